This is an optimization exercise on Yosys and OpenROAD, whose aim is small area, a short achievable clock period and few clock cycles per item, not a production implementation. In this exercise RTL edits were held to simulation tests only and were not proved equivalent to the original. The runs stand in the order in which they began. Some may have run side by side, so a run need not build on the results above it, and the first need not be the original design. Not every run is shown, and edits may drop behaviour that the tests do not exercise.

==> flow/design.v <==
module md_unit #(
  parameter int MULT_CYCLES = 5,
  parameter int DIV_CYCLES  = 10
) (
  input  logic        clk,
  input  logic        reset,
  input  logic        MD_start,
  input  logic [1:0]  MDop,
  input  logic        MD_mtHI,
  input  logic        MD_mtLO,
  input  logic        MD_Rsel,
  input  logic        usehl_D,
  input  logic [31:0] A,
  input  logic [31:0] B,
  output logic [31:0] rd_data,
  output logic        busy,
  output logic        md_stall,
  output logic [31:0] HI_out,
  output logic [31:0] LO_out
);
  localparam int MAX_CYCLES = (MULT_CYCLES > DIV_CYCLES) ? MULT_CYCLES : DIV_CYCLES;
  localparam int CW = $clog2(MAX_CYCLES) + 1;
  typedef enum logic {IDLE, RUN} state_e;
  state_e        state_q, state_d;
  logic [CW-1:0] cnt_q, cnt_d;
  logic [31:0]   hi_q, hi_d, lo_q, lo_d;
  logic [31:0]   op_a_q, op_a_d, op_b_q, op_b_d;
  logic [1:0]    op_q, op_d;
  logic        is_signed;
  logic [63:0] mul_a, mul_b, prod;
  logic [31:0] abs_a, abs_b, quo_u, rem_u, quo, rem;
  always_comb begin
    is_signed = ~op_q[0];
    mul_a = is_signed ? {{32{op_a_q[31]}}, op_a_q} : {32'b0, op_a_q};
    mul_b = is_signed ? {{32{op_b_q[31]}}, op_b_q} : {32'b0, op_b_q};
    prod  = mul_a * mul_b;
    abs_a = (is_signed && op_a_q[31]) ? -op_a_q : op_a_q;
    abs_b = (is_signed && op_b_q[31]) ? -op_b_q : op_b_q;
    quo_u = 32'b0;
    rem_u = 32'b0;
    if (abs_b != 32'b0) begin
      quo_u = abs_a / abs_b;
      rem_u = abs_a % abs_b;
    end
    quo = (is_signed && (op_a_q[31] ^ op_b_q[31])) ? -quo_u : quo_u;
    rem = (is_signed && op_a_q[31]) ? -rem_u : rem_u;
  end
  always_comb begin
    state_d = state_q;
    cnt_d   = cnt_q;
    hi_d    = hi_q;
    lo_d    = lo_q;
    op_a_d  = op_a_q;
    op_b_d  = op_b_q;
    op_d    = op_q;
    case (state_q)
      IDLE: begin
        if (MD_start) begin
          op_a_d  = A;
          op_b_d  = B;
          op_d    = MDop;
          cnt_d   = MDop[1] ? CW'(DIV_CYCLES) : CW'(MULT_CYCLES);
          state_d = RUN;
        end else begin
          if (MD_mtHI) hi_d = A;
          if (MD_mtLO) lo_d = A;
        end
      end
      RUN: begin
        if (cnt_q > CW'(1)) begin
          cnt_d = cnt_q - CW'(1);
        end else begin
          cnt_d   = '0;
          state_d = IDLE;
          if (!op_q[1]) begin
            hi_d = prod[63:32];
            lo_d = prod[31:0];
          end else if (op_b_q != 32'b0) begin
            hi_d = rem;
            lo_d = quo;
          end
        end
      end
      default: state_d = IDLE;
    endcase
  end
  always_ff @(posedge clk or posedge reset) begin
    if (reset) begin
      state_q <= IDLE;
      cnt_q   <= '0;
      hi_q    <= 32'b0;
      lo_q    <= 32'b0;
      op_a_q  <= 32'b0;
      op_b_q  <= 32'b0;
      op_q    <= 2'b0;
    end else begin
      state_q <= state_d;
      cnt_q   <= cnt_d;
      hi_q    <= hi_d;
      lo_q    <= lo_d;
      op_a_q  <= op_a_d;
      op_b_q  <= op_b_d;
      op_q    <= op_d;
    end
  end
  assign busy     = (state_q == RUN);
  assign md_stall = usehl_D & (MD_start | busy);
  assign rd_data  = MD_Rsel ? lo_q : hi_q;
  assign HI_out   = hi_q;
  assign LO_out   = lo_q;
endmodule
==> flow/run.sh <==
#!/bin/bash
# synth_recipe.tcl (not shown) runs the flow's synth.tcl, then flattens the netlist and writes it again
# the make line also repeats each setting of config.mk as NAME=value (left out here)
make -C /OpenROAD-flow-scripts/flow DESIGN_CONFIG=/design/flow/config.mk WORK_HOME=/design/flow/orfs CLKGATE_MAP_FILE= SYNTH_SCRIPT=/design/flow/synth_recipe.tcl finish
==> flow/config.mk <==
export PLATFORM = sky130hd
export DESIGN_NAME = md_unit
export DESIGN_NICKNAME = md_unit
export VERILOG_FILES = /design/flow/design.v
export SDC_FILE = /design/flow/constraint.sdc
export NUM_CORES = 4
export LEC_CHECK = 0
export CAP_MARGIN = 20
export CORE_MARGIN = 2
export CORE_UTILIZATION = 40
export SLEW_MARGIN = 20
==> flow/constraint.sdc <==
create_clock -name core_clock -period 90.0 [get_ports {clk}]
set_input_delay 18.0000 -clock core_clock [delete_from_list [all_inputs] [get_ports {clk}]]
set_output_delay 18.0000 -clock core_clock [all_outputs]
set_load 0.01 [all_outputs]
==> results.json, run 1 <==
{
  "fin_nets": 14404,
  "clockBufferDepth": 2,
  "gp_congestion": 1.08,
  "grt_max_degree": 63,
  "viasPerCell": 5.92,
  "finalSetupTns_ps": 0,
  "worstMarginPinSlew_ps": 1370,
  "synthDistinctLibCells": 108,
  "end_kind": "register",
  "synth_area_um2": 87800,
  "path_common_cell": "buf_4",
  "worstSetupPathType": "register to register",
  "finalClockSkew_ps": 50.8,
  "synthCells": 10932,
  "cts_root_buffer": "clkbuf_16",
  "yosysWarnings": 1,
  "clk_pin_slew_ps": 90,
  "drc_errors": 0,
  "synth_nets": 13281,
  "area.growth.synth_to_final_pct": 17.7,
  "ff2ff_setup_slack_ps": 3920,
  "grt.total_usage": 0.389,
  "initial_core_util": 0.403,
  "drive_above_1_share": 0.147,
  "cts_tree": "built",
  "postCtsHoldBufs": 0,
  "dp_hpwl_mm": 360,
  "wirelength_mm": 440,
  "seq_area_frac_synth": 0.0388,
  "antenna_left": 0,
  "antenna_found_initial": 17,
  "hold_class": "register to register",
  "syn_area_per_cell_um2": 8.03,
  "maxSlewHeadroom": 0.0888,
  "slowest_delay_ps": 740,
  "io_buffers": 170,
  "min_period_over_period": 0.956,
  "crit_slowest_cell": "or4b_1",
  "cap_violations": 0,
  "rsz0062_at_grt": "no",
  "outcome": "timing/DRC/antenna clean",
  "numCtsBuffers": 17,
  "period_needed_ps": 86080,
  "setup_viol": 0,
  "cp.arrival_ps": 86470,
  "async_reset_ff_frac": 1.00,
  "die_y_um": 472,
  "fp.dieArea_um2": 223000,
  "grt_pass1_vias": 89795,
  "cp.required_ps": 90380,
  "synth_edf_count": 0,
  "ys_ff_latch": 136,
  "dr.pass1.iters": 6,
  "finalHoldViolations": 0,
  "fmax_mhz": 11.6,
  "routedWlPerCell_um": 29.4,
  "cp-start-kind": "register",
  "grt_pass1_wl_mm": 632,
  "drt-initial-drc-count": 8999,
  "clock_latency_ps": 540,
  "cp_max_fo": 41,
  "ys.flop_type": "dfrtp_1",
  "fillCellCount": 21414,
  "numClockSinks": 136,
  "gr-total-overflow": 0,
  "rows": 171,
  "vias": 88394,
  "io_pins": 171,
  "core_um2": 218000,
  "h-tree-depth": 4,
  "drv_slew": 0,
  "die_width_um": 472
}
-- synthesized netlist by cell type (all sizes together), types with 69 or more instances --
library cell  count  area [µm²]
mux2             69         777
a21o            178        1340
inv            1515        5690
nand3           189         946
nor2            732        2750
xor2            219        1920
xnor2           370        3240
a211oi           74         578
nand2          1577        5920
dfrtp           136        3400
or3              80         500
a31oi           106         669
o21a            154        1160
fa             1442       28900
o211ai           91         688
ha              834       10400
nor3            202        1060
and2            373        2330
nand4            83         532
clkbuf          355        1330
o21ai           466        2340
a21oi           595        2980
buf             137         547
-- stage by stage --
step | utilization | area [µm²] | worst slack, ps | hold WS (ps) | cells
floorplan | - | 87800 | 8890 | 512 | 10932
global route | 0.475 | 103000 | 36.8 | 553 | 14927
finish | 0.475 | 103000 | 3920 | 517 | 14937
global placement | 0.470 | 102000 | 1390 | 494 | 14866
CTS | 0.473 | 103000 | 35.2 | 524 | 14898
detailed placement | 0.470 | 102000 | 130 | 507 | 14866
-- per-layer routing --
layer,vias up,share of wire,global-route usage
met1,44350,0.40,0.499
met3,1125,0.085,0.0683
li1,38456,-,-
met4,14,0.077,0.248
met5,-,0.00021,0
met2,4449,0.44,0.608
-- cell families (layout without fill, tap and decap cells) --
group,Yosys count,count (layout),synth area share
AND/OR/NAND/NOR,3577,3577,0.187
flip-flops,136,136,0.0388
buffers and inverters,2008,3144,0.0863
adder cells (fa/ha/maj),2276,2276,0.448
XOR/XNOR,589,589,0.0588
other,0,15,0
AO/OA/AOI/OAI,2236,2236,0.167
multiplexers,110,110,0.0135
-- worst max-delay path, delay by kind of cell, from the launching register on --
kind / cells / cell delay, ps
AOI/OAI and AO/OA: 179 / 44810
and+or+nand+nor: 88 / 19880
adders and majority gates: 31 / 9810
buffers and inverters: 43 / 8370
muxes: 4 / 1670
xor gates and xnor gates: 3 / 700
DFF: 1 / 470
-- repair_timing --
action                                  in CTS  in global routing
setup buffers                                0                 23
pin swaps                                    0                  5
endpoints found under the setup margin       5                 64
gates resized for setup                      1                 53
-- layout by cell type, fill, tap and decap left out, drive strengths merged, types with 41 or more instances in the layout --
cell / n
inv: 1521
nor2: 732
dfrtp: 136
or3: 80
nand2: 1577
nand2b: 56
nor2b: 56
nand3: 189
o21a: 154
o21ai: 466
o31ai: 55
nand4: 83
clkdlybuf4s50: 170
nor4: 59
mux2: 69
xnor2: 370
mux2i: 41
buf: 1425
fa: 1442
xor2: 219
a21oi: 595
a31oi: 106
a211oi: 74
and2: 373
and3: 51
o21bai: 59
or2: 49
o211ai: 91
nor3: 202
a21o: 178
ha: 834
-- layout make-up --
| type | count | area, µm² | share of cell area |
|---|---|---|---|
| Tap cell | 2854 | 3570 | 0.0346 |
| Inverter | 1516 | 5700 | 0.0551 |
| Sequential cell | 136 | 3430 | 0.0332 |
| Clock inverter | 14 | 164 | 0.00159 |
| Clock buffer | 18 | 439 | 0.00425 |
| Timing Repair Buffer | 1596 | 12500 | 0.121 |
| Multi-Input combinational cell | 8788 | 77500 | 0.750 |
| Antenna cell | 15 | 37.5 | 0.000363 |
-- path summary, 6_finish.rpt --
kind                       cells past startpoint                     end                  start
max in group asynchronous                      3     hi_q[4]$_DFFE_PP0P_                  reset
min in group asynchronous                      2  op_b_q[10]$_DFFE_PP0P_                  reset
hold reg to reg                                2     hi_q[6]$_DFFE_PP0P_    hi_q[6]$_DFFE_PP0P_
hold / removal                                 2     hi_q[6]$_DFFE_PP0P_    hi_q[6]$_DFFE_PP0P_
setup reg to reg                             348    lo_q[31]$_DFFE_PP0P_  op_b_q[2]$_DFFE_PP0P_
setup / recovery                             348    lo_q[31]$_DFFE_PP0P_  op_b_q[2]$_DFFE_PP0P_
-- state kept, by name, summed over array words and instances, names as in the netlist --
name / count
cnt_q: 5
hi_q: 32
lo_q: 32
op_a_q: 32
op_b_q: 32
op_q: 2
state_q: 1
Testbench counts, summed over its fixed seeds: cycles 27,433, ops 3,200.
Power of run 1 is not shown: default switching activity piles up to over one toggle a cycle in this logic, so the estimate is an artifact.
==> run 2, diff against run 1 <==
==> flow/design.v (replaced) <==
module md_unit (
  input  logic        clk,
  input  logic        reset,
  input  logic        MD_start,
  input  logic [1:0]  MDop,
  input  logic        MD_mtHI,
  input  logic        MD_mtLO,
  input  logic        MD_Rsel,
  input  logic        usehl_D,
  input  logic [31:0] A,
  input  logic [31:0] B,
  output logic [31:0] rd_data,
  output logic        busy,
  output logic        md_stall,
  output logic [31:0] HI_out,
  output logic [31:0] LO_out
);
  localparam int K  = 8;           
  localparam int NC = 32 / K;      
  localparam int CW = $clog2(NC + 1);
  localparam int AW = $clog2(NC);
  logic [31:0]   hi_q, lo_q, m_q;
  logic [CW-1:0] cnt_q;            
  logic [AW-1:0] al_q;             
  logic          nr_q, nq_q;       
  logic          div_q, sgn_q, nb_q;
  logic [31:0]   hi_d, lo_d, m_d;
  logic [CW-1:0] cnt_d;
  logic [AW-1:0] al_d;
  logic          nr_d, nq_d, div_d, sgn_d, nb_d;
  logic [31:0] hi_o, lo_o, hi_or, lo_or;
  logic        fill;
  always_comb begin
    fill = sgn_q & hi_q[31];
    hi_or[0] = 1'b0;
    lo_or[0] = 1'b0;
    for (int j = 1; j < 32; j++) begin
      hi_or[j] = hi_or[j-1] | hi_q[j-1];
      lo_or[j] = lo_or[j-1] | lo_q[j-1];
    end
    hi_o = hi_q ^ ({32{nr_q}} & hi_or);
    lo_o = lo_q ^ ({32{nq_q}} & lo_or);
    for (int a = 1; a < NC; a++) begin
      if (al_q == AW'(a)) begin
        hi_o = 32'({{32{fill}}, hi_q} >> (K * a));
        lo_o = (lo_q >> (K * a)) | (hi_q << (32 - K * a));
      end
    end
  end
  assign busy     = (cnt_q != '0);
  assign HI_out   = hi_o;
  assign LO_out   = lo_o;
  assign rd_data  = MD_Rsel ? lo_o : hi_o;
  assign md_stall = usehl_D & (MD_start | busy);
  logic          op_sgn, a_neg, b_neg, quick, bzero, swap;
  logic [31:0]   a_or, abs_a, b_mag;
  logic [5:0]    wa, wb;
  logic signed [7:0] nqb;
  logic [CW-1:0] cdiv, cmul, ca, cb;
  always_comb begin
    op_sgn = ~MDop[0];
    a_neg  = op_sgn & A[31];
    b_neg  = op_sgn & B[31];
    a_or[0] = 1'b0;
    for (int j = 1; j < 32; j++) a_or[j] = a_or[j-1] | A[j-1];
    abs_a = A ^ ({32{a_neg}} & a_or);
    b_mag = B ^ {32{b_neg}};           
    bzero = (B == 32'b0);
    wa = '0;
    wb = '0;
    for (int j = 0; j < 32; j++) begin
      if (abs_a[j]) wa = 6'(j + 1);
      if (b_mag[j]) wb = 6'(j + 1);
    end
    nqb   = 8'(wa) - 8'(wb) + 8'd1;
    quick = (nqb <= 0);
    cdiv  = CW'(NC);
    for (int c = NC - 1; c >= 1; c--)
      if (nqb <= K * c) cdiv = CW'(c);
    ca = CW'(NC);
    cb = CW'(NC);
    for (int c = NC - 1; c >= 1; c--) begin
      if (op_sgn ? ((A >> (K * c - 1)) == '0 || (~A >> (K * c - 1)) == '0)
                 : ((A >> (K * c)) == '0)) ca = CW'(c);
      if (op_sgn ? ((B >> (K * c - 1)) == '0 || (~B >> (K * c - 1)) == '0)
                 : ((B >> (K * c)) == '0)) cb = CW'(c);
    end
    swap = (ca < cb);                  
    cmul = swap ? ca : cb;
  end
  logic [31+K:0] xs [0:K];
  logic [K-1:0]  qb, bb;
  logic [31:0]   mm, mlt;
  logic          cdv, csg, clast, y32;
  always_comb begin
    mlt   = swap ? A : B;              
    mm    = busy ? m_q : (swap ? B : A);
    bb    = busy ? lo_q[K-1:0] : mlt[K-1:0];
    cdv   = busy & div_q;
    csg   = busy ? sgn_q : op_sgn;
    clast = busy ? (cnt_q == CW'(1)) : (cmul == CW'(1));
    y32   = cdv | (csg & mm[31]);
    xs[0] = '0;
    if (busy) xs[0] = div_q ? {hi_q, lo_q[31:32-K]} : {{K{sgn_q & hi_q[31]}}, hi_q};
    for (int i = 0; i < K; i++) begin
      logic [32+K:0] xw, yw, sw;
      logic          ci, sub, sel;
      sub = ~cdv & csg & clast & (i == 0);      
      xw  = {1'b0, xs[i]} >> (K - 1 - i);
      yw  = ({{(K+1){y32}}, mm} ^ {(33+K){sub}}) & ({(33+K){1'b1}} >> (K - i));
      ci  = cdv ? ~nb_q : sub;
      sw  = xw + yw + {{(32+K){1'b0}}, ci};
      sel = cdv ? sw[33+i] : bb[K-1-i];
      qb[K-1-i] = sw[33+i];
      xs[i+1] = xs[i];
      if (sel)
        xs[i+1] = (xs[i] & ~({(32+K){1'b1}} << (K - 1 - i))) | (sw[31+K:0] << (K - 1 - i));
    end
  end
  always_comb begin
    hi_d  = hi_q;
    lo_d  = lo_q;
    m_d   = m_q;
    cnt_d = cnt_q;
    al_d  = al_q;
    nr_d  = nr_q;
    nq_d  = nq_q;
    div_d = div_q;
    sgn_d = sgn_q;
    nb_d  = nb_q;
    if (busy) begin
      cnt_d = cnt_q - CW'(1);
      hi_d  = div_q ? xs[K][31:0] : xs[K][31+K:K];
      lo_d  = div_q ? {lo_q[31-K:0], qb} : {xs[K][K-1:0], lo_q[31:K]};
    end else begin
      hi_d = hi_o;
      lo_d = lo_o;
      al_d = '0;
      nr_d = 1'b0;
      nq_d = 1'b0;
      if (MD_start) begin
        if (!MDop[1]) begin
          hi_d  = xs[K][31+K:K];
          lo_d  = {xs[K][K-1:0], mlt[31:K]};
          m_d   = mm;
          cnt_d = cmul - CW'(1);
          al_d  = AW'(NC - cmul);
          div_d = 1'b0;
          sgn_d = op_sgn;
        end else if (!bzero) begin
          div_d = 1'b1;
          sgn_d = 1'b0;
          nb_d  = b_neg;
          m_d   = b_neg ? B : ~B;
          if (quick) begin
            hi_d = A;
            lo_d = 32'b0;
          end else begin
            cnt_d = cdiv;
            nr_d  = a_neg;
            nq_d  = a_neg ^ b_neg;
            hi_d  = 32'b0;
            lo_d  = abs_a;
            for (int c = 1; c < NC; c++) begin
              if (cdiv == CW'(c)) begin
                hi_d = abs_a >> (K * c);
                lo_d = abs_a << (32 - K * c);
              end
            end
          end
        end
      end else begin
        if (MD_mtHI) hi_d = A;
        if (MD_mtLO) lo_d = A;
      end
    end
  end
  always_ff @(posedge clk or posedge reset) begin
    if (reset) begin
      hi_q  <= 32'b0;
      lo_q  <= 32'b0;
      cnt_q <= '0;
      al_q  <= '0;
      nr_q  <= 1'b0;
      nq_q  <= 1'b0;
    end else begin
      hi_q  <= hi_d;
      lo_q  <= lo_d;
      cnt_q <= cnt_d;
      al_q  <= al_d;
      nr_q  <= nr_d;
      nq_q  <= nq_d;
    end
  end
  always_ff @(posedge clk) begin
    m_q   <= m_d;
    div_q <= div_d;
    sgn_q <= sgn_d;
    nb_q  <= nb_d;
  end
endmodule
==> results.json, run 2 <==
{
  "outcome": "timing/DRC/antenna clean",
  "die_y_um": 301,
  "fmax_mhz": 18.7,
  "core_um2": 87200,
  "async_reset_ff_frac": 0.670,
  "utilization": 0.443,
  "path_common_cell": "ha_1",
  "rows": 108,
  "cts_tree": "built",
  "period_needed_ps": 53490,
  "antenna_left": 0,
  "cap_violations": 0,
  "routedWlPerCell_um": 31.4,
  "synth_area_um2": 35300,
  "slowest_delay_ps": 1070,
  "grt_max_degree": 91,
  "wirelength_mm": 195,
  "ys.flop_type": "dfrtp_1",
  "regToRegEndpoint": "hi_q[29]$_DFF_PP0_",
  "dp_worst_setup_slack_ps": 37630,
  "ff2ff_setup_slack_ps": 57070,
  "synthDistinctLibCells": 126,
  "viasPerCell": 6.91,
  "clock_latency_ps": 410,
  "synth_top_cell_by_area": "ha_1",
  "fp.dieArea_um2": 90700,
  "numClockSinks": 106,
  "final_cell_mix": "622 x nand2_1, 429 x nor2_1, 402 x a21oi_1, 396 x o21ai_0, 299 x ha_1",
  "gp_congestion": 1.08,
  "dr.pass1.iters": 9,
  "initial_core_util": 0.405,
  "io_buffers": 170,
  "drive_above_1_share": 0.0764,
  "cts_root_buffer": "clkbuf_16",
  "rsz0062_at_grt": "no",
  "finalHoldViolations": 0,
  "cp_max_fo": 45,
  "io_pins": 171,
  "cts.repair.resized": 0,
  "crit_end": "hi_q[29]$_DFF_PP0_",
  "yosysWarnings": 2,
  "cp.arrival_ps": 53810,
  "ys_top_cells_by_count": "622 x nand2_1, 432 x nor2_1, 402 x a21oi_1",
  "hold_start": "cnt_q[2]$_DFFE_PP0P_",
  "synthCells": 5075,
  "fin_nets": 5434,
  "cp-start-kind": "input port",
  "vias": 42942,
  "numCtsBuffers": 9,
  "h-tree-depth": 3,
  "synth_top_area_frac": 0.106,
  "drv_slew": 0,
  "post_cts_buffers": 0,
  "setup_ws_ps": 36510,
  "clk_pin_slew_ps": 90,
  "cp.required_ps": 90320,
  "dp_hpwl_mm": 152,
  "finalSetupTns_ps": 0,
  "grt_pass1_vias": 38814,
  "synth_area_leaders": "ha_1 11%, nand2_1 6.6%, xnor2_1 6.3%, a21oi_1 5.7%, o21ai_0 5.6%",
  "crit_slowest_cell": "o31ai_1",
  "top_regs": "hi_q (32), lo_q (32), m_q (32)",
  "area.growth.synth_to_final_pct": 9.23,
  "timing.rr.start": "cnt_q[0]$_DFFE_PP0P_",
  "grt_pass1_wl_mm": 276,
  "worstMarginPinSlew_ps": 1260,
  "syn_area_per_cell_um2": 6.96,
  "antenna_found_initial": 10,
  "drc_errors": 0,
  "reg2reg_depth": 96,
  "die_width_um": 301,
  "synthMostInstantiatedCell": "nand2_1",
  "seq_area_frac_synth": 0.0801,
  "final_common_cell": "nand2_1",
  "worstSetupPathType": "input port to register",
  "clockBufferDepth": 2,
  "setup_viol": 0,
  "end_kind": "register",
  "drt-initial-drc-count": 6276,
  "grt.total_usage": 0.413,
  "hold_class": "register to register",
  "finalClockSkew_ps": 23.6,
  "gr-total-overflow": 0,
  "synth_nets": 5464,
  "critPathLaunch": "A[18]",
  "maxSlewHeadroom": 0.137,
  "synth_edf_count": 35,
  "min_period_over_period": 0.594,
  "postCtsHoldBufs": 0,
  "ys_ff_latch": 106
}
[run 2: changes by cell type after synthesis, moves of 72 or more]
cell and change:
fa_1 -1425, inv_1 -1346, nand2_1 -955, ha_1 -535, and2_1 -326, nor2_1 -300, a21oi_1 -193, clkbuf_1 -121
xnor2_1 -116, xor2_1 -98, nor3_1 -88, o21a_1 -84, nand3_1 -81, buf_1 -72
[run 2: worst min-delay path by stage]
stage / end / depth (start not counted)
finish: cnt_q[2]$_DFFE_PP0P_ / 1
global placement: cnt_q[1]$_DFFE_PP0P_ / 2
detailed placement: cnt_q[2]$_DFFE_PP0P_ / 1
global route: cnt_q[2]$_DFFE_PP0P_ / 1
CTS: cnt_q[2]$_DFFE_PP0P_ / 1
floorplan: cnt_q[2]$_DFFE_PP0P_ / 1
[run 2: logic make-up (layout without fill, tap and decap cells)]
logic type	Yosys count	after routing	synth area share
simple gates	1716	1716	0.229
fa+ha+maj	316	316	0.116
xor+xnor	375	375	0.0930
compound gates	1860	1860	0.354
flops	106	106	0.0801
mux	202	202	0.0716
other cells	0	5	0
buf+inv	500	475	0.0567
[run 2: worst max-delay path: cells and delay by family]
family	cells	cell delay [ps]
AO/OA/AOI/OAI	54	18020
XOR/XNOR	1	150
multiplexers	2	560
AND/OR/NAND/NOR	29	9130
buffers and inverters	10	4150
adder cells (fa/ha/maj)	10	3580
[run 2: metrics by stage]
step           cell area, µm²  instances  hold WS, ps
2_1_floorplan           35300       5075          465
3_3_place_gp            38200       6187          531
3_5_place_dp            38200       6188          547
4_1_cts                 38500       6204          560
5_1_grt                 38600       6205          603
6_report                38600       6210          563
[run 2: cell type report]
cell class              instances  area (µm²)
fillers                      9231       48600
multi-input cells            4469       30800
flip-flops and latches        106        2830
repair buffers                283        2580
well taps                    1155        1450
inverters                     176         667
clock buffers                   9         225
clock inverters                 7        68.8
diodes                          5        12.5
[run 2: routing by layer]
layer | share of wire | track usage
met3 | 0.12 | 0.116
met5 | 0.000067 | 0
met4 | 0.082 | 0.283
met1 | 0.39 | 0.526
met2 | 0.40 | 0.601
Testbench counts for the RTL of run 2, summed over its fixed seeds: cycles 6,136, ops 3,200.
Power of run 2 is left out for the same reason.
==> run 3, diff against run 2 <==
--- a/flow/design.v
+++ b/flow/design.v
@@ -89,18 +89,37 @@
     cmul = swap ? ca : cb;
   end
+  function automatic logic [32+K:0] sk_add(input logic [32+K:0] x, input logic [32+K:0] y,
+                                           input logic ci, input int w);
+    logic [32+K:0] p, g, gg, pp, r;
+    p  = x ^ y;
+    g  = x & y;
+    g[0] = g[0] | (p[0] & ci);
+    gg = g;
+    pp = p;
+    for (int l = 1; l < w; l = l * 2)
+      for (int i = 0; i < w; i++)
+        if ((i / l) % 2 == 1) begin
+          gg[i] = gg[i] | (pp[i] & gg[(i / l) * l - 1]);
+          pp[i] = pp[i] & pp[(i / l) * l - 1];
+        end
+    r = '0;
+    r[0] = p[0] ^ ci;
+    for (int i = 1; i <= 32 + K; i++)
+      if (i < w) r[i] = p[i] ^ gg[i-1];
+      else if (i == w) r[i] = gg[i-1];
+    sk_add = r;
+  endfunction
   logic [31+K:0] xs [0:K];
   logic [K-1:0]  qb, bb;
-  logic [31:0]   mm, mlt;
+  logic [31:0]   mm;
   logic          cdv, csg, clast, y32;
   always_comb begin
-    mlt   = swap ? A : B;              
-    mm    = busy ? m_q : (swap ? B : A);
-    bb    = busy ? lo_q[K-1:0] : mlt[K-1:0];
-    cdv   = busy & div_q;
-    csg   = busy ? sgn_q : op_sgn;
-    clast = busy ? (cnt_q == CW'(1)) : (cmul == CW'(1));
+    mm    = m_q;
+    bb    = lo_q[K-1:0];
+    cdv   = div_q;
+    csg   = sgn_q;
+    clast = (cnt_q == CW'(1));
     y32   = cdv | (csg & mm[31]);
-    xs[0] = '0;
-    if (busy) xs[0] = div_q ? {hi_q, lo_q[31:32-K]} : {{K{sgn_q & hi_q[31]}}, hi_q};
+    xs[0] = div_q ? {hi_q, lo_q[31:32-K]} : {{K{sgn_q & hi_q[31]}}, hi_q};
     for (int i = 0; i < K; i++) begin
       logic [32+K:0] xw, yw, sw;
@@ -110,5 +129,5 @@
       yw  = ({{(K+1){y32}}, mm} ^ {(33+K){sub}}) & ({(33+K){1'b1}} >> (K - i));
       ci  = cdv ? ~nb_q : sub;
-      sw  = xw + yw + {{(32+K){1'b0}}, ci};
+      sw  = sk_add(xw, yw, ci, 33 + i);
       sel = cdv ? sw[33+i] : bb[K-1-i];
       qb[K-1-i] = sw[33+i];
@@ -141,8 +160,8 @@
       if (MD_start) begin
         if (!MDop[1]) begin
-          hi_d  = xs[K][31+K:K];
-          lo_d  = {xs[K][K-1:0], mlt[31:K]};
-          m_d   = mm;
-          cnt_d = cmul - CW'(1);
+          hi_d  = 32'b0;
+          lo_d  = swap ? A : B;
+          m_d   = swap ? B : A;
+          cnt_d = cmul;
           al_d  = AW'(NC - cmul);
           div_d = 1'b0;
--- a/flow/config.mk
+++ b/flow/config.mk
@@ -6,6 +6,7 @@
 export NUM_CORES = 4
 export LEC_CHECK = 0
+export ABC_AREA = 1
 export CAP_MARGIN = 20
 export CORE_MARGIN = 2
-export CORE_UTILIZATION = 40
+export CORE_UTILIZATION = 60
 export SLEW_MARGIN = 20
==> results.json, run 3 <==
{
  "cts_root_buffer": "clkbuf_16",
  "io_pins": 171,
  "finalSetupTns_ps": 0,
  "core_um2": 51100,
  "cp_max_fo": 35,
  "top_regs": "hi_q (32), lo_q (32), m_q (32)",
  "cts.repair.resized": 0,
  "viasPerCell": 6.59,
  "initial_core_util": 0.604,
  "ys_top_cells_by_count": "1,273 x nand2_1, 561 x inv_1, 502 x nand3_1",
  "worstSetupPathType": "input port to output pin",
  "setup_viol": 0,
  "hold_slack_ps": 628,
  "drt-initial-drc-count": 5751,
  "finalHoldViolations": 0,
  "seq_area_frac_synth": 0.0916,
  "syn_area_per_cell_um2": 6.06,
  "cp.required_ps": 72000,
  "ys_ff_latch": 106,
  "routedWlPerCell_um": 25.4,
  "setup_ws_ps": 51870,
  "wirelength_mm": 147,
  "clk_pin_slew_ps": 90,
  "synthMostInstantiatedCell": "nand2_1",
  "area.growth.synth_to_final_pct": 7.34,
  "rsz0062_at_grt": "no",
  "dr.pass1.iters": 13,
  "h-tree-depth": 3,
  "crit_slowest_cell": "clkdlybuf4s50_1",
  "final_cell_mix": "1,270 x nand2_1, 560 x inv_1, 502 x nand3_1, 440 x o21ai_0, 352 x a21oi_1",
  "grt.total_usage": 0.535,
  "maxSlewHeadroom": 0.174,
  "fin_nets": 5544,
  "synth_top_area_frac": 0.155,
  "cp-start-kind": "input port",
  "fmax_mhz": 26.2,
  "drv_slew": 0,
  "die_width_um": 231,
  "clockBufferDepth": 2,
  "grt_pass1_wl_mm": 214,
  "rows": 83,
  "gp_congestion": 1.13,
  "synthCells": 5093,
  "synth_area_leaders": "nand2_1 15%, ha_1 12%, nand3_1 8.1%, o21ai_0 7.2%, inv_1 6.8%",
  "cp.arrival_ps": 20130,
  "crit_chain": "clkdlybuf4s50_1 -> buf_4 -> inv_1 -> o21ai_0 -> clkdlybuf4s50_1",
  "numClockSinks": 106,
  "synth_nets": 5511,
  "synth_top_cell_by_area": "nand2_1",
  "dp_hpwl_mm": 115,
  "post_cts_buffers": 0,
  "fp.dieArea_um2": 53300,
  "clock_latency_ps": 390,
  "postCtsHoldBufs": 0,
  "yosysWarnings": 2,
  "synth_area_um2": 30900,
  "drc_errors": 0,
  "cts_tree": "built",
  "period_needed_ps": 38130,
  "cap_violations": 0,
  "synthDistinctLibCells": 84,
  "final_common_cell": "nand2_1",
  "ys.flop_type": "dfrtp_1",
  "path_common_cell": "clkdlybuf4s50_1",
  "worstMarginPinSlew_ps": 1230,
  "gr-total-overflow": 0,
  "drive_above_1_share": 0.0579,
  "numCtsBuffers": 9,
  "outcome": "timing/DRC/antenna clean",
  "io_buffers": 170,
  "grt_max_degree": 131,
  "utilization": 0.649,
  "antenna_left": 0,
  "slowest_delay_ps": 590,
  "synth_edf_count": 35,
  "vias": 38342,
  "hold_class": "register to register",
  "grt_pass1_vias": 35051,
  "dp_worst_setup_slack_ps": 51920,
  "die_y_um": 231,
  "antenna_found_initial": 11,
  "min_period_over_period": 0.424,
  "finalClockSkew_ps": 13.1,
  "async_reset_ff_frac": 0.670,
  "end_kind": "output pin"
}
-- run 3: changes by cell type after synthesis, moves of 72 or more --
cell / before / now
clkbuf_1: 234 / 107
mux2i_1: 104 / 4
inv_1: 167 / 561
nor2_1: 432 / 258
a21o_1: 171 / 14
nand2_1: 622 / 1273
nand3_1: 108 / 502
xor2_1: 121 / 193
a31oi_1: 101 / 28
xnor2_1: 254 / 91
-- run 3: final cells by class --
type | instances | area [µm²]
repair buffers | 230 | 2160
flip-flops and latches | 106 | 2830
clock inverters | 7 | 78.8
multi-input cells | 4179 | 24700
inverters | 600 | 2260
well taps | 680 | 851
fillers | 4718 | 17900
diodes | 3 | 7.51
clock buffers | 9 | 225
-- run 3: per-layer routing --
metal  vias to the layer above  GRT usage  wire (µm)
li1                      17211          -          -
met3                       830      0.172      20800
met1                     17392      0.624      51500
met5                         -          0         79
met4                        12      0.460      15400
met2                      2897      0.790      59700
-- run 3: through the flow --
step                      cells  instance area [µm²]
after global placement     5795                32800
after global routing       5811                33100
after CTS                  5811                33100
final                      5814                33100
after detailed placement   5795                32800
after floorplan            5093                30900
-- run 3: path summary, 6_finish.rpt --
path                            slack [ps]  cells after the start            startpoint                   end
worst max register to register       58130                    167   div_q$_SDFFCE_PN0P_    lo_q[25]$_DFF_PP0_
worst max-delay path                 51870                      5               MD_Rsel           rd_data[25]
min in group asynchronous            17790                      2                 reset    lo_q[20]$_DFF_PP0_
worst min register to register         630                      2  cnt_q[0]$_DFFE_PP0P_  cnt_q[0]$_DFFE_PP0P_
worst min-delay path                   630                      2  cnt_q[0]$_DFFE_PP0P_  cnt_q[0]$_DFFE_PP0P_
max in group asynchronous            71030                      3                 reset     hi_q[1]$_DFF_PP0_
-- run 3: kinds of logic after synthesis --
logic type | after synthesis | share of synthesized area
DFF | 106 | 0.0916
AOI/OAI and AO/OA | 1167 | 0.219
xor gates and xnor gates | 287 | 0.0825
buffers and inverters | 808 | 0.108
and+or+nand+nor | 2376 | 0.344
muxes | 4 | 0.00130
adders and majority gates | 345 | 0.154
-- run 3: critical path, delay by kind of cell --
kind	cells	cell delay, ps
compound gates	1	340
buf+inv	4	1770
Testbench counts for the RTL of run 3, summed over its fixed seeds: cycles 7,691, ops 3,200.
Power of run 3 is left out for the same reason.
==> run 4, diff against run 3 <==
--- a/flow/config.mk
+++ b/flow/config.mk
@@ -7,6 +7,6 @@
 export LEC_CHECK = 0
 export ABC_AREA = 1
-export CAP_MARGIN = 20
+export CAP_MARGIN = 5
 export CORE_MARGIN = 2
-export CORE_UTILIZATION = 60
-export SLEW_MARGIN = 20
+export CORE_UTILIZATION = 50
+export SLEW_MARGIN = 5
==> results.json, run 4 <==
{
  "cts_root_buffer": "clkbuf_16",
  "synthDistinctLibCells": 84,
  "numClockSinks": 106,
  "grt.total_usage": 0.460,
  "dp_worst_setup_slack_ps": 51340,
  "finalClockSkew_ps": 24.4,
  "post_cts_buffers": 0,
  "async_reset_ff_frac": 0.670,
  "final_cell_mix": "1,270 x nand2_1, 560 x inv_1, 502 x nand3_1, 445 x o21ai_0, 352 x a21oi_1",
  "clk_pin_slew_ps": 80,
  "reg2reg_depth": 171,
  "period_needed_ps": 38750,
  "seq_area_frac_synth": 0.0916,
  "initial_core_util": 0.503,
  "gp_congestion": 1.09,
  "grt_pass1_wl_mm": 218,
  "synthCells": 5093,
  "setup_ws_ps": 51250,
  "dp_hpwl_mm": 119,
  "synth_edf_count": 35,
  "gr-total-overflow": 0,
  "dr.pass1.iters": 6,
  "cp_max_fo": 35,
  "ys_top_cells_by_count": "1,273 x nand2_1, 561 x inv_1, 502 x nand3_1",
  "fp.dieArea_um2": 63800,
  "wirelength_mm": 150,
  "final_common_cell": "nand2_1",
  "postCtsHoldBufs": 0,
  "cp.required_ps": 72000,
  "regToRegEndpoint": "lo_q[30]$_DFF_PP0_",
  "cap_violations": 0,
  "drv_slew": 0,
  "timing.rr.start": "div_q$_SDFFCE_PN0P_",
  "synth_nets": 5511,
  "outcome": "timing/DRC/antenna clean",
  "fin_cells": 5935,
  "ys_ff_latch": 106,
  "rsz0062_at_grt": "no",
  "crit_end": "rd_data[9]",
  "antenna_left": 0,
  "synth_top_area_frac": 0.155,
  "area.growth.synth_to_final_pct": 8.00,
  "antenna_found_initial": 6,
  "cts.repair.resized": 0,
  "grt_pass1_vias": 33860,
  "min_period_over_period": 0.431,
  "io_pins": 171,
  "ff2ff_setup_slack_ps": 58460,
  "die_y_um": 253,
  "syn_area_per_cell_um2": 6.06,
  "cts_tree": "built",
  "clockBufferDepth": 2,
  "setup_viol": 0,
  "crit_slowest_cell": "clkdlybuf4s50_1",
  "hold_class": "register to register",
  "end_kind": "output pin",
  "synthMostInstantiatedCell": "nand2_1",
  "path_common_cell": "clkdlybuf4s50_1",
  "crit_chain": "clkdlybuf4s50_1 -> inv_1 -> o21ai_0 -> clkdlybuf4s50_1",
  "grt_max_degree": 94,
  "rows": 91,
  "drt-initial-drc-count": 4650,
  "worstSetupPathType": "input port to output pin",
  "core_um2": 61400,
  "synth_top_cell_by_area": "nand2_1",
  "drive_above_1_share": 0.0593,
  "yosysWarnings": 2,
  "maxSlewHeadroom": 0.103,
  "drc_errors": 0,
  "placed_cells": 5914,
  "routedWlPerCell_um": 25.3,
  "h-tree-depth": 3,
  "vias": 36783,
  "fin_nets": 5553,
  "cp.arrival_ps": 20750,
  "critPathLaunch": "MD_Rsel",
  "finalHoldViolations": 0,
  "worstMarginPinSlew_ps": 1330,
  "viasPerCell": 6.20,
  "numCtsBuffers": 9,
  "cp-start-kind": "input port",
  "clock_latency_ps": 390,
  "fmax_mhz": 25.8,
  "ys.flop_type": "dfrtp_1",
  "synth_area_leaders": "nand2_1 15%, ha_1 12%, nand3_1 8.1%, o21ai_0 7.2%, inv_1 6.8%",
  "top_regs": "hi_q (32), lo_q (32), m_q (32)",
  "io_buffers": 170,
  "slowest_delay_ps": 1100,
  "finalSetupTns_ps": 0,
  "die_width_um": 253,
  "synth_area_um2": 30900
}
run 4: cell count changes in the layout (fill, tap and decap cells not counted):
cell	previous run	this run
buf_12	1	0
buf_4	59	69
clkbuf_16	9	10
clkinv_4	1	0
clkinvlp_4	0	1
diode_2	3	5
inv_8	2	1
o21ai_0	440	445
o21ai_1	60	55
o221ai_1	46	47
o221ai_2	2	1
run 4: final cells by class:
class	count	area [µm²]
fill	6410	28000
multi-input combinational	4179	24700
sequential	106	2830
inverter	600	2260
timing repair buffer	239	2210
tap	790	988
clock buffer	10	250
clock inverter	6	66.3
antenna	5	12.5
run 4: metal layers:
layer / track usage / up-vias / wire length, µm
met5: 0 / - / 61
met3: 0.106 / 582 / 15800
li1: - / 17236 / -
met4: 0.367 / 8 / 14400
met1: 0.563 / 16825 / 58000
met2: 0.691 / 2132 / 61700
run 4: worst min-delay path by stage:
stage / start / endpoint / depth (start not counted) / slack, ps
after detailed placement: cnt_q[0]$_DFFE_PP0P_ / cnt_q[0]$_DFFE_PP0P_ / 2 / 580
after floorplan: lo_q[8]$_DFF_PP0_ / lo_q[16]$_DFF_PP0_ / 2 / 500
after global routing: cnt_q[0]$_DFFE_PP0P_ / cnt_q[0]$_DFFE_PP0P_ / 2 / 620
final: cnt_q[0]$_DFFE_PP0P_ / cnt_q[0]$_DFFE_PP0P_ / 2 / 600
after CTS: cnt_q[0]$_DFFE_PP0P_ / cnt_q[0]$_DFFE_PP0P_ / 2 / 600
after global placement: cnt_q[1]$_DFFE_PP0P_ / cnt_q[1]$_DFFE_PP0P_ / 2 / 560
run 4: worst max-delay path, delay by kind of cell:
kind	cells	cell delay, ps
buffers and inverters	3	2370
AO/OA/AOI/OAI	1	360
run 4: logic make-up (layout without fill, tap and decap cells):
| family | after synthesis | count (layout) | synth area share |
|---|---|---|---|
| buffers and inverters | 808 | 855 | 0.108 |
| other | 0 | 5 | 0 |
| adders and majority gates | 345 | 345 | 0.154 |
| AOI/OAI and AO/OA | 1167 | 1167 | 0.219 |
| xor gates and xnor gates | 287 | 287 | 0.0825 |
| DFF | 106 | 106 | 0.0916 |
| and+or+nand+nor | 2376 | 2376 | 0.344 |
| muxes | 4 | 4 | 0.00130 |
run 4: through the flow:
stage / cell area (µm²) / hold WS [ps] / utilization
6_report: 33400 / 600 / 0.543
5_1_grt: 33300 / 624 / 0.543
4_1_cts: 33300 / 599 / 0.543
3_5_place_dp: 33000 / 581 / 0.538
3_3_place_gp: 33000 / 564 / 0.538
2_1_floorplan: 30900 / 499 / -
Power of run 4 is left out for the same reason.
==> run 5, diff against run 4 <==
--- a/flow/design.v
+++ b/flow/design.v
@@ -137,61 +137,48 @@
     end
   end
-  always_comb begin
-    hi_d  = hi_q;
-    lo_d  = lo_q;
-    m_d   = m_q;
-    cnt_d = cnt_q;
-    al_d  = al_q;
-    nr_d  = nr_q;
-    nq_d  = nq_q;
-    div_d = div_q;
-    sgn_d = sgn_q;
-    nb_d  = nb_q;
-    if (busy) begin
-      cnt_d = cnt_q - CW'(1);
-      hi_d  = div_q ? xs[K][31:0] : xs[K][31+K:K];
-      lo_d  = div_q ? {lo_q[31-K:0], qb} : {xs[K][K-1:0], lo_q[31:K]};
-    end else begin
-      hi_d = hi_o;
-      lo_d = lo_o;
-      al_d = '0;
-      nr_d = 1'b0;
-      nq_d = 1'b0;
-      if (MD_start) begin
-        if (!MDop[1]) begin
-          hi_d  = 32'b0;
-          lo_d  = swap ? A : B;
-          m_d   = swap ? B : A;
-          cnt_d = cmul;
-          al_d  = AW'(NC - cmul);
-          div_d = 1'b0;
-          sgn_d = op_sgn;
-        end else if (!bzero) begin
-          div_d = 1'b1;
-          sgn_d = 1'b0;
-          nb_d  = b_neg;
-          m_d   = b_neg ? B : ~B;
-          if (quick) begin
-            hi_d = A;
-            lo_d = 32'b0;
-          end else begin
-            cnt_d = cdiv;
-            nr_d  = a_neg;
-            nq_d  = a_neg ^ b_neg;
-            hi_d  = 32'b0;
-            lo_d  = abs_a;
-            for (int c = 1; c < NC; c++) begin
-              if (cdiv == CW'(c)) begin
-                hi_d = abs_a >> (K * c);
-                lo_d = abs_a << (32 - K * c);
-              end
-            end
-          end
-        end
-      end else begin
-        if (MD_mtHI) hi_d = A;
-        if (MD_mtLO) lo_d = A;
-      end
-    end
+  logic s_bdiv, s_bmul, s_smul, s_sdiv, s_idle, s_wHI, s_wLO, s_keepHI, s_keepLO;
+  logic [NC-1:0] s_norm;
+  always_comb begin
+    s_bdiv = busy & div_q;
+    s_bmul = busy & ~div_q;
+    s_idle = ~busy;
+    s_smul = s_idle & MD_start & ~MDop[1];
+    s_sdiv = s_idle & MD_start & MDop[1] & ~bzero;
+    s_wHI    = s_idle & ~MD_start & MD_mtHI;
+    s_wLO    = s_idle & ~MD_start & MD_mtLO;
+    s_keepHI = s_idle & ~s_smul & ~s_sdiv & ~s_wHI;
+    s_keepLO = s_idle & ~s_smul & ~s_sdiv & ~s_wLO;
+    for (int c = 1; c <= NC; c++) s_norm[c-1] = s_sdiv & ~quick & (cdiv == CW'(c));
+    hi_d = ({32{s_bdiv}} & xs[K][31:0])
+         | ({32{s_bmul}} & xs[K][31+K:K])
+         | ({32{s_wHI | (s_sdiv & quick)}} & A)
+         | ({32{s_keepHI}} & hi_o);
+    lo_d = ({32{s_bdiv}} & {lo_q[31-K:0], qb})
+         | ({32{s_bmul}} & {xs[K][K-1:0], lo_q[31:K]})
+         | ({32{s_wLO | (s_smul & swap)}} & A)
+         | ({32{s_smul & ~swap}} & B)
+         | ({32{s_keepLO}} & lo_o);
+    for (int c = 1; c <= NC; c++) begin
+      hi_d = hi_d | ({32{s_norm[c-1]}} & (abs_a >> (K * c)));
+      lo_d = lo_d | ({32{s_norm[c-1]}} & (abs_a << (32 - K * c)));
+    end
+    m_d   = busy ? m_q : (MDop[1] ? (b_neg ? B : ~B) : (swap ? B : A));
+    div_d = busy ? div_q : MDop[1];
+    sgn_d = busy ? sgn_q : (op_sgn & ~MDop[1]);
+    nb_d  = busy ? nb_q : b_neg;
+    cnt_d = busy ? cnt_q - CW'(1) : '0;
+    al_d  = '0;
+    nr_d  = busy & nr_q;
+    nq_d  = busy & nq_q;
+    if (s_smul) begin
+      cnt_d = cmul;
+      al_d  = AW'(NC - cmul);
+    end
+    if (s_sdiv & ~quick) begin
+      cnt_d = cdiv;
+      nr_d  = a_neg;
+      nq_d  = a_neg ^ b_neg;
+    end
+    if (busy) al_d = al_q;
   end
   always_ff @(posedge clk or posedge reset) begin
==> results.json, run 5 <==
{
  "outcome": "timing/DRC/antenna clean",
  "cts.repair.resized": 0,
  "vias": 34347,
  "grt.total_usage": 0.447,
  "crit_chain": "clkdlybuf4s50_1 -> buf_4 -> inv_1 -> nor2_1 -> a31oi_1 -> clkdlybuf4s50_1",
  "period_needed_ps": 38060,
  "slowest_delay_ps": 580,
  "drive_above_1_share": 0.0574,
  "finalClockSkew_ps": 19.3,
  "maxSlewHeadroom": 0.185,
  "numCtsBuffers": 9,
  "seq_area_frac_synth": 0.0976,
  "synth_area_um2": 29000,
  "crit_slowest_cell": "inv_1",
  "hold_class": "register to register",
  "viasPerCell": 6.14,
  "finalSetupTns_ps": 0,
  "grt_pass1_vias": 31792,
  "clock_latency_ps": 410,
  "clk_pin_slew_ps": 90,
  "utilization": 0.548,
  "cap_violations": 0,
  "rows": 88,
  "placed_cells": 5574,
  "fin_nets": 5238,
  "gr-total-overflow": 0,
  "cp-start-kind": "input port",
  "ys.flop_type": "dfrtp_1",
  "grt_pass1_wl_mm": 201,
  "placed_area_um2": 31200,
  "fillCellCount": 6035,
  "ys_top_cells_by_count": "1,307 x nand2_1, 559 x inv_1, 486 x nand3_1",
  "synth_nets": 5165,
  "drv_slew": 0,
  "post_cts_buffers": 0,
  "fp.dieArea_um2": 59900,
  "antenna_found_initial": 1,
  "cts_tree": "built",
  "end_kind": "output pin",
  "async_reset_ff_frac": 0.670,
  "cp.required_ps": 72000,
  "gp_congestion": 1.07,
  "drc_errors": 0,
  "core_um2": 57500,
  "yosysWarnings": 2,
  "cp.arrival_ps": 20060,
  "ys_ff_latch": 106,
  "multi_input_area_um2": 23100,
  "path_common_cell": "clkdlybuf4s50_1",
  "wirelength_mm": 136,
  "final_cell_mix": "1,307 x nand2_1, 558 x inv_1, 485 x nand3_1, 287 x o21ai_0, 287 x ha_1",
  "postCtsHoldBufs": 0,
  "synthMostInstantiatedCell": "nand2_1",
  "min_period_over_period": 0.423,
  "numClockSinks": 106,
  "cts_root_buffer": "clkbuf_16",
  "final_area_um2": 31500,
  "fmax_mhz": 26.3,
  "dr.pass1.iters": 8,
  "finalHoldViolations": 0,
  "synth_top_cell_by_area": "nand2_1",
  "io_pins": 171,
  "initial_core_util": 0.504,
  "drt-initial-drc-count": 4362,
  "worstMarginPinSlew_ps": 1210,
  "path_buf_inv": 4,
  "synth_area_leaders": "nand2_1 17%, ha_1 12%, nand3_1 8.4%, inv_1 7.2%, dfrtp_1 6.1%",
  "crit_family": "buffers and inverters",
  "area.growth.synth_to_final_pct": 8.78,
  "antenna_left": 0,
  "synthDistinctLibCells": 72,
  "routedWlPerCell_um": 24.3,
  "grt_max_degree": 67,
  "worstSetupPathType": "input port to output pin",
  "regArea_um2": 2830,
  "rsz0062_at_grt": "no",
  "h-tree-depth": 3,
  "synth_top_area_frac": 0.169,
  "io_buffers": 170,
  "setup_viol": 0,
  "syn_area_per_cell_um2": 6.10,
  "die_width_um": 245,
  "synth_edf_count": 35,
  "die_y_um": 245,
  "fin_cells": 5591,
  "clockBufferDepth": 2,
  "cp_max_fo": 40,
  "top_regs": "hi_q (32), lo_q (32), m_q (32)",
  "final_common_cell": "nand2_1",
  "dp_hpwl_mm": 109,
  "synthCells": 4747
}
==> run 5: cell types whose count changed after synthesis, moves of 16 or more <==
cell      before   now
nand3_1      502   486
a221oi_1       9    35
o211ai_1      63    27
and2_1        61    41
o21ai_0      447   287
o22ai_1       24    54
a21oi_1      352   278
clkbuf_1     107    72
nand2_1     1273  1307
==> run 5: kinds of logic after synthesis <==
kind of cell,share of synthesized area
XOR/XNOR,0.0839
buffers and inverters,0.108
multiplexers,0.00104
AO/OA/AOI/OAI,0.190
flip-flops,0.0976
AND/OR/NAND/NOR,0.356
adder cells (fa/ha/maj),0.164
==> run 5: path summary, 6_finish.rpt <==
kind                                    startpoint                 end  slack, ps  depth (start not counted)
worst max register to register     div_q$_DFFE_PP_  hi_q[31]$_DFF_PP0_      58130                        174
min in group asynchronous                    reset  cnt_q[0]$_DFF_PP0_      17860                          2
worst min-delay path            lo_q[27]$_DFF_PP0_  lo_q[19]$_DFF_PP0_        600                          2
worst min register to register  lo_q[27]$_DFF_PP0_  lo_q[19]$_DFF_PP0_        600                          2
worst max-delay path                       MD_Rsel         rd_data[22]      51940                          6
max in group asynchronous                    reset   hi_q[3]$_DFF_PP0_      70970                          3
==> run 5: cell type report <==
class	instances	share of cell area
antenna	1	0.0000794
timing repair buffer	230	0.0681
clock inverter	7	0.00258
tap	765	0.0304
sequential	106	0.0897
multi-input combinational	3882	0.732
inverter	591	0.0704
clock buffer	9	0.00715
==> run 5: metrics by stage <==
step	hold slack (ps)	setup WS [ps]
6_report	603	51940
4_1_cts	579	51970
3_5_place_dp	542	51980
3_3_place_gp	545	52010
5_1_grt	638	51780
2_1_floorplan	511	53320
==> run 5: metal layers <==
layer | routed length (µm) | track usage | up-vias
met5 | 72 | 0.00817 | -
met4 | 11700 | 0.310 | 2
met3 | 15900 | 0.118 | 605
met2 | 56300 | 0.671 | 2005
met1 | 52100 | 0.556 | 15680
li1 | - | - | 16055
==> run 5: tightest hold or removal path, cell delays in order, from the launching register on <==
cell and delay (ps):
dfrtp_1 400, a21oi_1 80, o2111ai_1 90
Testbench counts for the RTL of run 5, summed over its fixed seeds: cycles 7,691, ops 3,200.
Power of run 5 is left out for the same reason.
==> run 6, diff against run 5 <==
--- a/flow/design.v
+++ b/flow/design.v
@@ -124,15 +124,28 @@
     for (int i = 0; i < K; i++) begin
       logic [32+K:0] xw, yw, sw;
-      logic          ci, sub, sel;
+      logic [K-1:0]  tp, tn;
+      logic          ci, sub, sel, c33, inc, dec;
       sub = ~cdv & csg & clast & (i == 0);      
       xw  = {1'b0, xs[i]} >> (K - 1 - i);
-      yw  = ({{(K+1){y32}}, mm} ^ {(33+K){sub}}) & ({(33+K){1'b1}} >> (K - i));
+      xw  = xw & {{K{1'b0}}, {33{1'b1}}};
+      yw  = {{K{1'b0}}, {y32, mm} ^ {33{sub}}};
       ci  = cdv ? ~nb_q : sub;
-      sw  = sk_add(xw, yw, ci, 33 + i);
-      sel = cdv ? sw[33+i] : bb[K-1-i];
-      qb[K-1-i] = sw[33+i];
+      sw  = sk_add(xw, yw, ci, 33);
+      c33 = sw[33];
+      sel = cdv ? c33 : bb[K-1-i];
+      qb[K-1-i] = c33;
+      tp  = (K)'(xs[i] >> (K + 32 - i));
+      inc = c33 & ~y32;
+      dec = ~c33 & y32;
+      tn  = tp;
+      for (int k = 0; k < K; k++) if (k < i)
+        tn[k] = tp[k] ^ ((inc & ((tp & ((K)'(1) << k) - (K)'(1)) == ((K)'(1) << k) - (K)'(1)))
+                       | (dec & ((tp & ((K)'(1) << k) - (K)'(1)) == '0)));
       xs[i+1] = xs[i];
-      if (sel)
-        xs[i+1] = (xs[i] & ~({(32+K){1'b1}} << (K - 1 - i))) | (sw[31+K:0] << (K - 1 - i));
+      if (sel) begin
+        xs[i+1] = (xs[i] & ~({(32+K){1'b1}} << (K - 1 - i))) | ((31+K+1)'(sw[32:0]) << (K - 1 - i));
+        if (i > 0)
+          xs[i+1] = (xs[i+1] & ~({(32+K){1'b1}} << (K + 32 - i))) | ((31+K+1)'(tn) << (K + 32 - i));
+      end
     end
   end
--- a/flow/config.mk
+++ b/flow/config.mk
@@ -7,6 +7,6 @@
 export LEC_CHECK = 0
 export ABC_AREA = 1
-export CAP_MARGIN = 5
+export CAP_MARGIN = 20
 export CORE_MARGIN = 2
 export CORE_UTILIZATION = 50
-export SLEW_MARGIN = 5
+export SLEW_MARGIN = 20
==> results.json, run 6 <==
{
  "timing.rr.start": "div_q$_DFFE_PP_",
  "rows": 85,
  "wirelength_mm": 124,
  "hold_slack_ps": 601,
  "synth_edf_count": 35,
  "core_um2": 53900,
  "fmax_mhz": 26.0,
  "area.growth.synth_to_final_pct": 9.96,
  "postCtsHoldBufs": 0,
  "io_pins": 171,
  "maxSlewHeadroom": 0.214,
  "worstSetupPathType": "input port to output pin",
  "finalSetupTns_ps": 0,
  "die_width_um": 238,
  "synthCells": 4600,
  "clk_pin_slew_ps": 90,
  "dr.pass1.iters": 6,
  "synth_top_area_frac": 0.189,
  "synth_nets": 4994,
  "antenna_found_initial": 4,
  "grt_pass1_vias": 29235,
  "viasPerCell": 6.01,
  "outcome": "timing/DRC/antenna clean",
  "gp_congestion": 1.07,
  "cp_max_fo": 37,
  "io_buffers": 170,
  "clock_latency_ps": 390,
  "finalClockSkew_ps": 17.8,
  "dp_hpwl_mm": 99.4,
  "syn_area_per_cell_um2": 5.93,
  "grt_pass1_wl_mm": 183,
  "utilization": 0.556,
  "yosysWarnings": 2,
  "setup_viol": 0,
  "finalHoldViolations": 0,
  "seq_area_frac_synth": 0.104,
  "drive_above_1_share": 0.0415,
  "cp.arrival_ps": 20400,
  "synth_area_leaders": "nand2_1 19%, ha_1 12%, inv_1 7.4%, dfrtp_1 6.5%, o21ai_0 6.3%",
  "final_cell_mix": "1,369 x nand2_1, 539 x inv_1, 343 x o21ai_0, 307 x nor2_1, 301 x nand3_1",
  "critPathLaunch": "MD_Rsel",
  "cts.repair.resized": 0,
  "synthMostInstantiatedCell": "nand2_1",
  "gr-total-overflow": 0,
  "initial_core_util": 0.506,
  "hold_class": "register to register",
  "vias": 32307,
  "antenna_left": 0,
  "synthDistinctLibCells": 66,
  "post_cts_buffers": 0,
  "min_period_over_period": 0.427,
  "ff2ff_setup_slack_ps": 55810,
  "rsz0062_at_grt": "no",
  "period_needed_ps": 38400,
  "cp-start-kind": "input port",
  "synth_area_um2": 27300,
  "cp.required_ps": 72000,
  "drt-initial-drc-count": 3902,
  "ys_top_cells_by_count": "1,375 x nand2_1, 540 x inv_1, 345 x o21ai_0",
  "ys_ff_latch": 106,
  "fp.dieArea_um2": 56500,
  "numClockSinks": 106,
  "reg2reg_depth": 180,
  "grt_max_degree": 72,
  "crit_end": "rd_data[16]",
  "clockBufferDepth": 2,
  "grt.total_usage": 0.432,
  "routedWlPerCell_um": 23.1,
  "die_y_um": 238,
  "fin_nets": 5065,
  "ys.flop_type": "dfrtp_1",
  "regToRegEndpoint": "lo_q[29]$_DFF_PP0_",
  "cts_root_buffer": "clkbuf_16",
  "drv_slew": 0,
  "synth_top_cell_by_area": "nand2_1",
  "cap_violations": 0,
  "h-tree-depth": 3,
  "top_regs": "hi_q (32), lo_q (32), m_q (32)",
  "numCtsBuffers": 9,
  "cts_tree": "built",
  "final_common_cell": "nand2_1",
  "drc_errors": 0,
  "async_reset_ff_frac": 0.670,
  "worstMarginPinSlew_ps": 1180,
  "end_kind": "output pin"
}
==> run 6: cell count changes after synthesis, sizes merged, moves of 31 or more <==
cell and change:
and2 -31, xor2 -60, or2 -35, o21ai +91, a21oi -37, nor2 +63, nand3 -186, nand2 +50
==> run 6: final cells by class <==
| class | count | area [µm²] |
|---|---|---|
| timing repair buffer | 229 | 2140 |
| multi-input combinational | 3757 | 21700 |
| antenna | 2 | 5.00 |
| inverter | 568 | 2130 |
| clock buffer | 9 | 225 |
| sequential | 106 | 2830 |
| fill | 5654 | 23900 |
| clock inverter | 7 | 72.6 |
| tap | 696 | 871 |
==> run 6: kinds of logic after synthesis <==
family / synth area share
and+or+nand+nor: 0.341
AOI/OAI and AO/OA: 0.217
buffers and inverters: 0.103
adders and majority gates: 0.163
xor gates and xnor gates: 0.0715
DFF: 0.104
muxes: 0.00110
==> run 6: routing by layer <==
metal	vias to the layer above	part of all wire	track usage
li1	15532	-	-
met1	14649	0.40	0.551
met2	1692	0.42	0.679
met3	430	0.094	0.0754
met4	4	0.079	0.266
met5	-	0.00024	0
==> run 6: through the flow <==
stage / area, µm² / setup slack (ps) / instances
2_1_floorplan: 27300 / 53200 / 4600
3_3_place_gp: 29700 / 51710 / 5356
3_5_place_dp: 29700 / 51650 / 5356
4_1_cts: 30000 / 51630 / 5372
5_1_grt: 30000 / 51400 / 5372
6_report: 30000 / 51600 / 5374
==> run 6: worst min-delay path by stage <==
stage                        from                  to  slack, ps  cells past startpoint
2_1_floorplan  cnt_q[0]$_DFF_PP0_  cnt_q[0]$_DFF_PP0_        490                      1
3_3_place_gp   cnt_q[0]$_DFF_PP0_  cnt_q[0]$_DFF_PP0_        580                      1
3_5_place_dp   cnt_q[0]$_DFF_PP0_  cnt_q[0]$_DFF_PP0_        560                      1
4_1_cts        cnt_q[0]$_DFF_PP0_  cnt_q[0]$_DFF_PP0_        570                      1
5_1_grt        cnt_q[0]$_DFF_PP0_  cnt_q[0]$_DFF_PP0_        610                      1
6_report       cnt_q[0]$_DFF_PP0_  cnt_q[0]$_DFF_PP0_        600                      1
==> run 6: worst max-delay path: stages <==
cell             delay [ps]
clkdlybuf4s50_1         460
buf_4                   330
clkinv_1                650
o21ai_0                 380
clkdlybuf4s50_1         580
Testbench counts for the RTL of run 6, summed over its fixed seeds: cycles 7,691, ops 3,200.
Power of run 6 is left out for the same reason.
==> run 7, diff against run 6 <==
--- a/flow/design.v
+++ b/flow/design.v
@@ -150,5 +150,5 @@
     end
   end
-  logic s_bdiv, s_bmul, s_smul, s_sdiv, s_idle, s_wHI, s_wLO, s_keepHI, s_keepLO;
+  logic s_bdiv, s_bmul, s_smul, s_szero, s_sdiv, s_idle, s_wHI, s_wLO, s_keepHI, s_keepLO;
   logic [NC-1:0] s_norm;
   always_comb begin
@@ -156,10 +156,11 @@
     s_bmul = busy & ~div_q;
     s_idle = ~busy;
-    s_smul = s_idle & MD_start & ~MDop[1];
+    s_smul = s_idle & MD_start & ~MDop[1] & (A != 32'b0) & ~bzero;
+    s_szero = s_idle & MD_start & ~MDop[1] & ((A == 32'b0) | bzero);
     s_sdiv = s_idle & MD_start & MDop[1] & ~bzero;
     s_wHI    = s_idle & ~MD_start & MD_mtHI;
     s_wLO    = s_idle & ~MD_start & MD_mtLO;
-    s_keepHI = s_idle & ~s_smul & ~s_sdiv & ~s_wHI;
-    s_keepLO = s_idle & ~s_smul & ~s_sdiv & ~s_wLO;
+    s_keepHI = s_idle & ~s_smul & ~s_szero & ~s_sdiv & ~s_wHI;
+    s_keepLO = s_idle & ~s_smul & ~s_szero & ~s_sdiv & ~s_wLO;
     for (int c = 1; c <= NC; c++) s_norm[c-1] = s_sdiv & ~quick & (cdiv == CW'(c));
     hi_d = ({32{s_bdiv}} & xs[K][31:0])
==> results.json, run 7 <==
{
  "path_common_cell": "clkdlybuf4s50_1",
  "hold_class": "register to register",
  "viasPerCell": 6.10,
  "finalClockSkew_ps": 22.0,
  "yosysWarnings": 2,
  "end_kind": "output pin",
  "initial_core_util": 0.506,
  "setup_viol": 0,
  "clk_pin_slew_ps": 100,
  "gp_congestion": 1.09,
  "io_buffers": 170,
  "vias": 32291,
  "cap_violations": 0,
  "grt_pass1_wl_mm": 183,
  "finalSetupTns_ps": 0,
  "fin_nets": 4979,
  "rows": 85,
  "synth_top_cell_by_area": "nand2_1",
  "maxSlewHeadroom": 0.0663,
  "final_cell_mix": "1,313 x nand2_1, 539 x inv_1, 379 x o21ai_0, 318 x nand3_1, 263 x ha_1",
  "outcome": "timing/DRC/antenna clean",
  "cts.repair.resized": 0,
  "fmax_mhz": 26.0,
  "grt_max_degree": 77,
  "multi_input_area_um2": 21600,
  "io_pins": 171,
  "ys_ff_latch": 106,
  "routedWlPerCell_um": 23.6,
  "dr.pass1.iters": 7,
  "synth_edf_count": 35,
  "cts_tree": "built",
  "synth_area_um2": 27200,
  "h-tree-depth": 3,
  "drc_errors": 0,
  "min_period_over_period": 0.427,
  "worstSetupPathType": "input port to output pin",
  "core_um2": 53800,
  "crit_slowest_cell": "clkinv_1",
  "numClockSinks": 106,
  "cp.required_ps": 72000,
  "slowest_delay_ps": 650,
  "synthDistinctLibCells": 74,
  "crit_chain": "clkdlybuf4s50_1 -> buf_4 -> clkinv_1 -> o21ai_0 -> clkdlybuf4s50_1",
  "die_width_um": 237,
  "clock_latency_ps": 400,
  "period_needed_ps": 38440,
  "ys.flop_type": "dfrtp_1",
  "drv_slew": 0,
  "fp.dieArea_um2": 56300,
  "top_regs": "hi_q (32), lo_q (32), m_q (32)",
  "antenna_left": 0,
  "numCtsBuffers": 9,
  "finalHoldViolations": 0,
  "drive_above_1_share": 0.0447,
  "synth_top_area_frac": 0.182,
  "dp_hpwl_mm": 99.8,
  "worstMarginPinSlew_ps": 1390,
  "seq_area_frac_synth": 0.104,
  "post_cts_buffers": 0,
  "ys_top_cells_by_count": "1,319 x nand2_1, 540 x inv_1, 382 x o21ai_0",
  "final_common_cell": "nand2_1",
  "die_y_um": 237,
  "regArea_um2": 2830,
  "gr-total-overflow": 0,
  "cts_root_buffer": "clkbuf_16",
  "postCtsHoldBufs": 0,
  "area.growth.synth_to_final_pct": 9.70,
  "cp_max_fo": 38,
  "synthMostInstantiatedCell": "nand2_1",
  "rsz0062_at_grt": "no",
  "drt-initial-drc-count": 3743,
  "wirelength_mm": 125,
  "synthCells": 4509,
  "cp.arrival_ps": 20440,
  "fillCellCount": 5676,
  "cp-start-kind": "input port",
  "syn_area_per_cell_um2": 6.04,
  "synth_area_leaders": "nand2_1 18%, ha_1 12%, inv_1 7.4%, o21ai_0 7.0%, dfrtp_1 6.5%",
  "grt.total_usage": 0.432,
  "synth_nets": 4903,
  "clockBufferDepth": 2,
  "grt_pass1_vias": 29389,
  "antenna_found_initial": 5,
  "async_reset_ff_frac": 0.670
}
-- run 7: cell types whose count changed after synthesis, moves of 21 or more --
cell | before | now
nand2_1 | 1375 | 1319
nor2_1 | 311 | 265
nor3_1 | 60 | 39
o21ai_0 | 345 | 382
o21ai_1 | 85 | 27
-- run 7: area by class of cell --
class	instances	share of cell area
inverter	556	0.0699
sequential	106	0.0947
clock inverter	4	0.00101
multi-input combinational	3682	0.724
timing repair buffer	230	0.0721
antenna	4	0.000335
tap	696	0.0292
clock buffer	12	0.00875
-- run 7: layer usage --
layer / share of wire / up-vias / global-route usage
met3: 0.10 / 480 / 0.0906
met5: 0.00020 / - / 0
met1: 0.39 / 14708 / 0.544
met4: 0.083 / 4 / 0.301
li1: - / 15291 / -
met2: 0.42 / 1808 / 0.661
-- run 7: cell families (layout without fill, tap and decap cells) --
group | after synthesis | count (layout) | synth area share
simple gates | 2130 | 2130 | 0.337
compound gates | 1000 | 1000 | 0.218
buf+inv | 721 | 802 | 0.104
fa+ha+maj | 321 | 321 | 0.163
xor+xnor | 229 | 229 | 0.0737
flops | 106 | 106 | 0.104
mux | 2 | 2 | 0.000735
other cells | 0 | 4 | 0
-- run 7: per-stage QoR --
step                      area (µm²)  hold WS, ps   util  worst slack (ps)  instances
final                          29900          533  0.555             51560       5290
after global routing           29900          585  0.555             50360       5286
after CTS                      29800          531  0.555             51610       5285
after detailed placement       29600          517  0.549             51620       5269
after global placement         29600          523  0.549             51660       5269
after floorplan                27200          486      -             53200       4509
-- run 7: worst paths after layout --
| kind | to | from | slack [ps] | depth (start not counted) |
|---|---|---|---|---|
| worst max-delay path | rd_data[19] | MD_Rsel | 51560 | 5 |
| worst min-delay path | cnt_q[0]$_DFF_PP0_ | cnt_q[0]$_DFF_PP0_ | 530 | 1 |
| worst max register to register | lo_q[29]$_DFF_PP0_ | div_q$_DFFE_PP_ | 53180 | 189 |
| worst min register to register | cnt_q[0]$_DFF_PP0_ | cnt_q[0]$_DFF_PP0_ | 530 | 1 |
| max in group asynchronous | hi_q[24]$_DFF_PP0_ | reset | 70910 | 3 |
| min in group asynchronous | lo_q[31]$_DFF_PP0_ | reset | 17880 | 2 |
-- run 7: worst max-delay path: cells and delay by family --
family                 cells  cell delay [ps]
AOI/OAI and AO/OA          1              410
buffers and inverters      4             2010
Testbench counts for the RTL of run 7, summed over its fixed seeds: cycles 7,600, ops 3,200.
Power of run 7 is left out for the same reason.
==> run 8, diff against run 7 <==
--- a/flow/design.v
+++ b/flow/design.v
@@ -150,5 +150,5 @@
     end
   end
-  logic s_bdiv, s_bmul, s_smul, s_szero, s_sdiv, s_idle, s_wHI, s_wLO, s_keepHI, s_keepLO;
+  logic s_bdiv, s_bmul, s_smul, s_szero, s_sd1, s_sdiv, s_idle, s_wHI, s_wLO, s_keepHI, s_keepLO;
   logic [NC-1:0] s_norm;
   always_comb begin
@@ -158,9 +158,10 @@
     s_smul = s_idle & MD_start & ~MDop[1] & (A != 32'b0) & ~bzero;
     s_szero = s_idle & MD_start & ~MDop[1] & ((A == 32'b0) | bzero);
-    s_sdiv = s_idle & MD_start & MDop[1] & ~bzero;
+    s_sd1  = s_idle & MD_start & MDop[1] & ((B == 32'd1) | (op_sgn & (B == '1)));
+    s_sdiv = s_idle & MD_start & MDop[1] & ~bzero & ~s_sd1;
     s_wHI    = s_idle & ~MD_start & MD_mtHI;
     s_wLO    = s_idle & ~MD_start & MD_mtLO;
-    s_keepHI = s_idle & ~s_smul & ~s_szero & ~s_sdiv & ~s_wHI;
-    s_keepLO = s_idle & ~s_smul & ~s_szero & ~s_sdiv & ~s_wLO;
+    s_keepHI = s_idle & ~s_smul & ~s_szero & ~s_sd1 & ~s_sdiv & ~s_wHI;
+    s_keepLO = s_idle & ~s_smul & ~s_szero & ~s_sd1 & ~s_sdiv & ~s_wLO;
     for (int c = 1; c <= NC; c++) s_norm[c-1] = s_sdiv & ~quick & (cdiv == CW'(c));
     hi_d = ({32{s_bdiv}} & xs[K][31:0])
@@ -170,5 +171,5 @@
     lo_d = ({32{s_bdiv}} & {lo_q[31-K:0], qb})
          | ({32{s_bmul}} & {xs[K][K-1:0], lo_q[31:K]})
-         | ({32{s_wLO | (s_smul & swap)}} & A)
+         | ({32{s_wLO | s_sd1 | (s_smul & swap)}} & A)
          | ({32{s_smul & ~swap}} & B)
          | ({32{s_keepLO}} & lo_o);
@@ -184,5 +185,5 @@
     al_d  = '0;
     nr_d  = busy & nr_q;
-    nq_d  = busy & nq_q;
+    nq_d  = (busy & nq_q) | (s_sd1 & b_neg);
     if (s_smul) begin
       cnt_d = cmul;
==> results.json, run 8 <==
{
  "initial_core_util": 0.504,
  "drive_above_1_share": 0.0369,
  "synth_top_cell_by_area": "nand2_1",
  "min_path_cells": 1,
  "cts_tree": "built",
  "ff2ff_setup_slack_ps": 52520,
  "clock_latency_ps": 390,
  "worstSetupPathType": "input port to output pin",
  "rows": 85,
  "hold_start": "cnt_q[0]$_DFF_PP0_",
  "synthMostInstantiatedCell": "nand2_1",
  "drt-initial-drc-count": 3957,
  "finalHoldViolations": 0,
  "ys_ff_latch": 106,
  "cap_violations": 0,
  "area.growth.synth_to_final_pct": 10.2,
  "async_reset_ff_frac": 0.670,
  "cp-start-kind": "input port",
  "slowest_delay_ps": 620,
  "finalClockSkew_ps": 10.7,
  "crit_family": "buffers and inverters",
  "path_buf_inv": 4,
  "cts.repair.resized": 0,
  "cts_root_buffer": "clkbuf_16",
  "postCtsHoldBufs": 0,
  "antenna_left": 0,
  "period_needed_ps": 38110,
  "synth_nets": 4906,
  "top_regs": "hi_q (32), lo_q (32), m_q (32)",
  "dp_hpwl_mm": 98.3,
  "end_kind": "output pin",
  "cp.required_ps": 72000,
  "grt.total_usage": 0.431,
  "min_period_over_period": 0.423,
  "fmax_mhz": 26.2,
  "path_common_cell": "clkdlybuf4s50_1",
  "dr.pass1.iters": 9,
  "outcome": "timing/DRC/antenna clean",
  "syn_area_per_cell_um2": 6.00,
  "core_um2": 53700,
  "crit_chain": "clkdlybuf4s50_1 -> buf_4 -> inv_1 -> nor2_1 -> a31oi_1 -> clkdlybuf4s50_1",
  "final_cell_mix": "1,300 x nand2_1, 540 x inv_1, 421 x o21ai_0, 301 x nand3_1, 263 x ha_1",
  "ys.flop_type": "dfrtp_1",
  "reg2reg_depth": 188,
  "seq_area_frac_synth": 0.104,
  "grt_pass1_wl_mm": 183,
  "die_width_um": 237,
  "ys_top_cells_by_count": "1,308 x nand2_1, 542 x inv_1, 424 x o21ai_0",
  "synthCells": 4512,
  "drv_slew": 0,
  "vias": 32385,
  "placed_area_um2": 29500,
  "synth_edf_count": 35,
  "fin_nets": 4991,
  "gp_congestion": 1.10,
  "grt_pass1_vias": 29803,
  "rsz0062_at_grt": "no",
  "routedWlPerCell_um": 23.3,
  "numClockSinks": 106,
  "maxSlewHeadroom": 0.219,
  "regToRegEndpoint": "lo_q[29]$_DFF_PP0_",
  "cp_max_fo": 35,
  "worstMarginPinSlew_ps": 1170,
  "cp.arrival_ps": 20110,
  "clockBufferDepth": 2,
  "die_y_um": 237,
  "clk_pin_slew_ps": 80,
  "hold_end": "cnt_q[0]$_DFF_PP0_",
  "synthDistinctLibCells": 67,
  "io_buffers": 170,
  "yosysWarnings": 2,
  "fp.dieArea_um2": 56000,
  "h-tree-depth": 3,
  "hold_class": "register to register",
  "drc_errors": 0,
  "io_pins": 171,
  "wirelength_mm": 123,
  "synth_area_leaders": "nand2_1 18%, ha_1 12%, o21ai_0 7.8%, inv_1 7.5%, dfrtp_1 6.6%",
  "synth_area_um2": 27100,
  "fillCellCount": 5587,
  "crit_slowest_cell": "inv_1",
  "numCtsBuffers": 9,
  "grt_max_degree": 72,
  "post_cts_buffers": 0,
  "synth_top_area_frac": 0.181,
  "finalSetupTns_ps": 0,
  "antenna_found_initial": 1,
  "gr-total-overflow": 0,
  "timing.rr.start": "div_q$_DFFE_PP_",
  "setup_viol": 0,
  "final_common_cell": "nand2_1",
  "viasPerCell": 6.11,
  "final_area_um2": 29800
}
run 8: cell count changes after synthesis, moves of 9 or more:
| cell | before | now |
|---|---|---|
| a21oi_1 | 246 | 262 |
| a221oi_1 | 36 | 24 |
| buf_2 | 41 | 27 |
| clkbuf_1 | 92 | 107 |
| nand2_1 | 1319 | 1308 |
| nand3_1 | 319 | 301 |
| nand4_1 | 39 | 58 |
| nor3_1 | 39 | 48 |
| nor4_1 | 11 | 22 |
| o21ai_0 | 382 | 424 |
| o21ai_1 | 27 | 15 |
| xnor2_1 | 87 | 65 |
| xor2_1 | 142 | 173 |
run 8: per-layer routing:
layer	part of all wire	routed length (µm)	global-route usage	vias up
li1	-	-	-	15372
met5	0	0	0	-
met3	0.10	12600	0.0899	484
met2	0.43	52400	0.670	1711
met4	0.078	9570	0.276	0
met1	0.39	48600	0.544	14818
run 8: worst max-delay path by stage:
stage,from,endpoint,slack [ps],depth (start not counted)
after CTS,MD_Rsel,rd_data[14],51900,6
after floorplan,MD_Rsel,rd_data[21],53240,5
after global routing,div_q$_DFFE_PP_,lo_q[29]$_DFF_PP0_,49450,187
after global placement,MD_Rsel,rd_data[14],51960,6
after detailed placement,MD_Rsel,rd_data[14],51910,6
final,MD_Rsel,rd_data[14],51890,6
run 8: kinds of logic after synthesis:
logic type	share of synthesized area
flip-flops	0.104
XOR/XNOR	0.0770
buffers and inverters	0.102
AO/OA/AOI/OAI	0.223
adder cells (fa/ha/maj)	0.164
multiplexers	0.00111
AND/OR/NAND/NOR	0.328
run 8: cell type report:
type | count | area, µm² | share of cell area
antenna | 1 | 2.50 | 0.0000838
clock buffer | 11 | 243 | 0.00813
clock inverter | 5 | 58.8 | 0.00197
inverter | 556 | 2090 | 0.0699
multi-input combinational | 3688 | 21600 | 0.723
sequential | 106 | 2830 | 0.0947
tap | 696 | 871 | 0.0292
timing repair buffer | 236 | 2190 | 0.0734
run 8: through the flow:
step / hold slack, ps / utilization / worst slack (ps) / std cells
floorplan: 506 / - / 53240 / 4512
global placement: 564 / 0.549 / 51960 / 5279
detailed placement: 562 / 0.550 / 51910 / 5281
CTS: 575 / 0.555 / 51900 / 5297
global route: 608 / 0.556 / 49450 / 5298
finish: 583 / 0.556 / 51890 / 5299
Testbench counts for the RTL of run 8, summed over its fixed seeds: cycles 7,267, ops 3,200.
Power of run 8 is left out for the same reason.

==> port drivers added, routing unchanged <==
How much do the figures lean on ideal ports? The routed layouts below were timed once more, with nothing changed but the port constraints. Step 1 sets driving cells, clkbuf_16 on the clock port and buf_2 on the other inputs (assumed; they add their load-dependent delay and slew). Step 2 moves the port delays by t, midway between the first and last clock arrival at a register: inputs arrive t later, outputs are due t later. That takes back most of the time a late clock gives input paths. Slacks: ideal / step 1 / step 2; pairs: ideal / step 1.
| run | t (ns) | setup slack, ns | pins driven straight from the clock port |
|---|---|---|---|
| run 1 | 0.584 | 3.918 / 3.918 / 3.918 | 1 |
| run 2 | 0.463 | 36.509 / 36.544 / 36.081 | 1 |
| run 3 | 0.446 | 51.870 / 51.845 / 51.845 | 1 |
| run 4 | 0.446 | 51.248 / 51.220 / 51.220 | 1 |
| run 5 | 0.461 | 51.936 / 51.916 / 51.916 | 1 |
| run 6 | 0.442 | 51.599 / 51.574 / 51.574 | 1 |
| run 7 | 0.451 | 51.562 / 51.539 / 51.539 | 1 |
| run 8 | 0.446 | 51.889 / 51.868 / 51.868 | 1 |
After both steps setup and hold are still met in every run listed. The setup slack of run 2, which loses most, moves by +0.035 ns with the drivers and by -0.428 ns with both steps.
